This is an optimization exercise on Yosys and OpenROAD, whose aim is small area, not a production implementation. In this exercise RTL edits were held to simulation tests only and were not proved equivalent to the original. Runs are listed by start time; runs that overlapped did not see each other's results, and the first one shown may already differ from the original design. Some runs may be left out. An edit can pass the tests and still lose a function that they never use. Power and IR drop assume default switching activity. No driver is modelled on the clock port, so clocking that relies on it looks cheaper here than on a real chip.

[run.sh]
#!/bin/bash
# synth_recipe.tcl (not shown) runs the flow's synth.tcl, then flattens the netlist and writes it again
# the make line also repeats each setting of config.mk as NAME=value (left out here)
make -C /OpenROAD-flow-scripts/flow DESIGN_CONFIG=/design/flow/config.mk WORK_HOME=/design/flow/orfs CLKGATE_MAP_FILE= SYNTH_SCRIPT=/design/flow/synth_recipe.tcl finish
[config.mk]
export PLATFORM = sky130hd
export DESIGN_NAME = nvm_cmd_issuer
export DESIGN_NICKNAME = nvm_cmd_issuer
export VERILOG_FILES = /design/flow/design.v
export SDC_FILE = /design/flow/constraint.sdc
export NUM_CORES = 4
export LEC_CHECK = 0
export CAP_MARGIN = 20
export CORE_MARGIN = 2
export CORE_UTILIZATION = 40
export SLEW_MARGIN = 20
[constraint.sdc]
create_clock -name core_clock -period 6.0 [get_ports {clk}]
set_input_delay 1.2000 -clock core_clock [delete_from_list [all_inputs] [get_ports {clk}]]
set_output_delay 1.2000 -clock core_clock [all_outputs]
set_load 0.01 [all_outputs]
[design.v]
package nvm_cmd_pkg;
    localparam logic [7:0] OP_L     = 8'h4C;
    localparam logic [7:0] OP_C     = 8'h43;
    localparam logic [7:0] OP_R     = 8'h52;
    localparam logic [7:0] OP_W     = 8'h57;
    localparam logic [7:0] OP_A     = 8'h41;
    localparam logic [7:0] CASE_BIT = 8'h20;
    typedef enum logic [2:0] {
        IDLE,
        QUERY,
        WAIT,
        ISSUE,
        HOLD,
        DONE
    } state_t;
    typedef struct packed {
        logic [7:0]  arg0;
        logic [31:0] arg1;
        logic [31:0] arg2;
        logic [31:0] arg3;
        logic [7:0]  arg4;
    } cmd_t;
endpackage
module nvm_cmd_table #(
    parameter int DEPTH = 16,
    parameter int AW    = 4,
    parameter int W     = 112
) (
    input  logic          clk,
    input  logic          wr_en,
    input  logic [AW-1:0] wr_addr,
    input  logic [W-1:0]  wr_data,
    input  logic [AW-1:0] rd_addr,
    output logic [W-1:0]  rd_data
);
    logic [W-1:0] mem [DEPTH];
    always_ff @(posedge clk) begin
        if (wr_en) begin
            mem[wr_addr] <= wr_data;
        end
    end
    assign rd_data = mem[rd_addr];
endmodule
module nvm_cmd_issuer #(
    parameter int DEPTH     = 16,
    parameter int AW        = 4,
    parameter int RETRY_GAP = 8,
    parameter int ISSUE_GAP = 2
) (
    input  logic          clk,
    input  logic          rst_n,
    input  logic          tbl_wr_en,
    input  logic [AW-1:0] tbl_wr_addr,
    input  logic [7:0]    tbl_wr_arg0,
    input  logic [31:0]   tbl_wr_arg1,
    input  logic [31:0]   tbl_wr_arg2,
    input  logic [31:0]   tbl_wr_arg3,
    input  logic [7:0]    tbl_wr_arg4,
    input  logic          start,
    input  logic [AW:0]   num_cmds,
    input  logic          loop_en,
    input  logic          stop,
    output logic          bus_command_enable,
    output logic [7:0]    bus_arg0,
    output logic [31:0]   bus_arg1,
    output logic [31:0]   bus_arg2,
    output logic [31:0]   bus_arg3,
    output logic [7:0]    bus_arg4,
    input  logic          bus_is_issuable,
    output logic          busy,
    output logic          done,
    output logic [31:0]   stall_cycles,
    output logic [31:0]   issued_count
);
    localparam int GMAX = (RETRY_GAP > ISSUE_GAP) ? RETRY_GAP : ISSUE_GAP;
    localparam int TW   = $clog2(GMAX) + 1;
    nvm_cmd_pkg::state_t        state_q, state_d;
    logic [AW-1:0] idx_q, idx_d;
    logic [AW:0]   num_q, num_d;
    logic          loop_q, loop_d;
    logic          stop_q, stop_d;
    logic [TW-1:0] tmr_q, tmr_d;
    logic          start_bad;
    logic          start_ok;
    logic          last_entry;
    nvm_cmd_pkg::cmd_t          rd_cmd;
    nvm_cmd_pkg::cmd_t          wr_cmd;
    logic          cmd_en_q;
    nvm_cmd_pkg::cmd_t          out_q;
    logic          busy_q, done_q;
    logic [31:0]   issued_q;
    assign wr_cmd = {tbl_wr_arg0, tbl_wr_arg1, tbl_wr_arg2, tbl_wr_arg3, tbl_wr_arg4};
    nvm_cmd_table #(.DEPTH(DEPTH), .AW(AW)) u_table (
        .clk     (clk),
        .wr_en   (tbl_wr_en & ~busy_q & ~start_ok),
        .wr_addr (tbl_wr_addr),
        .wr_data (wr_cmd),
        .rd_addr (idx_d),
        .rd_data (rd_cmd)
    );
    assign last_entry = ({1'b0, idx_q} == (num_q - (AW+1)'(1)));
    always_ff @(posedge clk) begin
        if (!rst_n) begin
            state_q <= nvm_cmd_pkg::IDLE;
            idx_q   <= '0;
            num_q   <= '0;
            loop_q  <= 1'b0;
            stop_q  <= 1'b0;
            tmr_q   <= '0;
        end else begin
            state_q <= state_d;
            idx_q   <= idx_d;
            num_q   <= num_d;
            loop_q  <= loop_d;
            stop_q  <= stop_d;
            tmr_q   <= tmr_d;
        end
    end
    always_comb begin
        state_d   = state_q;
        idx_d     = idx_q;
        num_d     = num_q;
        loop_d    = loop_q;
        stop_d    = stop_q;
        tmr_d     = tmr_q;
        start_bad = 1'b0;
        start_ok  = 1'b0;
        case (state_q)
            nvm_cmd_pkg::IDLE: begin
                if (start) begin
                    if (num_cmds != '0 && num_cmds <= (AW+1)'(DEPTH)) begin
                        start_ok = 1'b1;
                        state_d = nvm_cmd_pkg::QUERY;
                        idx_d   = '0;
                        num_d   = num_cmds;
                        loop_d  = loop_en;
                        stop_d  = 1'b0;
                    end else begin
                        start_bad = 1'b1;
                    end
                end
            end
            nvm_cmd_pkg::QUERY: begin
                tmr_d   = TW'(RETRY_GAP - 2);
                state_d = stop ? nvm_cmd_pkg::DONE : nvm_cmd_pkg::WAIT;
            end
            nvm_cmd_pkg::WAIT: begin
                if (stop) begin
                    state_d = nvm_cmd_pkg::DONE;
                end else if (bus_is_issuable) begin
                    state_d = nvm_cmd_pkg::ISSUE;
                end else if (tmr_q == '0) begin
                    state_d = nvm_cmd_pkg::QUERY;
                end else begin
                    tmr_d = tmr_q - TW'(1);
                end
            end
            nvm_cmd_pkg::ISSUE: begin
                tmr_d   = TW'(ISSUE_GAP - 1);
                stop_d  = stop;
                state_d = nvm_cmd_pkg::HOLD;
            end
            nvm_cmd_pkg::HOLD: begin
                stop_d = stop_q | stop;
                if (tmr_q == '0) begin
                    if (stop_q || stop) begin
                        state_d = nvm_cmd_pkg::DONE;
                    end else if (last_entry) begin
                        if (loop_q) begin
                            idx_d   = '0;
                            state_d = nvm_cmd_pkg::QUERY;
                        end else begin
                            state_d = nvm_cmd_pkg::DONE;
                        end
                    end else begin
                        idx_d   = idx_q + AW'(1);
                        state_d = nvm_cmd_pkg::QUERY;
                    end
                end else begin
                    tmr_d = tmr_q - TW'(1);
                end
            end
            nvm_cmd_pkg::DONE:    state_d = nvm_cmd_pkg::IDLE;
            default: state_d = nvm_cmd_pkg::IDLE;
        endcase
    end
    always_ff @(posedge clk) begin
        if (!rst_n) begin
            cmd_en_q <= 1'b0;
            out_q    <= '0;
            busy_q   <= 1'b0;
            done_q   <= 1'b0;
            issued_q <= '0;
        end else begin
            cmd_en_q <= (state_d == nvm_cmd_pkg::QUERY) || (state_d == nvm_cmd_pkg::ISSUE);
            busy_q   <= (state_d != nvm_cmd_pkg::IDLE);
            done_q   <= (state_d == nvm_cmd_pkg::DONE) || start_bad;
            if (state_d == nvm_cmd_pkg::QUERY) begin
                out_q      <= rd_cmd;
                out_q.arg0 <= rd_cmd.arg0 | nvm_cmd_pkg::CASE_BIT;
            end else if (state_d == nvm_cmd_pkg::ISSUE) begin
                out_q      <= rd_cmd;
                out_q.arg0 <= rd_cmd.arg0 & ~nvm_cmd_pkg::CASE_BIT;
                issued_q   <= issued_q + 32'd1;
            end
        end
    end
    logic [31:0] stall_q;
    always_ff @(posedge clk) begin
        if (!rst_n) begin
            stall_q <= '0;
        end else if (state_q == nvm_cmd_pkg::IDLE && state_d == nvm_cmd_pkg::QUERY) begin
            stall_q <= '0;
        end else if (state_q == nvm_cmd_pkg::WAIT && !bus_is_issuable && stall_q != 32'hFFFF_FFFF) begin
            stall_q <= stall_q + 32'd1;
        end
    end
    assign stall_cycles = stall_q;
    assign bus_command_enable = cmd_en_q;
    assign bus_arg0           = out_q.arg0;
    assign bus_arg1           = out_q.arg1;
    assign bus_arg2           = out_q.arg2;
    assign bus_arg3           = out_q.arg3;
    assign bus_arg4           = out_q.arg4;
    assign busy               = busy_q;
    assign done               = done_q;
    assign issued_count       = issued_q;
endmodule
==> flow_summary.yaml, run 1 <==
floorplan:
  row_count: 162
  start_util: 0.402
  ios: 307
  coreArea_mm2: 0.195
  die_w_um: 447
  die_h_um: 447
  die_area_mm2: 0.200
detailed_routing:
  drc_errors: 0
  drt-total-wl_um: 228000
  viasPerCell: 6.03
  vias: 49213
  drtAntennaViolNets: 0
  drt_pass1_iterations: 5
  wire_per_inst_um: 27.9
  drt_iter0_markers: 5576
clock_network:
  cts_tree: "built"
  cts-hold-fix-buffers: 0
  clockBufferDepth: 3
  postCtsSetupRepairBufs: 0
  clk_pin_slew_ns: 0.06
  cts_buffers: 198
  insertion_delay_ns: 0.84
  htreeDepth: 4
  clock-sinks: 1973
  cts_resized: 0
  root_buffer: "clkbuf_16"
hold_path:
  hold_start: "num_q[1]"
  hp-class: "reg2reg"
  holdPathStages: 2
sta:
  slew_violations: 0
  fin_crit_sh: 0.774
  final.setup.worst_slack_ns: 1.36
  relSlewSlack: 0.233
  setup_viol: 0
  tightest_slew_ns: 1.15
  rsz0062_at_grt: "false"
  hold_viol: 0
  skew_ns: 0.0255
  fin_crit_ns: 4.64
  fmax_mhz: 215
setup_path:
  endpoint_kind: "flop"
  start_kind: "primary input"
  critPathKind: "in2reg"
  reg2reg_from: "num_q[0]"
  crit_slowest_cell: "nor4b_1"
  reg2regPathDepth: 11
  cp.depth: 9
  required_ns: 6.70
  crit_path_max_incr_delay_ns: 0.77
  arrival_ns: 5.34
  path_delay_family: "simple AND/OR/NAND/NOR gates"
  worstPathCellList: "clkdlybuf4s50_1 > nor4b_1 > nand2_1 > or3_4 > nand2_8 > buf_12 > mux2_2 > o2111ai_1 > a31oi_1"
  cp_max_fo: 158
  worst-path-buf-inv: 2
  crit_start: "stop"
place:
  place.gp.congestion: 0.777
  hpwl_um: 110000
  port-buffer-count: 305
  preCtsSetupSlack_ns: 0.636
pwr:
  irDropWorstVdd_uv: 335
  p_per_area_mw_per_mm2: 327
  power_w: 0.0300
  p_leak_nw: 29.3
global_routing:
  grt-ovfl-total: 0
  grt_pass1_wl_um: 331000
  grt_start_max_net_pins: 182
  grt_usage: 0.223
  grt_pass1_vias: 47805
  antenna_found_initial: 32
yosys:
  synth_cell_type_count: 69
  synth_compound_area_frac: 0.122
  synthFlopType: "edfxtp_1"
  post-synth-top-area-cell: "edfxtp_1"
  ys_seq_area_frac: 0.731
  synthAdderAreaFrac: 0.000798
  yosysWarnings: 2
  synth_comb_area_leader: "compound AO/OA/AOI/OAI gates"
  synthesis.area_mm2: 0.0784
  synth_area_per_cell_um2: 15.1
  synth_xor_xnor_area_share: 0.00682
  synthMuxAreaShare: 0.0417
  synthSimpleGateAreaFrac: 0.0719
  synthTopCellsByArea: "edfxtp_1, dfxtp_1, nand3_1, o21ai_0, mux2i_1"
  synth_top_cell_area_share: 0.680
  synth_edf_count: 1776
  synthCells: 5179
  postSynth.asyncResetShare: 0
  synth-seq-cells: 1973
final_layout:
  fin_nets: 5488
  fillCellCount: 16560
  drive_gt1_frac: 0.108
  areaGrowthSynthToFinish_pct: 16.9
outcome:
  status: "finished clean"
flow_run:
  maxCapViolations: 0
==> area by class of cell <==
| type | count | area, µm² | share of cell area |
|---|---|---|---|
| flip-flops and latches | 1973 | 57300 | 0.625 |
| multi-input cells | 2732 | 19400 | 0.212 |
| clock buffers | 294 | 5740 | 0.0627 |
| repair buffers | 438 | 5000 | 0.0546 |
| well taps | 2624 | 3280 | 0.0358 |
| clock inverters | 80 | 853 | 0.00931 |
| inverters | 12 | 45.0 | 0.000492 |
| diodes | 12 | 30.0 | 0.000328 |
==> registers in the layout, indices dropped and copies added (netlist names) <==
signal and count:
u_table.mem 1776, out_q 112, issued_q 32, stall_q 32, num_q 5, idx_q 4
tmr_q 4, state_q 3, busy_q 1, cmd_en_q 1, done_q 1, loop_q 1
stop_q 1
==> per-stage QoR <==
step                cells  utilization  setup TNS [ns]  hold slack (ns)  instance area [µm²]
floorplan            5179            -        -2493.55            0.449                78400
global placement     7779        0.436               0            0.467                85000
detailed placement   7779        0.436               0            0.472                85000
CTS                  8153        0.470               0            0.487                91600
global route         8162        0.470               0            0.528                91600
finish               8165        0.470               0            0.487                91600
==> tightest hold or removal path, stage by stage (launching register included) <==
cell	delay, ns
dfxtp_1	0.32
nand2_1	0.06
a21oi_1	0.06
==> synthesized netlist by cell type (all sizes together) (20+ instances only) <==
cell / n
a22oi: 83
a31oi: 195
buf: 138
edfxtp: 1776
nand2: 50
a311oi: 29
and4: 66
o21ai: 399
clkbuf: 324
a21oi: 85
a211o: 114
dfxtp: 197
mux4: 29
o2111ai: 81
xor2: 45
and3: 237
o31ai: 82
nor2: 126
mux2i: 168
nand4: 20
nand3: 475
a2111oi: 89
a211oi: 85
mux2: 83
a2111o: 82
==> routing by layer <==
| layer | part of all wire | global-route usage |
|---|---|---|
| met4 | 0.026 | 0.0651 |
| met1 | 0.43 | 0.314 |
| met3 | 0.076 | 0.0426 |
| met2 | 0.46 | 0.351 |
| met5 | 0.00047 | 0 |
==> report_power, final <==
part	leakage (nW)	switching, W	total (W)	internal [W]
Sequential	17.6	0.000230	0.0155	0.0153
Clock	3.22	0.00520	0.0125	0.00730
Combinational	8.49	0.00120	0.00195	0.000747
==> cell families after synthesis <==
group	Yosys count
flops	1973
compound gates	1348
buf+inv	474
simple gates	1038
mux	280
xor+xnor	61
fa+ha+maj	5
==> path summary, 6_finish.rpt <==
kind	endpoint	slack [ns]
worst max-delay path	out_q[47]	1.36
worst min-delay path	num_q[1]	0.49
worst max register to register	out_q[7]	1.53
worst min register to register	num_q[1]	0.49
==> cell usage in the layout, fill, tap and decap left out, types with 11 or more instances in the layout <==
| cell | synthesis | layout |
|---|---|---|
| a2111o_1 | 82 | 82 |
| a2111oi_0 | 60 | 60 |
| a2111oi_2 | 28 | 28 |
| a211o_1 | 114 | 113 |
| a211oi_1 | 83 | 83 |
| a21oi_1 | 85 | 84 |
| a22oi_1 | 83 | 83 |
| a311oi_1 | 29 | 29 |
| a31oi_1 | 195 | 195 |
| and3_1 | 237 | 237 |
| and4_1 | 66 | 66 |
| buf_12 | 0 | 76 |
| buf_4 | 8 | 57 |
| bufinv_16 | 0 | 16 |
| clkbuf_1 | 324 | 61 |
| clkbuf_16 | 0 | 205 |
| clkbuf_8 | 0 | 28 |
| clkdlybuf4s50_1 | 0 | 304 |
| clkinv_1 | 1 | 28 |
| clkinv_2 | 0 | 24 |
| dfxtp_1 | 197 | 197 |
| diode_2 | 0 | 12 |
| edfxtp_1 | 1776 | 1776 |
| inv_1 | 11 | 11 |
| mux2_2 | 83 | 82 |
| mux2i_1 | 168 | 167 |
| mux4_2 | 29 | 29 |
| nand2_1 | 49 | 46 |
| nand3_1 | 475 | 474 |
| nand4_1 | 20 | 20 |
| nor2_1 | 126 | 110 |
| nor2_4 | 0 | 16 |
| o2111ai_1 | 81 | 81 |
| o21ai_0 | 399 | 399 |
| o31ai_1 | 82 | 82 |
| xnor2_1 | 16 | 16 |
| xor2_1 | 45 | 45 |
==> inputs of run 2 (changes only) <==
==> design.v (replaced) <==
package nvm_cmd_pkg;
    localparam logic [7:0] OP_L     = 8'h4C;
    localparam logic [7:0] OP_C     = 8'h43;
    localparam logic [7:0] OP_R     = 8'h52;
    localparam logic [7:0] OP_W     = 8'h57;
    localparam logic [7:0] OP_A     = 8'h41;
    localparam logic [7:0] CASE_BIT = 8'h20;
    typedef enum logic [2:0] {
        IDLE,
        QUERY,
        WAIT,
        ISSUE,
        HOLD,
        DONE
    } state_t;
    typedef struct packed {
        logic [7:0]  arg0;
        logic [31:0] arg1;
        logic [31:0] arg2;
        logic [31:0] arg3;
        logic [7:0]  arg4;
    } cmd_t;
endpackage
module nvm_cmd_table #(
    parameter int DEPTH = 16,
    parameter int AW    = 4,
    parameter int W     = 111
) (
    input  logic          clk,
    input  logic          wr_en,
    input  logic [AW-1:0] wr_addr,
    input  logic [W-1:0]  wr_data,
    input  logic [AW-1:0] rd_addr,
    output logic [W-1:0]  rd_data
);
    logic [W-1:0] mem [DEPTH];
    logic [W-1:0] rd_terms [DEPTH];
    for (genvar e = 0; e < DEPTH; e++) begin : g_ent
        logic we;
        assign we = wr_en && (wr_addr == AW'(e));
        always_ff @(posedge clk) begin
            mem[e] <= (mem[e] & {W{!we}}) | (wr_data & {W{we}});
        end
        if (e == 0) begin : g_first
            assign rd_terms[e] = mem[e] & {W{rd_addr == AW'(e)}};
        end else begin : g_rest
            assign rd_terms[e] = rd_terms[e-1] | (mem[e] & {W{rd_addr == AW'(e)}});
        end
    end
    assign rd_data = rd_terms[DEPTH-1];
endmodule
module nvm_cmd_issuer #(
    parameter int DEPTH     = 16,
    parameter int AW        = 4,
    parameter int RETRY_GAP = 8,
    parameter int ISSUE_GAP = 2
) (
    input  logic          clk,
    input  logic          rst_n,
    input  logic          tbl_wr_en,
    input  logic [AW-1:0] tbl_wr_addr,
    input  logic [7:0]    tbl_wr_arg0,
    input  logic [31:0]   tbl_wr_arg1,
    input  logic [31:0]   tbl_wr_arg2,
    input  logic [31:0]   tbl_wr_arg3,
    input  logic [7:0]    tbl_wr_arg4,
    input  logic          start,
    input  logic [AW:0]   num_cmds,
    input  logic          loop_en,
    input  logic          stop,
    output logic          bus_command_enable,
    output logic [7:0]    bus_arg0,
    output logic [31:0]   bus_arg1,
    output logic [31:0]   bus_arg2,
    output logic [31:0]   bus_arg3,
    output logic [7:0]    bus_arg4,
    input  logic          bus_is_issuable,
    output logic          busy,
    output logic          done,
    output logic [31:0]   stall_cycles,
    output logic [31:0]   issued_count
);
    localparam int TW = 3;
    nvm_cmd_pkg::state_t state_q, state_d;
    logic [AW-1:0] idx_q, idx_d;
    logic [AW-1:0] last_q, last_d;      
    logic          loop_q, loop_d;
    logic          stop_q, stop_d;
    logic [TW-1:0] tmr_q, tmr_d;
    logic          st_idle, st_query, st_wait, st_issue, st_hold, st_done;
    logic          start_ok, start_bad, bad_q;
    logic          num_ok;
    logic          to_issue;
    logic          wr_en;
    logic [110:0]  wr_cmd;
    logic [110:0]  rd_cmd;
    logic [31:0]   issued_q;
    assign st_idle  = (state_q == nvm_cmd_pkg::IDLE);
    assign st_query = (state_q == nvm_cmd_pkg::QUERY);
    assign st_wait  = (state_q == nvm_cmd_pkg::WAIT);
    assign st_issue = (state_q == nvm_cmd_pkg::ISSUE);
    assign st_hold  = (state_q == nvm_cmd_pkg::HOLD);
    assign st_done  = (state_q == nvm_cmd_pkg::DONE);
    assign num_ok    = (num_cmds != '0) && (num_cmds <= (AW+1)'(DEPTH));
    assign start_ok  = st_idle && start && num_ok;
    assign start_bad = st_idle && start && !num_ok;
    assign to_issue  = st_wait && !stop && bus_is_issuable;
    assign wr_cmd = {tbl_wr_arg0[7:6], tbl_wr_arg0[4:0], tbl_wr_arg1, tbl_wr_arg2,
                     tbl_wr_arg3, tbl_wr_arg4};
    assign wr_en  = tbl_wr_en && st_idle && !(start && num_ok);
    nvm_cmd_table #(.DEPTH(DEPTH), .AW(AW), .W(111)) u_table (
        .clk     (clk),
        .wr_en   (wr_en),
        .wr_addr (tbl_wr_addr),
        .wr_data (wr_cmd),
        .rd_addr (idx_q),
        .rd_data (rd_cmd)
    );
    always_ff @(posedge clk) begin
        if (!rst_n) begin
            state_q <= nvm_cmd_pkg::IDLE;
        end else begin
            state_q <= state_d;
        end
        idx_q  <= idx_d;
        last_q <= last_d;
        loop_q <= loop_d;
        stop_q <= stop_d;
        tmr_q  <= tmr_d;
    end
    always_comb begin
        state_d = state_q;
        idx_d   = idx_q;
        last_d  = last_q;
        loop_d  = loop_q;
        stop_d  = stop_q;
        tmr_d   = tmr_q - TW'(1);
        case (state_q)
            nvm_cmd_pkg::IDLE: begin
                if (start_ok) begin
                    state_d = nvm_cmd_pkg::QUERY;
                    idx_d   = '0;
                    last_d  = AW'(num_cmds - (AW+1)'(1));
                    loop_d  = loop_en;
                end
            end
            nvm_cmd_pkg::QUERY: begin
                tmr_d   = TW'(RETRY_GAP - 2);
                state_d = stop ? nvm_cmd_pkg::DONE : nvm_cmd_pkg::WAIT;
            end
            nvm_cmd_pkg::WAIT: begin
                if (stop) begin
                    state_d = nvm_cmd_pkg::DONE;
                end else if (bus_is_issuable) begin
                    state_d = nvm_cmd_pkg::ISSUE;
                end else if (tmr_q == '0) begin
                    state_d = nvm_cmd_pkg::QUERY;
                end
            end
            nvm_cmd_pkg::ISSUE: begin
                tmr_d   = TW'(ISSUE_GAP - 1);
                stop_d  = stop;
                state_d = nvm_cmd_pkg::HOLD;
            end
            nvm_cmd_pkg::HOLD: begin
                stop_d = stop_q | stop;
                if (tmr_q == '0) begin
                    if (stop_q || stop) begin
                        state_d = nvm_cmd_pkg::DONE;
                    end else if (idx_q == last_q) begin
                        if (loop_q) begin
                            idx_d   = '0;
                            state_d = nvm_cmd_pkg::QUERY;
                        end else begin
                            state_d = nvm_cmd_pkg::DONE;
                        end
                    end else begin
                        idx_d   = idx_q + AW'(1);
                        state_d = nvm_cmd_pkg::QUERY;
                    end
                end
            end
            default: state_d = nvm_cmd_pkg::IDLE;
        endcase
    end
    always_ff @(posedge clk) begin
        if (!rst_n) begin
            bad_q    <= 1'b0;
            issued_q <= '0;
        end else begin
            bad_q <= start_bad;
            if (to_issue) begin
                issued_q <= issued_q + 32'd1;
            end
        end
    end
    logic [31:0] stall_q;
    always_ff @(posedge clk) begin
        if (!rst_n) begin
            stall_q <= '0;
        end else if (start_ok) begin
            stall_q <= '0;
        end else if (st_wait && !bus_is_issuable && stall_q != 32'hFFFF_FFFF) begin
            stall_q <= stall_q + 32'd1;
        end
    end
    assign stall_cycles = stall_q;
    assign bus_command_enable = st_query || st_issue;
    assign bus_arg0           = {rd_cmd[110:109], st_query, rd_cmd[108:104]};
    assign bus_arg1           = rd_cmd[103:72];
    assign bus_arg2           = rd_cmd[71:40];
    assign bus_arg3           = rd_cmd[39:8];
    assign bus_arg4           = rd_cmd[7:0];
    assign busy               = !st_idle;
    assign done               = st_done || bad_q;
    assign issued_count       = issued_q;
endmodule
==> flow_summary.yaml, run 2 <==
sta:
  rsz0062_at_grt: "false"
  slew_violations: 0
  skew_ns: 0.0424
  setup_viol: 0
  relSlewSlack: 0.236
  tightest_slew_ns: 1.15
  hold_viol: 0
  fmax_mhz: 171
  fin_crit_sh: 0.972
  fin_crit_ns: 5.83
yosys:
  synthesis.area_mm2: 0.0684
  post-synth-top-area-cell: "edfxtp_1"
  yosysWarnings: 4
  yosys-top-cells-count: "edfxtp_1, a22oi_1, a22o_1"
  synth_area_per_cell_um2: 17.8
  synth_top_cell_area_share: 0.784
  ys_seq_area_frac: 0.804
  synth_cell_type_count: 66
  synthTopCellsByArea: "edfxtp_1, a22oi_1, a22o_1, dfxtp_1, a221oi_1"
  yosysMostFrequentCell: "edfxtp_1"
  synth_edf_count: 1786
  synthFlopType: "edfxtp_1"
  synth-seq-cells: 1857
  postSynth.asyncResetShare: 0
  synthCells: 3836
setup_path:
  required_ns: 4.80
  reg2regPathDepth: 6
  r2r_setup_slack_ns: 2.38
  start_kind: "flop"
  cp_max_fo: 41
  endpoint_kind: "output pin"
  critPathKind: "reg2out"
  arrival_ns: 4.63
floorplan:
  ios: 307
  coreArea_mm2: 0.170
  start_util: 0.403
  die_w_um: 418
  die_h_um: 418
  die_area_mm2: 0.174
  row_count: 151
detailed_routing:
  drc_errors: 0
  drtAntennaViolNets: 0
  drt_iter0_markers: 4657
  vias: 39143
  viasPerCell: 5.94
  drt-total-wl_um: 195000
  drt_pass1_iterations: 8
  wire_per_inst_um: 29.6
pwr:
  power_w: 0.0275
  p_leak_nw: 25.0
  p_clk_frac: 0.399
  intPower_w: 0.0213
  pwr-share-seq: 0.525
  p_per_area_mw_per_mm2: 340
  irDropWorstVdd_uv: 241
  switchingPower_w: 0.00619
  comb_power_share: 0.076
  switching_share: 0.225
global_routing:
  grt_pass1_vias: 38055
  grt_start_max_net_pins: 94
  grt_pass1_wl_um: 276000
  antenna_found_initial: 32
  grt_usage: 0.220
  grt-ovfl-total: 0
place:
  port-buffer-count: 305
  hpwl_um: 106000
  place.gp.congestion: 0.757
  place_area_mm2: 0.0750
clock_network:
  clockBufferDepth: 3
  clk_pin_slew_ns: 0.06
  cts_tree: "built"
  insertion_delay_ns: 0.84
  cts_resized: 0
  clock-sinks: 1857
  htreeDepth: 4
  root_buffer: "clkbuf_16"
  cts_buffers: 183
final_layout:
  final_common_cell: "edfxtp_1"
  fin_area_mm2: 0.0808
  drive_gt1_frac: 0.111
  fillCellCount: 14136
  areaGrowthSynthToFinish_pct: 18.1
  multiInputGateArea_mm2: 0.0126
  seqCellArea_mm2: 0.0551
  fin_nets: 4347
  final_cell_mix: "edfxtp_1, clkdlybuf4s50_1, a22oi_1"
hold_path:
  hp-class: "reg2reg"
  holdPathStages: 1
flow_run:
  maxCapViolations: 0
outcome:
  status: "finished clean"
-- run 2: cell count changes after synthesis, sizes merged, moves of 149 or more --
cell,previous run,this run
clkbuf,324,162
a31oi,195,8
a22oi,83,303
o21ai,399,88
nand3,475,39
a221oi,1,150
and3,237,45
a22o,0,173
-- run 2: area by class of cell --
cell class,instances,share of cell area
clock buffer,227,0.0593
tap,2218,0.0343
antenna,11,0.000341
sequential,1857,0.681
clock inverter,108,0.0113
timing repair buffer,435,0.0571
inverter,23,0.00107
multi-input combinational,1710,0.155
-- run 2: repair_timing --
action,CTS,global route
hold buffers,0,0
setup endpoints to repair,0,2
setup buffers,0,5
-- run 2: path summary, 6_finish.rpt --
| check | start | end |
|---|---|---|
| hold reg to reg | tmr_q[0] | tmr_q[0] |
| hold / removal | tmr_q[0] | tmr_q[0] |
| setup / recovery | idx_q[0] | bus_arg2[23] |
| setup reg to reg | state_q[2] | flop |
-- run 2: worst max-delay path: stages, from the launching register on --
cell	delay (ns)
edfxtp_1	0.56
inv_1	0.24
ha_4	0.52
and3_4	0.89
buf_4	0.42
a22o_1	0.17
a221oi_1	0.05
nand4b_1	0.15
clkdlybuf4s50_1	0.73
-- run 2: power by group through the flow --
| stage | registers (W) | logic (W) | clock network, W |
|---|---|---|---|
| 6_report | 0.0144 | 0.00210 | 0.0110 |
| 5_1_grt | 0.0144 | 0.00222 | 0.0116 |
| 4_1_cts | 0.0144 | 0.00212 | 0.0111 |
| 3_5_place_dp | 0.0147 | 0.00211 | 0 |
| 3_3_place_gp | 0.0147 | 0.00209 | 0 |
| 2_1_floorplan | 0.0147 | 0.000902 | 0 |
-- run 2: per-layer routing --
| layer | track usage | up-vias | part of all wire |
|---|---|---|---|
| li1 | - | 16744 | - |
| met5 | 0 | - | 0.00073 |
| met4 | 0.0648 | 24 | 0.028 |
| met2 | 0.372 | 1698 | 0.49 |
| met1 | 0.288 | 20350 | 0.40 |
| met3 | 0.0414 | 327 | 0.077 |
-- run 2: cell families after synthesis --
kind of cell               after synthesis  share of synthesized area
AOI/OAI and AO/OA                      958                      0.109
xor gates and xnor gates                34                    0.00435
adders and majority gates                9                    0.00165
buffers and inverters                  269                     0.0161
DFF                                   1857                      0.804
muxes                                  118                     0.0191
and+or+nand+nor                        591                     0.0456
-- run 2: per-stage QoR --
| step | TNS [ns] | hold slack [ns] | setup WS [ns] | std cells | utilization |
|---|---|---|---|---|---|
| 6_report | 0 | 0.453 | 0.167 | 6589 | 0.476 |
| 3_3_place_gp | 0 | 0.444 | 1.00 | 6238 | 0.442 |
| 4_1_cts | 0 | 0.463 | 0.0634 | 6573 | 0.476 |
| 2_1_floorplan | -1651.38 | 0.426 | -1.53 | 3836 | - |
| 5_1_grt | 0 | 0.483 | 0.0254 | 6584 | 0.476 |
| 3_5_place_dp | 0 | 0.450 | 0.985 | 6238 | 0.442 |
==> inputs of run 3 (changes only) <==
--- a/design.v
+++ b/design.v
@@ -33,21 +33,55 @@
     input  logic [AW-1:0] rd_addr,
     output logic [W-1:0]  rd_data
 );
-    logic [W-1:0] mem [DEPTH];
-    logic [W-1:0] rd_terms [DEPTH];
-    for (genvar e = 0; e < DEPTH; e++) begin : g_ent
-        logic we;
-        assign we = wr_en && (wr_addr == AW'(e));
-        always_ff @(posedge clk) begin
-            mem[e] <= (mem[e] & {W{!we}}) | (wr_data & {W{we}});
-        end
-        if (e == 0) begin : g_first
-            assign rd_terms[e] = mem[e] & {W{rd_addr == AW'(e)}};
-        end else begin : g_rest
-            assign rd_terms[e] = rd_terms[e-1] | (mem[e] & {W{rd_addr == AW'(e)}});
-        end
-    end
-    assign rd_data = rd_terms[DEPTH-1];
+    logic [W-1:0]     mem [16];
+    logic [15:0]      sel;
+    for (genvar e = 0; e < 16; e++) begin : g_ent
+        logic we, hold;
+        assign we   = wr_en && (wr_addr == AW'(e));
+        assign hold = !we;
+        assign sel[e] = (rd_addr == AW'(e));
+        for (genvar b = 0; b < W; b++) begin : g_bit
+            nvm_cmd_bit u_bit (
+                .clk  (clk),
+                .we   (we),
+                .hold (hold),
+                .d    (wr_data[b]),
+                .q    (mem[e][b])
+            );
+        end
+    end
+    for (genvar b = 0; b < W; b++) begin : g_rd
+        logic [5:0] t;   
+        for (genvar k = 0; k < 5; k++) begin : g_aoi
+            nvm_cmd_aoi222 u_aoi (
+                .a0 (mem[3*k][b]),   .s0 (sel[3*k]),
+                .a1 (mem[3*k+1][b]), .s1 (sel[3*k+1]),
+                .a2 (mem[3*k+2][b]), .s2 (sel[3*k+2]),
+                .y  (t[k])
+            );
+        end
+        assign t[5] = !(mem[15][b] && sel[15]);
+        assign rd_data[b] = !(&t);
+    end
+endmodule
+module nvm_cmd_bit (
+    input  logic clk,
+    input  logic we,
+    input  logic hold,
+    input  logic d,
+    output logic q
+);
+    always_ff @(posedge clk) begin
+        q <= (we & d) | (hold & q);
+    end
+endmodule
+module nvm_cmd_aoi222 (
+    input  logic a0, s0,
+    input  logic a1, s1,
+    input  logic a2, s2,
+    output logic y
+);
+    assign y = !((a0 & s0) | (a1 & s1) | (a2 & s2));
 endmodule
 module nvm_cmd_issuer #(
     parameter int DEPTH     = 16,
--- a/config.mk
+++ b/config.mk
@@ -9,3 +9,4 @@
 export CORE_MARGIN = 2
 export CORE_UTILIZATION = 40
 export SLEW_MARGIN = 20
+export SYNTH_HIERARCHICAL = 1
==> flow_summary.yaml, run 3 <==
yosys:
  synthesis.area_mm2: 0.0631
  synthCells: 4986
  post-synth-top-area-cell: "dfxtp_1"
  synthSimpleGateAreaFrac: 0.0380
  synth_cell_type_count: 49
  synth_top_cell_area_share: 0.586
  yosysWarnings: 10
  synthFlopType: "dfxtp_1"
  synthMuxAreaShare: 0.000317
  synth_area_per_cell_um2: 12.6
  synth_xor_xnor_area_share: 0.00667
  yosys-top-cells-count: "dfxtp_1, a22o_1, a222oi_1"
  synth_comb_area_leader: "compound AO/OA/AOI/OAI gates"
  synth_edf_count: 10
  synthTopCellsByArea: "dfxtp_1, a22o_1, a222oi_1, a211o_1, nand3_1"
  synth_compound_area_frac: 0.358
  synthAdderAreaFrac: 0.00119
  synth-seq-cells: 1857
  postSynth.asyncResetShare: 0
  ys_seq_area_frac: 0.591
  yosysMostFrequentCell: "dfxtp_1"
setup_path:
  reg2reg_from: "state_q[1]"
  crit_start: "idx_q[3]"
  critPathKind: "reg2out"
  cp_max_fo: 16
  arrival_ns: 4.45
  required_ns: 4.80
  start_kind: "flop"
  endpoint_kind: "output pin"
clock_network:
  cts-hold-fix-buffers: 0
  htreeDepth: 4
  clockBufferDepth: 3
  cts_resized: 0
  postCtsSetupRepairBufs: 0
  clock-sinks: 1857
  root_buffer: "clkbuf_16"
  insertion_delay_ns: 0.85
  cts_tree: "built"
  clk_pin_slew_ns: 0.06
  cts_buffers: 187
hold_path:
  hp-class: "reg2reg"
  hold_start: "tmr_q[0]"
final_layout:
  regMostFlops: "u_table.g_ent.g_bit.u_bit.q"
  areaGrowthSynthToFinish_pct: 22.2
  final_cell_mix: "dfxtp_1, a22o_1, a222oi_1"
  instances_no_fill: 7788
  final_common_cell: "dfxtp_1"
  fin_nets: 5709
  top_regs: "u_table.g_ent.g_bit.u_bit.q x1776, issued_q x32, stall_q x32"
  drive_gt1_frac: 0.0840
  largest_register_ffs: 1776
floorplan:
  row_count: 145
  die_area_mm2: 0.161
  die_h_um: 401
  coreArea_mm2: 0.156
  ios: 307
  start_util: 0.403
  die_w_um: 401
detailed_routing:
  drtAntennaViolNets: 0
  drt_iter0_markers: 9326
  drt_pass1_iterations: 10
  vias: 54034
  drt-total-wl_um: 239000
  wire_per_inst_um: 30.7
  drc_errors: 0
  viasPerCell: 6.94
sta:
  fmax_mhz: 177
  fin_crit_sh: 0.942
  whs_ns: 0.435
  setup_viol: 0
  hold_viol: 0
  fin_crit_ns: 5.65
  rsz0062_at_grt: "false"
  skew_ns: 0.0385
  tightest_slew_ns: 1.10
  setup_tns_ns: 0
  final.setup.worst_slack_ns: 0.347
  slew_violations: 0
  relSlewSlack: 0.266
outcome:
  status: "finished clean"
global_routing:
  grt_usage: 0.282
  antenna_found_initial: 25
  grt_start_max_net_pins: 112
  grt-ovfl-total: 0
  grt_pass1_wl_um: 352000
  grt_pass1_vias: 52533
  globalRouteMet3Util: 0.0669
  grtUsageMet1: 0.391
  grt_util_met2: 0.431
  busiest_layer: "met2"
place:
  port-buffer-count: 305
  dp_cells: 7444
  preCtsSetupSlack_ns: 1.07
  place.gp.congestion: 0.775
  hpwl_um: 120000
pwr:
  p_leak_nw: 32.3
  irDropWorstVdd_uv: 371
  p_per_area_mw_per_mm2: 562
flow_run:
  maxCapViolations: 0
-- run 3: changes by cell type after synthesis, sizes merged, moves of 107 or more --
cell / delta
dfxtp: +1776
edfxtp: -1776
a22o: +1603
a222oi: +475
a22oi: -303
a221oi: -150
clkbuf: -141
a211o: +107
-- run 3: cell type report --
class / instances / area (µm²)
Antenna cell: 7 / 17.5
Clock buffer: 284 / 5620
Clock inverter: 53 / 733
Fill cell: 13779 / 79300
Inverter: 24 / 90.1
Multi-Input combinational cell: 3070 / 25900
Sequential cell: 1857 / 37300
Tap cell: 2058 / 2570
Timing Repair Buffer: 435 / 4840
-- run 3: through the flow --
| stage | area, µm² | util | power, W |
|---|---|---|---|
| final | 77100 | 0.493 | 0.0433 |
| after global routing | 77100 | 0.493 | 0.0452 |
| after CTS | 77000 | 0.493 | 0.0432 |
| after detailed placement | 70700 | 0.452 | 0.0311 |
| after global placement | 70700 | 0.452 | 0.0308 |
| after floorplan | 63100 | - | 0.0272 |
-- run 3: worst paths after layout --
check / slack, ns / end / depth (start not counted)
worst max-delay path: 0.35 / bus_arg1[17] / 7
worst min-delay path: 0.43 / tmr_q[0] / 1
worst max register to register: 2.38 / u_table.g_ent[1].g_bit[73].u_bit.q / 10
worst min register to register: 0.43 / tmr_q[0] / 1
-- run 3: per-module statistics from Yosys (local to each module, per instance), excerpt --
module,flip-flops and latches,cells inside,cell area (µm²)
nvm_cmd_aoi222,0,1,10.0
nvm_cmd_issuer,81,464,4000
nvm_cmd_bit,1,2,28.8
-- run 3: cell families after synthesis --
family | Yosys count
AOI/OAI and AO/OA | 2524
xor gates and xnor gates | 48
adders and majority gates | 6
buffers and inverters | 59
DFF | 1857
muxes | 2
and+or+nand+nor | 490
-- run 3: critical path, stage by stage (launching register included) --
cell and delay, ns:
edfxtp_1 0.78, nand2b_1 0.39, nor3_4 0.81, buf_4 0.44
a222oi_1 0.15, nand3_1 0.16, a211o_1 0.29, clkdlybuf4s50_1 0.60
-- run 3: routing by layer --
layer | share of wire | routed length, µm
met1 | 0.42 | 100000
met4 | 0.029 | 7020
met2 | 0.44 | 105000
met3 | 0.11 | 26800
met5 | 0.00058 | 139
-- run 3: power breakdown --
group | internal (W) | switching (W)
clock | 0.00691 | 0.00510
sequential | 0.0184 | 0.00328
combinational | 0.00558 | 0.00404
==> inputs of run 4 (changes only) <==
==> flow/run.sh (new file) <==
#!/bin/bash
# Standard layout (bash standard.sh) with two changes:
#  - ports are buffered with sky130_fd_sc_hd__buf_1 (the resizer sizes them
#    up later where a port needs more drive);
#  - clock tree synthesis clusters up to 30 sinks per leaf buffer (clkbuf_16), and
#    inserts no dummy loads.
# make's full output goes to flow_make.log in the work folder; ORFS keeps each
# tool's own log under orfs/logs.
set -euo pipefail
export BUFFER_PORTS_ARGS="-buffer_cell sky130_fd_sc_hd__buf_1"
export CTS_ARGS="-sink_clustering_enable -repair_clock_nets -sink_clustering_size 30 -sink_clustering_max_diameter 150 -buf_list sky130_fd_sc_hd__clkbuf_16 -dont_use_dummy_load"
bash standard.sh > flow_make.log 2>&1
==> standard.sh (new file) <==
#!/bin/bash
# synth_recipe.tcl (not shown) runs the flow's synth.tcl, then flattens the netlist and writes it again
# the make line also repeats each setting of config.mk as NAME=value (left out here)
make -C /OpenROAD-flow-scripts/flow DESIGN_CONFIG=/design/flow/config.mk WORK_HOME=/design/flow/orfs CLKGATE_MAP_FILE= SYNTH_SCRIPT=/design/flow/synth_recipe.tcl "${@:-finish}"
removed: run.sh
==> flow_summary.yaml, run 4 <==
clock_network:
  cts_tree: "built"
  cts_resized: 0
  cts-hold-fix-buffers: 0
  postCtsSetupRepairBufs: 0
  clock-sinks: 1857
  root_buffer: "clkbuf_16"
  clockBufferDepth: 3
  cts_buffers: 71
  insertion_delay_ns: 0.76
  clk_pin_slew_ns: 0.11
  htreeDepth: 3
setup_path:
  cp_max_fo: 32
  critPathKind: "reg2out"
  required_ns: 4.80
  start_kind: "flop"
  arrival_ns: 4.10
  endpoint_kind: "output pin"
yosys:
  synthFlopType: "dfxtp_1"
  synth_cell_type_count: 49
  synth-seq-cells: 1857
  synth_top_cell_area_share: 0.586
  synth_edf_count: 10
  synthesis.area_mm2: 0.0631
  yosys-top-cells-count: "dfxtp_1, a22o_1, a222oi_1"
  synth_area_per_cell_um2: 12.6
  synthCells: 4986
  ys_seq_area_frac: 0.591
  synthTopCellsByArea: "dfxtp_1, a22o_1, a222oi_1, a211o_1, nand3_1"
  yosysMostFrequentCell: "dfxtp_1"
  postSynth.asyncResetShare: 0
  post-synth-top-area-cell: "dfxtp_1"
  yosysWarnings: 10
pwr:
  power_w: 0.0364
  irDropWorstVdd_uv: 282
  p_per_area_mw_per_mm2: 517
  p_leak_nw: 29.2
flow_run:
  maxCapViolations: 0
global_routing:
  grt_usage: 0.275
  grt_pass1_wl_um: 343000
  busiest_layer: "met2"
  antenna_found_initial: 23
  grt_start_max_net_pins: 112
  globalRouteMet3Util: 0.0587
  grt_util_met2: 0.423
  grt-ovfl-total: 0
  grt_pass1_vias: 50300
  grtUsageMet1: 0.390
sta:
  whs_ns: 0.445
  hold_viol: 0
  fmax_mhz: 189
  setup_tns_ns: 0
  slew_violations: 0
  setup_viol: 0
  skew_ns: 0.0842
  rsz0062_at_grt: "false"
  fin_crit_sh: 0.884
  relSlewSlack: 0.224
  tightest_slew_ns: 1.16
  fin_crit_ns: 5.30
floorplan:
  die_area_mm2: 0.161
  die_h_um: 401
  row_count: 145
  start_util: 0.403
  coreArea_mm2: 0.156
  ios: 307
  die_w_um: 401
outcome:
  status: "finished clean"
final_layout:
  largest_register_ffs: 1776
  drive_gt1_frac: 0.0440
  fin_nets: 5573
  final_common_cell: "dfxtp_1"
  fin_area_mm2: 0.0704
  regMostFlops: "u_table.g_ent.g_bit.u_bit.q"
  fin_util: 0.450
  final_cell_mix: "dfxtp_1, a22o_1, a222oi_1"
  top_regs: "u_table.g_ent.g_bit.u_bit.q x1776, issued_q x32, stall_q x32"
  areaGrowthSynthToFinish_pct: 11.6
place:
  place_area_mm2: 0.0685
  hpwl_um: 117000
  port-buffer-count: 305
  place.gp.congestion: 0.779
hold_path:
  hp-class: "reg2reg"
detailed_routing:
  drc_errors: 0
  viasPerCell: 7.04
  drt-total-wl_um: 234000
  vias: 52814
  wire_per_inst_um: 31.3
  drtAntennaViolNets: 0
  drt_pass1_iterations: 11
  drt_iter0_markers: 9706
[run 4: cell counts after synthesis]
Identical to the previous run, type by type.
[run 4: final cells by class]
cell class / count / area, µm²
sequential: 1857 / 37300
clock buffer: 71 / 1780
timing repair buffer: 415 / 2710
tap: 2058 / 2570
antenna: 7 / 17.5
multi-input combinational: 3070 / 25900
inverter: 24 / 90.1
fill: 14313 / 86000
[run 4: worst paths after layout]
kind                                  from                                   to  slack, ns  cells past startpoint
worst max register to register  state_q[0]  u_table.g_ent[14].g_bit[85].u_bit.q       2.22                      8
worst min-delay path              tmr_q[0]                             tmr_q[0]       0.44                      1
worst max-delay path              idx_q[1]                         bus_arg1[15]       0.70                      7
worst min register to register    tmr_q[0]                             tmr_q[0]       0.44                      1
[run 4: modules after synthesis (local to each module, per instance), excerpt]
module	times used	flops+latches	cell area, µm²	cells inside
nvm_cmd_bit	1776	1	28.8	2
nvm_cmd_issuer	1	81	4000	464
nvm_cmd_aoi222	555	0	10.0	1
[run 4: cell families after synthesis]
kind of cell / synth area share
mux: 0.000317
compound gates: 0.358
buf+inv: 0.00482
flops: 0.591
fa+ha+maj: 0.00119
xor+xnor: 0.00667
simple gates: 0.0380
[run 4: metal layers]
metal,routed length [µm],part of all wire,vias to the layer above
li1,-,-,22401
met1,99400,0.42,26779
met2,103000,0.44,3215
met3,26000,0.11,403
met4,6050,0.026,16
met5,92,0.00039,-
[run 4: through the flow]
stage / worst slack [ns] / std cells
after floorplan: -0.850 / 4986
after global placement: 1.21 / 7422
after detailed placement: 1.05 / 7423
after CTS: 0.787 / 7494
after global routing: 0.602 / 7499
final: 0.697 / 7502
[run 4: critical path, cell delays in order, from the launching register on]
cell	delay [ns]
edfxtp_1	0.77
nand2b_1	0.40
nor2_4	0.84
buf_4	0.62
a222oi_1	0.15
nand3_1	0.14
a211o_1	0.29
buf_1	0.19
[run 4: power by group]
group	switching (W)	internal, W
sequential	0.00326	0.0183
clock	0.00380	0.00215
combinational	0.00400	0.00485
==> inputs of run 5 (changes only) <==
--- a/design.v
+++ b/design.v
@@ -31,10 +31,13 @@
     input  logic [AW-1:0] wr_addr,
     input  logic [W-1:0]  wr_data,
     input  logic [AW-1:0] rd_addr,
+    input  logic [AW-1:0] rd_addr_d,
     output logic [W-1:0]  rd_data
 );
     logic [W-1:0]     mem [16];
+    logic [15:0]      phase;
     logic [15:0]      sel;
+    logic             par_q;
     for (genvar e = 0; e < 16; e++) begin : g_ent
         logic we, hold;
         assign we   = wr_en && (wr_addr == AW'(e));
@@ -49,6 +52,14 @@
                 .q    (mem[e][b])
             );
         end
+        nvm_cmd_pbit u_phase (
+            .clk  (clk),
+            .hold (hold),
+            .q    (phase[e])
+        );
+    end
+    always_ff @(posedge clk) begin
+        par_q <= !phase[rd_addr_d];
     end
     for (genvar b = 0; b < W; b++) begin : g_rd
         logic [5:0] t;   
@@ -61,7 +72,7 @@
             );
         end
         assign t[5] = !(mem[15][b] && sel[15]);
-        assign rd_data[b] = !(&t);
+        assign rd_data[b] = !(&t) ^ par_q;
     end
 endmodule
 module nvm_cmd_bit (
@@ -71,8 +82,30 @@
     input  logic d,
     output logic q
 );
-    always_ff @(posedge clk) begin
-        q <= (we & d) | (hold & q);
+    logic nxt;
+    nvm_cmd_oai22 u_oai (
+        .a0 (we),   .b0 (q),
+        .a1 (hold), .b1 (d),
+        .y  (nxt)
+    );
+    always_ff @(posedge clk) begin
+        q <= nxt;
+    end
+endmodule
+module nvm_cmd_oai22 (
+    input  logic a0, b0,
+    input  logic a1, b1,
+    output logic y
+);
+    assign y = !((a0 | b0) & (a1 | b1));
+endmodule
+module nvm_cmd_pbit (
+    input  logic clk,
+    input  logic hold,
+    output logic q
+);
+    always_ff @(posedge clk) begin
+        q <= !(hold & q);
     end
 endmodule
 module nvm_cmd_aoi222 (
@@ -147,8 +180,9 @@
         .wr_en   (wr_en),
         .wr_addr (tbl_wr_addr),
         .wr_data (wr_cmd),
-        .rd_addr (idx_q),
-        .rd_data (rd_cmd)
+        .rd_addr   (idx_q),
+        .rd_addr_d (idx_d),
+        .rd_data   (rd_cmd)
     );
     always_ff @(posedge clk) begin
         if (!rst_n) begin
==> flow_summary.yaml, run 5 <==
outcome:
  status: "finished clean"
pwr:
  p_per_area_mw_per_mm2: 486
  pwr-share-seq: 0.614
  intPower_w: 0.0233
  switchingPower_w: 0.00957
  comb_power_share: 0.203
  p_leak_nw: 23.5
  irDropWorstVdd_uv: 318
  switching_share: 0.291
  p_clk_frac: 0.183
floorplan:
  die_w_um: 393
  start_util: 0.403
  row_count: 142
  ios: 307
  die_area_mm2: 0.155
  coreArea_mm2: 0.150
  die_h_um: 393
setup_path:
  path_delay_family: "simple AND/OR/NAND/NOR gates"
  endpoint_kind: "output pin"
  worstPathCellList: "nand2b_1 > nor2_4 > buf_4 > a222oi_1 > nand2_1 > a211oi_1 > xnor2_1 > buf_1"
  critPathKind: "reg2out"
  crit_path_max_incr_delay_ns: 0.81
  worst-path-buf-inv: 2
  arrival_ns: 4.40
  crit_slowest_cell: "dfxtp_1"
  required_ns: 4.80
  cp_max_fo: 17
  start_kind: "flop"
clock_network:
  htreeDepth: 3
  clk_pin_slew_ns: 0.12
  cts_buffers: 73
  root_buffer: "clkbuf_16"
  insertion_delay_ns: 0.73
  cts_tree: "built"
  clockBufferDepth: 3
  cts_resized: 0
  clock-sinks: 1874
  cts-hold-fix-buffers: 0
  postCtsSetupRepairBufs: 0
yosys:
  ys_seq_area_frac: 0.621
  postSynth.asyncResetShare: 0
  synthTopCellsByArea: "dfxtp_1, o22ai_1, a222oi_1, xnor2_1, a211oi_2"
  synth_cell_type_count: 57
  post-synth-top-area-cell: "dfxtp_1"
  synth-seq-cells: 1874
  yosysMostFrequentCell: "dfxtp_1"
  synth_top_cell_area_share: 0.618
  synth_edf_count: 6
  synthCells: 5146
  synth_area_per_cell_um2: 11.8
  yosysWarnings: 11
  synthesis.area_mm2: 0.0606
  yosys-top-cells-count: "dfxtp_1, o22ai_1, a222oi_1"
  synthFlopType: "dfxtp_1"
sta:
  slew_violations: 0
  fmax_mhz: 178
  setup_viol: 0
  whs_ns: 0.391
  tightest_slew_ns: 1.18
  fin_crit_ns: 5.60
  hold_viol: 0
  rsz0062_at_grt: "false"
  fin_crit_sh: 0.934
  final.setup.worst_slack_ns: 0.395
  skew_ns: 0.0973
  setup_tns_ns: 0
  relSlewSlack: 0.214
detailed_routing:
  drtAntennaViolNets: 0
  wire_per_inst_um: 30.2
  vias: 53765
  drt-total-wl_um: 231000
  viasPerCell: 7.04
  drt_pass1_iterations: 14
  drc_errors: 0
  drt_iter0_markers: 10028
final_layout:
  fin_nets: 5744
  largest_register_ffs: 1776
  fin_util: 0.450
  regMostFlops: "u_table.g_ent.g_bit.u_bit.q"
  final_common_cell: "dfxtp_1"
  final_cell_mix: "dfxtp_1, o22ai_1, a222oi_1"
  top_regs: "u_table.g_ent.g_bit.u_bit.q x1776, issued_q x32, stall_q x32"
  fillCellCount: 14073
  multiInputGateArea_mm2: 0.0229
  seqCellArea_mm2: 0.0376
  areaGrowthSynthToFinish_pct: 11.7
  drive_gt1_frac: 0.0670
global_routing:
  grt_pass1_wl_um: 334000
  grt_pass1_vias: 50455
  grt_usage: 0.283
  grt-ovfl-total: 0
  grt_start_max_net_pins: 113
  antenna_found_initial: 29
place:
  hpwl_um: 119000
  preCtsSetupSlack_ns: 0.982
  place.gp.congestion: 0.792
  port-buffer-count: 305
hold_path:
  hp-class: "reg2reg"
flow_run:
  maxCapViolations: 0
[run 5: changes by cell type in the layout (fill, tap and decap cells not counted), moves of 18 or more]
cell | previous run | this run
o22ai_1 | 0 | 1776
a22o_1 | 1776 | 1
xnor2_1 | 36 | 171
a211o_1 | 111 | 2
a211oi_2 | 0 | 90
buf_4 | 51 | 101
a211oi_1 | 3 | 31
buf_12 | 57 | 32
dfxtp_1 | 1847 | 1867
nand2_1 | 132 | 151
nor2_1 | 53 | 71
[run 5: metal layers]
| metal | wire length [µm] | track usage |
|---|---|---|
| met1 | 93400 | 0.383 |
| met2 | 106000 | 0.455 |
| met3 | 22300 | 0.0456 |
| met4 | 8460 | 0.106 |
| met5 | 172 | 0 |
[run 5: metrics by stage]
step,instances,power (W),area (µm²)
3_5_place_dp,7550,0.0270,65700
3_3_place_gp,7550,0.0265,65700
2_1_floorplan,5146,0.0246,60700
6_report,7638,0.0329,67600
4_1_cts,7623,0.0328,67600
5_1_grt,7630,0.0344,67600
[run 5: kinds of logic (layout without fill, tap and decap cells)]
family / Yosys count / in the layout / synth area share
AO/OA/AOI/OAI: 2489 / 2489 / 0.301
flip-flops: 1874 / 1874 / 0.621
AND/OR/NAND/NOR: 507 / 507 / 0.0414
XOR/XNOR: 177 / 177 / 0.0256
buffers and inverters: 83 / 545 / 0.00727
multiplexers: 10 / 10 / 0.00252
adder cells (fa/ha/maj): 6 / 6 / 0.00124
other: 0 / 14 / 0
[run 5: cell type report]
class / count / share of cell area
Tap cell: 2016 / 0.0373
Timing Repair Buffer: 439 / 0.0380
Sequential cell: 1874 / 0.556
Multi-Input combinational cell: 3189 / 0.339
Antenna cell: 14 / 0.000518
Clock buffer: 73 / 0.0270
Inverter: 33 / 0.00272
[run 5: per-module statistics from Yosys (local to each module, per instance), excerpt]
| module | cell area, µm² | flops+latches |
|---|---|---|
| nvm_cmd_pbit | 23.8 | 1 |
| nvm_cmd_issuer | 4090 | 81 |
| nvm_cmd_oai22 | 6.26 | 0 |
| nvm_cmd_aoi222 | 10.0 | 0 |
| nvm_cmd_bit | 20.0 | 1 |
[run 5: worst paths after layout]
kind                                                   from                            endpoint  slack [ns]  cells past startpoint
worst min-delay path            u_table.g_ent[14].u_phase.q         u_table.g_ent[14].u_phase.q        0.39                      1
worst min register to register  u_table.g_ent[14].u_phase.q         u_table.g_ent[14].u_phase.q        0.39                      1
worst max register to register                   state_q[0]  u_table.g_ent[5].g_bit[67].u_bit.q        2.15                      8
worst max-delay path                               idx_q[1]                        bus_arg1[18]        0.40                      8
[run 5: worst reg2reg max path: cells and delay by family (launching register included)]
| kind | cells | cell delay [ns] |
|---|---|---|
| flops | 1 | 0.58 |
| buf+inv | 2 | 1.75 |
| simple gates | 4 | 1.06 |
| compound gates | 2 | 0.26 |
[run 5: power by group through the flow]
stage	clock, W	sequential (W)	combinational, W
detailed placement	0	0.0203	0.00663
global placement	0	0.0201	0.00637
finish	0.00601	0.0202	0.00667
CTS	0.00609	0.0201	0.00662
global route	0.00648	0.0207	0.00726
floorplan	0	0.0197	0.00490
==> inputs of run 6 (changes only) <==
--- a/design.v
+++ b/design.v
@@ -253,25 +253,24 @@
     end
     always_ff @(posedge clk) begin
         if (!rst_n) begin
-            bad_q    <= 1'b0;
-            issued_q <= '0;
+            bad_q <= 1'b0;
         end else begin
             bad_q <= start_bad;
-            if (to_issue) begin
-                issued_q <= issued_q + 32'd1;
-            end
         end
     end
+    nvm_cmd_cnt32 u_issued (
+        .clk  (clk),
+        .kill (!rst_n),
+        .inc  (to_issue),
+        .q    (issued_q)
+    );
     logic [31:0] stall_q;
-    always_ff @(posedge clk) begin
-        if (!rst_n) begin
-            stall_q <= '0;
-        end else if (start_ok) begin
-            stall_q <= '0;
-        end else if (st_wait && !bus_is_issuable && stall_q != 32'hFFFF_FFFF) begin
-            stall_q <= stall_q + 32'd1;
-        end
-    end
+    nvm_cmd_cnt32 u_stall (
+        .clk  (clk),
+        .kill (!rst_n || start_ok),
+        .inc  (st_wait && !bus_is_issuable && !(&stall_q)),
+        .q    (stall_q)
+    );
     assign stall_cycles = stall_q;
     assign bus_command_enable = st_query || st_issue;
     assign bus_arg0           = {rd_cmd[110:109], st_query, rd_cmd[108:104]};
@@ -283,3 +282,43 @@
     assign done               = st_done || bad_q;
     assign issued_count       = issued_q;
 endmodule
+module nvm_cmd_cnt32 (
+    input  logic        clk,
+    input  logic        kill,
+    input  logic        inc,
+    output logic [31:0] q
+);
+    logic [32:0] c;
+    assign c[0] = 1'b1;
+    for (genvar i = 0; i < 32; i++) begin : g_bit
+        logic tn, x, nxt;
+        if (i == 0) begin : g_first
+            assign tn = !inc;
+            assign c[1] = q[0];
+        end else begin : g_rest
+            nvm_cmd_nand2 u_t (.a(inc), .b(c[i]), .y(tn));
+            if (i < 31) begin : g_carry
+                nvm_cmd_and2 u_c (.a(c[i]), .b(q[i]), .y(c[i+1]));
+            end else begin : g_last
+                assign c[i+1] = 1'b0;
+            end
+        end
+        nvm_cmd_xor2 u_x (.a(q[i]), .b(tn), .y(x));
+        nvm_cmd_nor2 u_n (.a(kill), .b(x), .y(nxt));
+        always_ff @(posedge clk) begin
+            q[i] <= nxt;
+        end
+    end
+endmodule
+module nvm_cmd_and2 (input logic a, input logic b, output logic y);
+    assign y = a & b;
+endmodule
+module nvm_cmd_nand2 (input logic a, input logic b, output logic y);
+    assign y = !(a & b);
+endmodule
+module nvm_cmd_nor2 (input logic a, input logic b, output logic y);
+    assign y = !(a | b);
+endmodule
+module nvm_cmd_xor2 (input logic a, input logic b, output logic y);
+    assign y = a ^ b;
+endmodule
==> flow/run.sh (replaced) <==
#!/bin/bash
# Standard layout (bash standard.sh) with two changes:
#  - ports are buffered with sky130_fd_sc_hd__buf_1 (the resizer sizes them
#    up later where a port needs more drive);
#  - clock tree synthesis clusters up to 25 sinks per leaf buffer (clkbuf_16), and
#    inserts no dummy loads.
# make's full output goes to flow_make.log in the work folder; ORFS keeps each
# tool's own log under orfs/logs.
set -euo pipefail
export BUFFER_PORTS_ARGS="-buffer_cell sky130_fd_sc_hd__buf_1"
export CTS_ARGS="-sink_clustering_enable -repair_clock_nets -sink_clustering_size 25 -sink_clustering_max_diameter 150 -buf_list sky130_fd_sc_hd__clkbuf_16 -dont_use_dummy_load"
bash standard.sh > flow_make.log 2>&1
==> flow_summary.yaml, run 6 <==
sta:
  fin_crit_sh: 0.927
  fin_crit_ns: 5.56
  fmax_mhz: 180
  setup_tns_ns: 0
  rsz0062_at_grt: "false"
  setup_viol: 0
  tightest_slew_ns: 1.22
  skew_ns: 0.0805
  hold_viol: 0
  whs_ns: 0.390
  slew_violations: 0
  final.setup.worst_slack_ns: 0.440
  relSlewSlack: 0.188
yosys:
  synthCells: 5113
  synth_cell_type_count: 52
  yosys-top-cells-count: "dfxtp_1, o22ai_1, a222oi_1"
  yosysMostFrequentCell: "dfxtp_1"
  postSynth.asyncResetShare: 0
  synthTopCellsByArea: "dfxtp_1, o22ai_1, a222oi_1, a211oi_2, xnor2_1"
  post-synth-top-area-cell: "dfxtp_1"
  ys_seq_area_frac: 0.624
  synth_edf_count: 6
  synth-seq-cells: 1874
  synthFlopType: "dfxtp_1"
  synth_area_per_cell_um2: 11.8
  synth_top_cell_area_share: 0.621
  yosysWarnings: 12
  synthesis.area_mm2: 0.0602
global_routing:
  grt_pass1_vias: 50552
  grt_usage: 0.292
  grt_pass1_wl_um: 340000
  grt-ovfl-total: 0
  antenna_found_initial: 33
  grt_start_max_net_pins: 113
detailed_routing:
  drtAntennaViolNets: 0
  wl_met1_um: 94500
  drt_iter0_markers: 9464
  drt_pass1_iterations: 14
  highest_layer: "met5"
  dr_wl_met3_um: 24900
  drt-total-wl_um: 236000
  met2_wirelength_um: 109000
  vias: 53714
  viasPerCell: 7.04
  drc_errors: 0
  wire_per_inst_um: 31.0
setup_path:
  endpoint_kind: "flop"
  crit_start: "u_stall.q[0]"
  critPathMostFrequentCell: "and2_1"
  arrival_ns: 6.11
  critPathKind: "reg2reg"
  crit_path_max_incr_delay_ns: 0.36
  start_kind: "flop"
  cp_max_fo: 5
  reg2regPathDepth: 33
  required_ns: 6.55
  reg2reg_from: "u_stall.q[0]"
  crit_slowest_cell: "dfxtp_1"
final_layout:
  fin_nets: 5738
  seqCellArea_mm2: 0.0376
  fin_util: 0.453
  final_cell_mix: "dfxtp_1, o22ai_1, a222oi_1"
  final_common_cell: "dfxtp_1"
  drive_gt1_frac: 0.0669
  fillCellCount: 14166
  multiInputGateArea_mm2: 0.0227
  regMostFlops: "u_table.g_ent.g_bit.u_bit.q"
  instances_no_fill: 7629
  largest_register_ffs: 1776
  areaGrowthSynthToFinish_pct: 12.5
  top_regs: "u_table.g_ent.g_bit.u_bit.q x1776, u_issued.q x32, u_stall.q x32"
pwr:
  irDropWorstVdd_uv: 294
  p_per_area_mw_per_mm2: 531
  p_leak_nw: 23.9
floorplan:
  die_w_um: 392
  die_h_um: 392
  row_count: 142
  die_area_mm2: 0.154
  start_util: 0.403
  coreArea_mm2: 0.150
  ios: 307
clock_network:
  postCtsSetupRepairBufs: 0
  cts_tree: "built"
  clk_pin_slew_ns: 0.10
  htreeDepth: 3
  clock-sinks: 1874
  cts_buffers: 84
  insertion_delay_ns: 0.76
  clockBufferDepth: 3
  root_buffer: "clkbuf_16"
hold_path:
  holdPathStages: 1
  hp-class: "reg2reg"
  hold_start: "u_table.g_ent[2].u_phase.q"
place:
  hpwl_um: 119000
  preCtsSetupSlack_ns: 0.448
  dp_cells: 7536
  port-buffer-count: 305
  place.gp.congestion: 0.784
flow_run:
  maxCapViolations: 0
outcome:
  status: "finished clean"
run 6: area by class of cell:
type,instances,area share
inverter,25,0.00227
tap,2016,0.0372
clock buffer,84,0.0310
timing repair buffer,440,0.0398
antenna,9,0.000332
sequential,1874,0.555
multi-input combinational,3181,0.335
run 6: metrics by stage:
| step | instance area (µm²) | power (W) |
|---|---|---|
| 3_3_place_gp | 65600 | 0.0291 |
| 4_1_cts | 67700 | 0.0358 |
| 2_1_floorplan | 60300 | 0.0266 |
| 3_5_place_dp | 65600 | 0.0296 |
| 5_1_grt | 67800 | 0.0377 |
| 6_report | 67800 | 0.0360 |
run 6: repair_timing:
item	4_1_cts	5_1_grt
gates resized for setup	0	1
endpoints found under the hold margin	0	0
endpoints found under the setup margin	0	1
hold buffers	0	0
run 6: worst paths after layout:
kind | slack (ns) | endpoint
worst max register to register | 0.44 | u_stall.q[31]
worst min-delay path | 0.39 | u_table.g_ent[2].u_phase.q
worst min register to register | 0.39 | u_table.g_ent[2].u_phase.q
worst max-delay path | 0.44 | u_stall.q[31]
run 6: critical path, delay by kind of cell (launching register included):
kind / cells / cell delay [ns]
xor+xnor: 1 / 0.13
simple gates: 32 / 4.95
flops: 1 / 0.36
run 6: cells by family after synthesis:
logic type / after synthesis / share of synthesized area
DFF: 1874 / 0.624
adders and majority gates: 5 / 0.000997
buffers and inverters: 58 / 0.00553
and+or+nand+nor: 521 / 0.0401
xor gates and xnor gates: 183 / 0.0266
AOI/OAI and AO/OA: 2464 / 0.301
muxes: 8 / 0.00220
run 6: power by group:
group | switching [W] | internal (W) | leakage [nW]
clock network | 0.00387 | 0.00252 | 1.04
registers | 0.00301 | 0.0181 | 16.0
logic | 0.00419 | 0.00428 | 6.81
run 6: metal layers:
layer,vias to the layer above,track usage
met5,-,0
met1,27130,0.387
li1,22813,-
met4,34,0.101
met3,509,0.0564
met2,3228,0.474
run 6: per-module statistics from Yosys (local to each module, per instance), excerpt:
module / cells inside / copies in the design
nvm_cmd_nand2: 1 / 62
nvm_cmd_cnt32: 34 / 2
nvm_cmd_oai22: 1 / 1776
nvm_cmd_xor2: 1 / 64
nvm_cmd_issuer: 111 / 1
nvm_cmd_nor2: 1 / 64
nvm_cmd_aoi222: 1 / 555
nvm_cmd_bit: 1 / 1776
nvm_cmd_and2: 1 / 60
==> inputs of run 7 (changes only) <==
--- a/design.v
+++ b/design.v
@@ -71,8 +71,12 @@
                 .y  (t[k])
             );
         end
-        assign t[5] = !(mem[15][b] && sel[15]);
-        assign rd_data[b] = !(&t) ^ par_q;
+        logic p0, p1, r;
+        nvm_cmd_nand2 u_t5 (.a(mem[15][b]), .b(sel[15]), .y(t[5]));
+        nvm_cmd_nand3 u_p0 (.a(t[0]), .b(t[1]), .c(t[2]), .y(p0));
+        nvm_cmd_nand3 u_p1 (.a(t[3]), .b(t[4]), .c(t[5]), .y(p1));
+        nvm_cmd_nor2  u_r  (.a(p0), .b(p1), .y(r));           
+        nvm_cmd_xnor2 u_o  (.a(r), .b(par_q), .y(rd_data[b]));
     end
 endmodule
 module nvm_cmd_bit (
@@ -116,6 +120,12 @@
 );
     assign y = !((a0 & s0) | (a1 & s1) | (a2 & s2));
 endmodule
+module nvm_cmd_nand3 (input logic a, input logic b, input logic c, output logic y);
+    assign y = !(a & b & c);
+endmodule
+module nvm_cmd_xnor2 (input logic a, input logic b, output logic y);
+    assign y = !(a ^ b);
+endmodule
 module nvm_cmd_issuer #(
     parameter int DEPTH     = 16,
     parameter int AW        = 4,
==> flow_summary.yaml, run 7 <==
outcome:
  status: "finished clean"
hold_path:
  hold_start: "u_table.g_ent[15].u_phase.q"
  hp-class: "reg2reg"
setup_path:
  cp_max_fo: 23
  crit_slowest_cell: "nor2_4"
  arrival_ns: 4.44
  crit_start: "idx_q[2]"
  start_kind: "flop"
  critPathKind: "reg2out"
  worstPathCellList: "nand2_1 > nor2_4 > buf_4 > a222oi_1 > nand3_1 > nor2_1 > xnor2_1 > buf_1"
  required_ns: 4.80
  crit_path_max_incr_delay_ns: 0.96
  endpoint_kind: "output pin"
  reg2reg_from: "u_stall.q[0]"
global_routing:
  grt_start_max_net_pins: 113
  grt_pass1_wl_um: 335000
  antenna_found_initial: 26
  grt_pass1_vias: 50344
  grt-ovfl-total: 0
  grt_usage: 0.286
clock_network:
  cts_buffers: 84
  root_buffer: "clkbuf_16"
  clockBufferDepth: 3
  clock-sinks: 1874
  insertion_delay_ns: 0.79
  clk_pin_slew_ns: 0.10
  htreeDepth: 3
  postCtsSetupRepairBufs: 0
  cts_tree: "built"
yosys:
  synth_area_per_cell_um2: 11.5
  synth_top_cell_area_share: 0.626
  yosys-top-cells-count: "dfxtp_1, o22ai_1, a222oi_1"
  synth_compound_area_frac: 0.281
  synthesis.area_mm2: 0.0597
  yosysWarnings: 12
  post-synth-top-area-cell: "dfxtp_1"
  synth_cell_type_count: 47
  synthFlopType: "dfxtp_1"
  ys_seq_area_frac: 0.629
  synthCells: 5199
  synth_xor_xnor_area_share: 0.0268
  synth_edf_count: 6
  postSynth.asyncResetShare: 0
  synthTopCellsByArea: "dfxtp_1, o22ai_1, a222oi_1, nand3_1, xnor2_1"
  synthAdderAreaFrac: 0.00101
  synth_comb_area_leader: "compound AO/OA/AOI/OAI gates"
  synthMuxAreaShare: 0.00247
  synthSimpleGateAreaFrac: 0.0566
  yosysMostFrequentCell: "dfxtp_1"
  synth-seq-cells: 1874
detailed_routing:
  drc_errors: 0
  wire_per_inst_um: 30.2
  drt_pass1_iterations: 13
  drt-total-wl_um: 231000
  drtAntennaViolNets: 0
  drt_iter0_markers: 9754
  vias: 54079
  viasPerCell: 7.06
sta:
  rsz0062_at_grt: "false"
  fin_crit_sh: 0.941
  fmax_mhz: 177
  relSlewSlack: 0.246
  setup_viol: 0
  final.setup.worst_slack_ns: 0.357
  slew_violations: 0
  tightest_slew_ns: 1.13
  hold_viol: 0
  skew_ns: 0.0727
  fin_crit_ns: 5.64
  setup_tns_ns: 0
pwr:
  pwr-share-seq: 0.591
  p_per_area_mw_per_mm2: 529
  power_w: 0.0356
  comb_power_share: 0.230
  p_clk_frac: 0.179
  switching_share: 0.307
  intPower_w: 0.0247
  p_leak_nw: 23.8
  irDropWorstVdd_uv: 265
  switchingPower_w: 0.0109
final_layout:
  regMostFlops: "u_table.g_ent.g_bit.u_bit.q"
  areaGrowthSynthToFinish_pct: 12.8
  top_regs: "u_table.g_ent.g_bit.u_bit.q x1776, u_issued.q x32, u_stall.q x32"
  final_common_cell: "dfxtp_1"
  fin_nets: 5847
  fin_util: 0.455
  largest_register_ffs: 1776
  final_cell_mix: "dfxtp_1, o22ai_1, a222oi_1"
  drive_gt1_frac: 0.0488
flow_run:
  maxCapViolations: 0
place:
  hpwl_um: 120000
  place.gp.congestion: 0.769
  preCtsSetupSlack_ns: 0.406
  port-buffer-count: 305
floorplan:
  die_w_um: 390
  coreArea_mm2: 0.148
  ios: 307
  die_h_um: 390
  start_util: 0.404
  row_count: 141
  die_area_mm2: 0.152
## run 7: what timing repair did
item	4_1_cts	5_1_grt
resized for setup	0	1
endpoints found under the setup margin	0	1
hold buffers	0	0
## run 7: modules after synthesis, one instance, submodules excluded, a selection
| module | times used | flip-flops and latches | cells inside |
|---|---|---|---|
| nvm_cmd_issuer | 1 | 17 | 111 |
| nvm_cmd_pbit | 16 | 1 | 2 |
| nvm_cmd_bit | 1776 | 1 | 1 |
| nvm_cmd_aoi222 | 555 | 0 | 1 |
| nvm_cmd_xor2 | 64 | 0 | 1 |
| nvm_cmd_and2 | 60 | 0 | 1 |
| nvm_cmd_oai22 | 1776 | 0 | 1 |
| nvm_cmd_nand3 | 222 | 0 | 1 |
| nvm_cmd_nand2 | 173 | 0 | 1 |
## run 7: final cells by class
class	count	area [µm²]
Inverter	25	154
Multi-Input combinational cell	3292	22400
Sequential cell	1874	37600
Timing Repair Buffer	438	2670
Antenna cell	13	32.5
Clock buffer	84	2100
Fill cell	13864	80700
Tap cell	1930	2410
## run 7: cell families after synthesis
| family | after synthesis |
|---|---|
| mux | 8 |
| flops | 1874 |
| simple gates | 743 |
| xor+xnor | 183 |
| fa+ha+maj | 5 |
| compound gates | 2353 |
| buf+inv | 33 |
## run 7: path summary, 6_finish.rpt
check,cells after the start,end,slack (ns)
max reg2reg,33,u_stall.q[31],0.40
max,8,bus_arg2[9],0.36
min,1,u_table.g_ent[15].u_phase.q,0.39
min reg2reg,1,u_table.g_ent[15].u_phase.q,0.39
## run 7: critical path: cells and delay by family (launching register included)
kind,cells,cell delay [ns]
flip-flops,1,0.85
AO/OA/AOI/OAI,1,0.14
XOR/XNOR,1,0.43
buffers and inverters,2,0.67
AND/OR/NAND/NOR,4,1.60
## run 7: routing by layer
metal | wire length, µm | track usage
met1 | 95400 | 0.397
met2 | 103000 | 0.441
met3 | 24400 | 0.0570
met4 | 7660 | 0.106
met5 | 181 | 0
## run 7: power by group through the flow
stage	combinational, W	clock (W)	sequential (W)
after CTS	0.00808	0.00647	0.0209
final	0.00818	0.00638	0.0211
after detailed placement	0.00807	0	0.0212
after global placement	0.00778	0	0.0210
after global routing	0.00885	0.00688	0.0216
after floorplan	0.00573	0	0.0206
## run 7: per-stage QoR
step,hold WS [ns],cell area [µm²],instances
6_report,0.388,67300,7656
4_1_cts,0.390,67300,7641
2_1_floorplan,0.353,59800,5199
3_5_place_dp,0.366,65200,7557
3_3_place_gp,0.360,65200,7557
5_1_grt,0.396,67300,7652
==> inputs of run 8 (changes only) <==
==> flow/run.sh (replaced) <==
#!/bin/bash
# Standard layout (bash standard.sh) with three changes:
#  - ports are buffered with sky130_fd_sc_hd__buf_1 (the resizer sizes them
#    up later where a port needs more drive);
#  - clock tree synthesis clusters up to 25 sinks per leaf buffer (clkbuf_16),
#    and inserts no dummy loads;
#  - the floorplan step removes synthesis's buffers (REMOVE_ABC_BUFFERS) instead
#    of sizing gates up before placement; placement's resizer buffers later.
# make's full output goes to flow_make.log in the work folder; ORFS keeps each
# tool's own log under orfs/logs.
set -euo pipefail
export BUFFER_PORTS_ARGS="-buffer_cell sky130_fd_sc_hd__buf_1"
export CTS_ARGS="-sink_clustering_enable -repair_clock_nets -sink_clustering_size 25 -sink_clustering_max_diameter 150 -buf_list sky130_fd_sc_hd__clkbuf_16 -dont_use_dummy_load"
export REMOVE_ABC_BUFFERS=1
bash standard.sh > flow_make.log 2>&1
==> flow_summary.yaml, run 8 <==
yosys:
  synth-seq-cells: 1874
  postSynth.asyncResetShare: 0
  synthesis.area_mm2: 0.0597
  yosysWarnings: 12
  synth_top_cell_area_share: 0.626
  yosys-top-cells-count: "dfxtp_1, o22ai_1, a222oi_1"
  synth_edf_count: 6
  synthFlopType: "dfxtp_1"
  synth_cell_type_count: 47
  synthCells: 5199
  post-synth-top-area-cell: "dfxtp_1"
  synthTopCellsByArea: "dfxtp_1, o22ai_1, a222oi_1, nand3_1, xnor2_1"
  ys_seq_area_frac: 0.629
  synth_area_per_cell_um2: 11.5
  yosysMostFrequentCell: "dfxtp_1"
sta:
  hold_viol: 0
  fmax_mhz: 178
  fin_crit_ns: 5.61
  relSlewSlack: 0.185
  rsz0062_at_grt: "false"
  setup_viol: 0
  skew_ns: 0.0535
  whs_ns: 0.387
  fin_crit_sh: 0.935
  tightest_slew_ns: 1.22
  slew_violations: 0
final_layout:
  fin_nets: 5834
  largest_register_ffs: 1776
  fillCellCount: 13880
  final_cell_mix: "dfxtp_1, o22ai_1, a222oi_1"
  fin_util: 0.454
  drive_gt1_frac: 0.0463
  seqCellArea_mm2: 0.0376
  final_common_cell: "dfxtp_1"
  regMostFlops: "u_table.g_ent.g_bit.u_bit.q"
  multiInputGateArea_mm2: 0.0223
  areaGrowthSynthToFinish_pct: 12.5
  top_regs: "u_table.g_ent.g_bit.u_bit.q x1776, u_issued.q x32, u_stall.q x32"
global_routing:
  grt-ovfl-total: 0
  grt_pass1_wl_um: 334000
  grt_start_max_net_pins: 113
  grt_pass1_vias: 50511
  antenna_found_initial: 26
  grt_usage: 0.284
setup_path:
  path_delay_family: "simple AND/OR/NAND/NOR gates"
  required_ns: 6.58
  crit_path_max_incr_delay_ns: 0.37
  crit_slowest_cell: "dfxtp_1"
  r2r_setup_slack_ns: 0.39
  critPathMostFrequentCell: "and2_1"
  cp_max_fo: 5
  reg2regPathDepth: 33
  worst-path-buf-inv: 0
  start_kind: "flop"
  r2r_end: "u_stall.q[31]"
  reg2reg_from: "u_stall.q[0]"
  endpoint_kind: "flop"
  arrival_ns: 6.19
  critPathKind: "reg2reg"
clock_network:
  postCtsSetupRepairBufs: 0
  cts_buffers: 85
  clock-sinks: 1874
  cts_tree: "built"
  htreeDepth: 3
  root_buffer: "clkbuf_16"
  cts_resized: 0
  clockBufferDepth: 3
  insertion_delay_ns: 0.75
  cts-hold-fix-buffers: 0
  clk_pin_slew_ns: 0.10
hold_path:
  hold_start: "u_table.g_ent[5].u_phase.q"
  min_to: "u_table.g_ent[5].u_phase.q"
  holdPathStages: 1
  hp-class: "reg2reg"
pwr:
  irDropWorstVdd_uv: 291
  switching_share: 0.307
  p_leak_nw: 23.9
  switchingPower_w: 0.0109
  p_per_area_mw_per_mm2: 531
  pwr-share-seq: 0.589
  comb_power_share: 0.231
  p_clk_frac: 0.180
  intPower_w: 0.0247
place:
  port-buffer-count: 305
  hpwl_um: 116000
  place.gp.congestion: 0.777
floorplan:
  row_count: 141
  die_h_um: 390
  coreArea_mm2: 0.148
  start_util: 0.404
  die_w_um: 390
  ios: 307
  die_area_mm2: 0.152
flow_run:
  maxCapViolations: 0
detailed_routing:
  drt_iter0_markers: 9294
  drt-total-wl_um: 229000
  vias: 54026
  drt_pass1_iterations: 14
  drtAntennaViolNets: 0
  viasPerCell: 7.07
  wire_per_inst_um: 30.0
  drc_errors: 0
outcome:
  status: "finished clean"
[run 8: cell types whose count changed in the layout (fill, tap and decap cells not counted), moves of 6 or more]
cell,before,now
nand2_4,6,12
nor3_4,7,0
nor3_2,0,7
nand2_8,6,0
buf_4,90,76
[run 8: cell families after synthesis]
family                   after synthesis  synth area share
buffers and inverters                 33           0.00245
multiplexers                           8           0.00247
AND/OR/NAND/NOR                      743            0.0566
XOR/XNOR                             183            0.0268
flip-flops                          1874             0.629
adder cells (fa/ha/maj)                5           0.00101
AO/OA/AOI/OAI                       2353             0.281
[run 8: worst max path at each step]
stage,cells after the start,startpoint,to
6_report,33,u_stall.q[0],u_stall.q[31]
5_1_grt,33,u_stall.q[0],u_stall.q[31]
4_1_cts,33,u_stall.q[0],u_stall.q[31]
3_5_place_dp,33,u_stall.q[0],u_stall.q[31]
3_3_place_gp,33,u_stall.q[0],u_stall.q[31]
2_1_floorplan,5,idx_q[0],bus_arg0[0]
[run 8: modules after synthesis (local to each module, per instance), a selection]
module / times used / cells
nvm_cmd_oai22: 1776 / 1
nvm_cmd_nor2: 175 / 1
nvm_cmd_and2: 60 / 1
nvm_cmd_aoi222: 555 / 1
nvm_cmd_pbit: 16 / 2
nvm_cmd_nand3: 222 / 1
nvm_cmd_xor2: 64 / 1
nvm_cmd_cnt32: 2 / 34
nvm_cmd_nand2: 173 / 1
nvm_cmd_issuer: 1 / 111
nvm_cmd_xnor2: 111 / 1
[run 8: layout make-up]
cell class	instances	area share
Sequential cell	1874	0.559
Multi-Input combinational cell	3292	0.332
Timing Repair Buffer	424	0.0384
Tap cell	1930	0.0360
Clock buffer	85	0.0317
Inverter	25	0.00229
Antenna cell	12	0.000447
[run 8: power by group through the flow]
stage	Combinational [W]	Sequential, W	Clock [W]
floorplan	0.00575	0.0206	0
global placement	0.00785	0.0209	0
detailed placement	0.00815	0.0211	0
CTS	0.00815	0.0209	0.00650
global route	0.00890	0.0216	0.00692
finish	0.00826	0.0210	0.00642
[run 8: per-layer routing]
layer  vias up  GRT usage  routed length [µm]
li1      23000          -                   -
met1     27123      0.394               94500
met2      3389      0.433              101000
met3       492     0.0644               26100
met4        22     0.0976                7010
met5         -    0.00702                 285
[run 8: metrics by stage]
stage / setup TNS (ns) / std cells / setup slack (ns) / power [W] / area, µm²
3_3_place_gp: 0 / 7542 / 0.385 / 0.0288 / 65000
2_1_floorplan: -1815.87 / 5191 / -4.21 / 0.0263 / 59700
6_report: 0 / 7642 / 0.392 / 0.0357 / 67200
3_5_place_dp: 0 / 7542 / 0.412 / 0.0293 / 65000
5_1_grt: 0 / 7639 / 0.0187 / 0.0374 / 67200
4_1_cts: 0 / 7627 / 0.372 / 0.0355 / 67100
==> inputs of run 9 (changes only) <==
==> flow/run.sh (replaced) <==
#!/bin/bash
# Standard layout (bash standard.sh) with three changes:
#  - ports are buffered with sky130_fd_sc_hd__buf_1 (the resizer sizes them
#    up later where a port needs more drive);
#  - clock tree synthesis clusters up to 28 sinks per leaf buffer (clkbuf_16),
#    and inserts no dummy loads;
#  - the floorplan step removes synthesis's buffers (REMOVE_ABC_BUFFERS) instead
#    of sizing gates up before placement; placement's resizer buffers later.
# make's full output goes to flow_make.log in the work folder; ORFS keeps each
# tool's own log under orfs/logs.
set -euo pipefail
export BUFFER_PORTS_ARGS="-buffer_cell sky130_fd_sc_hd__buf_1"
export CTS_ARGS="-sink_clustering_enable -repair_clock_nets -sink_clustering_size 28 -sink_clustering_max_diameter 150 -buf_list sky130_fd_sc_hd__clkbuf_16 -dont_use_dummy_load"
export REMOVE_ABC_BUFFERS=1
bash standard.sh > flow_make.log 2>&1
==> flow_summary.yaml, run 9 <==
yosys:
  synth_top_cell_area_share: 0.626
  synth-seq-cells: 1874
  synthesis.area_mm2: 0.0597
  synthTopCellsByArea: "dfxtp_1, o22ai_1, a222oi_1, nand3_1, xnor2_1"
  yosysWarnings: 12
  synth_area_per_cell_um2: 11.5
  synthCells: 5199
  synthFlopType: "dfxtp_1"
  yosys-top-cells-count: "dfxtp_1, o22ai_1, a222oi_1"
  ys_seq_area_frac: 0.629
  synth_cell_type_count: 47
  post-synth-top-area-cell: "dfxtp_1"
  postSynth.asyncResetShare: 0
  synth_edf_count: 6
  yosysMostFrequentCell: "dfxtp_1"
global_routing:
  grt_start_max_net_pins: 113
  grt_pass1_vias: 50419
  antenna_found_initial: 27
  grt-ovfl-total: 0
  grt_usage: 0.284
  grt_pass1_wl_um: 333000
setup_path:
  r2r_end: "u_stall.q[31]"
  critPathMostFrequentCell: "and2_1"
  cp.depth: 33
  required_ns: 6.58
  start_kind: "flop"
  r2r_setup_slack_ns: 0.41
  crit_start: "u_stall.q[0]"
  endpoint_kind: "flop"
  cp-endpoint: "u_stall.q[31]"
  reg2reg_from: "u_stall.q[0]"
  crit_path_max_incr_delay_ns: 0.37
  reg2regPathDepth: 33
  worst-path-buf-inv: 0
  arrival_ns: 6.17
  cp_max_fo: 5
  crit_slowest_cell: "dfxtp_1"
  critPathKind: "reg2reg"
  path_delay_family: "simple AND/OR/NAND/NOR gates"
floorplan:
  start_util: 0.404
  coreArea_mm2: 0.148
  ios: 307
  die_area_mm2: 0.152
  die_h_um: 390
  row_count: 141
  die_w_um: 390
clock_network:
  root_buffer: "clkbuf_16"
  clockBufferDepth: 3
  clock-sinks: 1874
  insertion_delay_ns: 0.74
  cts_buffers: 77
  htreeDepth: 3
  cts_tree: "built"
  cts-hold-fix-buffers: 0
  clk_pin_slew_ns: 0.10
  postCtsSetupRepairBufs: 0
  cts_resized: 0
detailed_routing:
  drt_iter0_markers: 9447
  vias: 54098
  drt_pass1_iterations: 13
  viasPerCell: 7.08
  drtAntennaViolNets: 0
  drc_errors: 0
  wire_per_inst_um: 29.9
  drt-total-wl_um: 229000
sta:
  fin_crit_sh: 0.932
  final.setup.worst_slack_ns: 0.408
  skew_ns: 0.0515
  relSlewSlack: 0.159
  setup_viol: 0
  fin_crit_ns: 5.59
  setup_tns_ns: 0
  tightest_slew_ns: 1.26
  whs_ns: 0.390
  slew_violations: 0
  rsz0062_at_grt: "false"
  hold_viol: 0
  fmax_mhz: 179
final_layout:
  largest_register_ffs: 1776
  top_regs: "u_table.g_ent.g_bit.u_bit.q x1776, u_issued.q x32, u_stall.q x32"
  instances_no_fill: 7636
  fin_nets: 5826
  final_common_cell: "dfxtp_1"
  areaGrowthSynthToFinish_pct: 12.1
  regMostFlops: "u_table.g_ent.g_bit.u_bit.q"
  drive_gt1_frac: 0.0450
  final_cell_mix: "dfxtp_1, o22ai_1, a222oi_1"
flow_run:
  maxCapViolations: 0
place:
  hpwl_um: 116000
  place.gp.congestion: 0.777
  port-buffer-count: 305
  preCtsSetupSlack_ns: 0.412
  dp_cells: 7542
pwr:
  irDropWorstVdd_uv: 262
  p_per_area_mw_per_mm2: 528
  p_leak_nw: 23.8
  power_w: 0.0354
hold_path:
  hold_start: "u_table.g_ent[13].u_phase.q"
  hp-class: "reg2reg"
outcome:
  status: "finished clean"
[run 9: kinds of logic after synthesis]
group	synth area share
fa+ha+maj	0.00101
mux	0.00247
xor+xnor	0.0268
flops	0.629
compound gates	0.281
buf+inv	0.00245
simple gates	0.0566
[run 9: worst reg2reg max path, delay by kind of cell, from the launching register on]
family | cells | cell delay, ns
and+or+nand+nor | 32 | 4.97
xor gates and xnor gates | 1 | 0.14
DFF | 1 | 0.37
[run 9: how the worst min path moves through the flow]
stage / end / cells after the start / slack (ns)
after CTS: u_table.g_ent[5].u_phase.q / 1 / 0.39
after global placement: u_table.g_ent[3].u_phase.q / 1 / 0.36
after global routing: u_table.g_ent[3].u_phase.q / 1 / 0.40
after detailed placement: u_table.g_ent[5].u_phase.q / 1 / 0.37
after floorplan: u_table.g_ent[13].u_phase.q / 1 / 0.35
final: u_table.g_ent[13].u_phase.q / 1 / 0.39
[run 9: where the power goes]
part           switching (W)  internal [W]
Sequential           0.00289        0.0181
Combinational        0.00415       0.00409
Clock                0.00380       0.00232
Total                 0.0108        0.0245
[run 9: layout make-up]
class	instances	area, µm²
fill	13907	81000
sequential	1874	37600
multi-input combinational	3292	22300
timing repair buffer	424	2580
tap	1930	2410
clock buffer	77	1930
inverter	25	154
antenna	14	35.0
[run 9: stage by stage]
stage | util | area [µm²]
floorplan | - | 59700
global placement | 0.439 | 65000
detailed placement | 0.439 | 65000
CTS | 0.452 | 66900
global route | 0.452 | 67000
finish | 0.452 | 67000
[run 9: modules after synthesis (local to each module, per instance), a selection]
module,flops+latches,times used,area (µm²)
nvm_cmd_and2,0,60,6.26
nvm_cmd_aoi222,0,555,10.0
nvm_cmd_cnt32,32,2,652
nvm_cmd_nand2,0,173,3.75
nvm_cmd_pbit,1,16,23.8
nvm_cmd_xnor2,0,111,8.76
nvm_cmd_xor2,0,64,8.76
[run 9: per-layer routing]
metal  vias to the layer above  GRT usage  wire length [µm]
met4                        22     0.0970              7190
li1                      23012          -                 -
met3                       506     0.0680             26600
met5                         -    0.00702               240
met1                     27160      0.392             93900
met2                      3398      0.431            101000

==> static timing again, ports no longer ideal <==
The results above use ideal ports. As a check the final layouts listed here were re-extracted and re-timed, cells and wires unchanged. Step 1: set_driving_cell puts a clkbuf_16 on clk and a buf_2 on each other input, an assumption about the parent block. Step 2 times the ports against the registers' clock, not the clock port: input delays grow and output delays shrink by t, the midpoint of the rising clock arrivals with the driver on. a / b / c = ideal / step 1 / step 2; a / b = the first two.
run	t (ns)	setup slack, ns	hold WS [ns]	worst setup path after step 2	pins driven straight from the clock port
run 1	0.913	1.359 / 1.390 / 0.477	0.487 / 0.487 / 0.487	input to register	1
run 2	0.907	0.167 / 0.082 / 0.989	0.453 / 0.453 / 0.453	register to output	1
run 3	0.905	0.347 / 0.262 / 0.806	0.435 / 0.435 / 0.435	input to register	1
run 4	0.799	0.697 / 0.617 / 0.954	0.445 / 0.445 / 0.445	input to register	1
run 5	0.762	0.395 / 0.319 / 0.899	0.391 / 0.391 / 0.391	input to register	1
run 6	0.792	0.440 / 0.384 / 0.440	0.390 / 0.390 / 0.390	register to register	1
run 7	0.820	0.357 / 0.271 / 0.396	0.388 / 0.388 / 0.388	register to register	1
run 8	0.795	0.392 / 0.383 / 0.392	0.387 / 0.387 / 0.387	register to register	1
run 9	0.788	0.408 / 0.327 / 0.408	0.390 / 0.390 / 0.390	register to register	1
After both steps setup and hold are still met in every run listed. The setup slack of run 1, which loses most, moves by +0.031 ns with the drivers and by -0.882 ns with both steps.
